This design comes from an exercise in tuning for small area and a short achievable clock period on the open sky130 flow, not from production work.
Where RTL was checked, it was by simulation tests only, not by an equivalence proof against the original.
Runs are listed by start time; runs that overlapped did not see each other's results, and the first one shown may already differ from the original design.
Not every run is shown, and edits may drop behaviour that the tests do not exercise.
Function not checked in runs 2 to 4: the RTL went through the layout flow alone.
Power is estimated from default activity; no workload was simulated.

$ cat flow/run.sh
#!/bin/bash
# synth_recipe.tcl (not shown) runs the flow's synth.tcl, then flattens the netlist and writes it again
# the make line also repeats each setting of config.mk as NAME=value (left out here)
make -C /OpenROAD-flow-scripts/flow DESIGN_CONFIG=/design/flow/config.mk WORK_HOME=/design/flow/orfs CLKGATE_MAP_FILE= SYNTH_SCRIPT=/design/flow/synth_recipe.tcl finish
$ cat flow/constraint.sdc
create_clock -name core_clock -period 9.0 [get_ports {scalerClock}]
set_input_delay 1.8000 -clock core_clock [delete_from_list [all_inputs] [get_ports {scalerClock}]]
set_output_delay 1.8000 -clock core_clock [all_outputs]
set_load 0.01 [all_outputs]
$ cat flow/design.v
package stretchPkg;
    localparam int hActiveBits = 11;
    localparam int vActiveBits = 11;
    localparam int scaleFractionBits = 6;
    localparam int scaleBits = scaleFractionBits + 1;
    localparam int coordBits = hActiveBits + scaleFractionBits;
    localparam int windowBits = 2 * 16 + 2 * hActiveBits + 2;
    function automatic logic [15:0] blendPixels(
        input logic [15:0] left,
        input logic [15:0] right,
        input logic [scaleFractionBits-1:0] fraction
    );
        logic [scaleFractionBits:0] leftWeight;
        logic [10:0] redSum;
        logic [11:0] greenSum;
        logic [10:0] blueSum;
        leftWeight = 7'd64 - {1'b0, fraction};
        redSum = left[15:11] * leftWeight + right[15:11] * fraction;
        greenSum = left[10:5] * leftWeight + right[10:5] * fraction;
        blueSum = left[4:0] * leftWeight + right[4:0] * fraction;
        blendPixels = {redSum[10:6], greenSum[11:6], blueSum[10:6]};
    endfunction
endpackage
`timescale 1ns/1ps
module syncFifo #(
    parameter int dataWidth = 16,
    parameter int addrWidth = 4
) (
    input logic scalerClock,
    input logic reset,
    input logic writeEnable,
    input logic [dataWidth-1:0] writeData,
    input logic readEnable,
    output logic full,
    output logic empty,
    output logic [dataWidth-1:0] readData
);
    localparam int depth = 1 << addrWidth;
    logic [dataWidth-1:0] storage [depth];
    logic [addrWidth-1:0] writePointer;
    logic [addrWidth-1:0] readPointer;
    logic [addrWidth:0] count;
    logic push;
    logic pop;
    assign full = count[addrWidth];
    assign empty = (count == '0);
    assign push = writeEnable && !full;
    assign pop = readEnable && !empty;
    assign readData = storage[readPointer];
    always_ff @(posedge scalerClock) begin
        if (push) begin
            storage[writePointer] <= writeData;
        end
    end
    always_ff @(posedge scalerClock or posedge reset) begin
        if (reset) begin
            writePointer <= '0;
            readPointer <= '0;
            count <= '0;
        end else begin
            if (push) begin
                writePointer <= writePointer + 1'b1;
            end
            if (pop) begin
                readPointer <= readPointer + 1'b1;
            end
            if (push && !pop) begin
                count <= count + 1'b1;
            end else if (pop && !push) begin
                count <= count - 1'b1;
            end
        end
    end
endmodule
`timescale 1ns/1ps
import stretchPkg::*;
module chunkRequestMapper
#(
    parameter int chunkBits = 5,
    localparam int chunkNumBits = hActiveBits - chunkBits,
    localparam int requestBits = vActiveBits + chunkNumBits
) (
    input logic scalerClock,
    input logic reset,
    input logic [scaleBits-1:0] hShrinkFactor,
    input logic downstreamRequestEmpty,
    input logic [requestBits-1:0] downstreamRequestData,
    output logic downstreamRequestRead,
    input logic upstreamRequestRead,
    output logic upstreamRequestEmpty,
    output logic [requestBits-1:0] upstreamRequestData,
    output logic chunkTagWrite,
    output logic [chunkNumBits-1:0] chunkTag,
    input logic chunkTagFull,
    output logic coordWrite,
    output logic [coordBits-1:0] coord,
    input logic coordFull
);
    typedef enum logic {stateIdle, stateWalk} mapState;
    mapState state;
    logic [requestBits-1:0] currentRequest;
    logic [chunkBits-1:0] pixelCount;
    logic [requestBits-1:0] lastRequest;
    logic [requestBits-1:0] previousRequest;
    logic lastValid;
    logic previousValid;
    logic upstreamQueueFull;
    logic [hActiveBits-1:0] outputColumn;
    logic [requestBits-1:0] thisChunkRequest;
    logic [requestBits-1:0] nextChunkRequest;
    logic [requestBits-1:0] issuedRequest;
    logic needThisChunk;
    logic needNextChunk;
    logic advance;
    assign outputColumn = {currentRequest[chunkNumBits-1:0], pixelCount};
    assign coord = coordBits'(coordBits'(outputColumn) * coordBits'(hShrinkFactor)
        + coordBits'(hShrinkFactor[scaleBits-1:1]));
    assign thisChunkRequest = {currentRequest[requestBits-1:chunkNumBits],
        coord[coordBits-1:scaleFractionBits+chunkBits]};
    assign nextChunkRequest = {currentRequest[requestBits-1:chunkNumBits],
        coord[coordBits-1:scaleFractionBits+chunkBits] + 1'b1};
    assign needThisChunk = !((lastValid && lastRequest == thisChunkRequest)
        || (previousValid && previousRequest == thisChunkRequest));
    assign needNextChunk = (coord[scaleFractionBits-1:0] != '0)
        && (&coord[scaleFractionBits+chunkBits-1:scaleFractionBits])
        && !((lastValid && lastRequest == nextChunkRequest)
        || (previousValid && previousRequest == nextChunkRequest));
    assign advance = (state == stateWalk) && !coordFull && !chunkTagFull && !upstreamQueueFull;
    assign coordWrite = advance;
    assign chunkTagWrite = advance && (needThisChunk || needNextChunk);
    assign issuedRequest = needThisChunk ? thisChunkRequest : nextChunkRequest;
    assign chunkTag = issuedRequest[chunkNumBits-1:0];
    syncFifo #(
        .dataWidth(requestBits),
        .addrWidth(chunkNumBits)
    ) upstreamRequestQueue (
        .scalerClock(scalerClock),
        .reset(reset),
        .writeEnable(chunkTagWrite),
        .writeData(issuedRequest),
        .readEnable(upstreamRequestRead),
        .full(upstreamQueueFull),
        .empty(upstreamRequestEmpty),
        .readData(upstreamRequestData)
    );
    always_ff @(posedge scalerClock or posedge reset) begin
        if (reset) begin
            state <= stateIdle;
            downstreamRequestRead <= 1'b0;
            currentRequest <= '0;
            pixelCount <= '0;
            lastRequest <= '0;
            previousRequest <= '0;
            lastValid <= 1'b0;
            previousValid <= 1'b0;
        end else begin
            downstreamRequestRead <= 1'b0;
            case (state)
                stateIdle: begin
                    lastValid <= 1'b0;
                    previousValid <= 1'b0;
                    if (!downstreamRequestEmpty) begin
                        downstreamRequestRead <= 1'b1;
                        currentRequest <= downstreamRequestData;
                        pixelCount <= '0;
                        state <= stateWalk;
                    end
                end
                stateWalk: begin
                    if (chunkTagWrite) begin
                        lastRequest <= issuedRequest;
                        previousRequest <= lastRequest;
                        lastValid <= 1'b1;
                        previousValid <= lastValid;
                    end
                    if (advance) begin
                        pixelCount <= pixelCount + 1'b1;
                        if (&pixelCount) begin
                            state <= stateIdle;
                        end
                    end
                end
                default: state <= stateIdle;
            endcase
        end
    end
endmodule
`timescale 1ns/1ps
import stretchPkg::*;
module upstreamPixelTracker
#(
    parameter int chunkBits = 5,
    localparam int chunkNumBits = hActiveBits - chunkBits
) (
    input logic scalerClock,
    input logic reset,
    input logic upstreamPixelWrite,
    input logic [15:0] upstreamPixelData,
    output logic upstreamPixelFull,
    input logic chunkTagWrite,
    input logic [chunkNumBits-1:0] chunkTag,
    output logic chunkTagFull,
    output logic pixelReady,
    input logic windowAdvance,
    output logic [windowBits-1:0] window
);
    logic [15:0] headPixel;
    logic [15:0] leftColor;
    logic [15:0] rightColor;
    logic [hActiveBits-1:0] leftColumn;
    logic [hActiveBits-1:0] rightColumn;
    logic windowValid;
    logic pixelEmpty;
    logic [chunkNumBits-1:0] headChunk;
    logic tagEmpty;
    logic tagRead;
    logic [chunkBits-1:0] pixelCount;
    logic rightLoaded;
    syncFifo #(
        .dataWidth(16),
        .addrWidth(chunkBits + 1)
    ) pixelQueue (
        .scalerClock(scalerClock),
        .reset(reset),
        .writeEnable(upstreamPixelWrite),
        .writeData(upstreamPixelData),
        .readEnable(windowAdvance),
        .full(upstreamPixelFull),
        .empty(pixelEmpty),
        .readData(headPixel)
    );
    syncFifo #(
        .dataWidth(chunkNumBits),
        .addrWidth(chunkNumBits)
    ) pendingChunkQueue (
        .scalerClock(scalerClock),
        .reset(reset),
        .writeEnable(chunkTagWrite),
        .writeData(chunkTag),
        .readEnable(tagRead),
        .full(chunkTagFull),
        .empty(tagEmpty),
        .readData(headChunk)
    );
    assign pixelReady = !pixelEmpty && !tagEmpty;
    assign tagRead = windowAdvance && (&pixelCount);
    assign window = {leftColor, rightColor, leftColumn, rightColumn, windowValid, 1'b0};
    always_ff @(posedge scalerClock or posedge reset) begin
        if (reset) begin
            leftColor <= '0;
            rightColor <= '0;
            leftColumn <= '0;
            rightColumn <= '0;
            windowValid <= 1'b0;
            pixelCount <= '0;
            rightLoaded <= 1'b0;
        end else if (windowAdvance) begin
            leftColor <= rightColor;
            leftColumn <= rightColumn;
            rightColor <= headPixel;
            rightColumn <= {headChunk, pixelCount};
            windowValid <= rightLoaded;
            rightLoaded <= 1'b1;
            pixelCount <= pixelCount + 1'b1;
        end
    end
endmodule
`timescale 1ns/1ps
import stretchPkg::*;
module interpolationStage
(
    input logic scalerClock,
    input logic reset,
    input logic coordWrite,
    input logic [coordBits-1:0] coord,
    output logic coordFull,
    input logic [windowBits-1:0] window,
    input logic pixelReady,
    output logic windowAdvance,
    input logic responseFull,
    output logic responseWrite,
    output logic [15:0] responseData
);
    localparam int coordQueueBits = 5;
    logic [coordBits-1:0] headCoord;
    logic coordEmpty;
    logic coordRead;
    logic [coordBits-1:0] heldCoord;
    logic holdValid;
    logic covered;
    syncFifo #(
        .dataWidth(coordBits),
        .addrWidth(coordQueueBits)
    ) coordQueue (
        .scalerClock(scalerClock),
        .reset(reset),
        .writeEnable(coordWrite),
        .writeData(coord),
        .readEnable(coordRead),
        .full(coordFull),
        .empty(coordEmpty),
        .readData(headCoord)
    );
    logic [15:0] leftColor;
    logic [15:0] rightColor;
    logic [hActiveBits-1:0] leftColumn;
    logic [hActiveBits-1:0] rightColumn;
    logic windowValid;
    logic [hActiveBits-1:0] heldColumn;
    logic [scaleFractionBits-1:0] heldFraction;
    assign {leftColor, rightColor, leftColumn, rightColumn, windowValid} = window[windowBits-1:1];
    assign {heldColumn, heldFraction} = heldCoord;
    assign covered = holdValid && windowValid && (leftColumn == heldColumn)
        && (heldFraction == '0 || rightColumn == heldColumn + 1'b1);
    assign responseWrite = covered && !responseFull;
    assign responseData = stretchPkg::blendPixels(leftColor, rightColor, heldFraction);
    assign windowAdvance = holdValid && !covered && pixelReady;
    assign coordRead = !coordEmpty && (!holdValid || responseWrite);
    always_ff @(posedge scalerClock or posedge reset) begin
        if (reset) begin
            heldCoord <= '0;
            holdValid <= 1'b0;
        end else if (coordRead) begin
            heldCoord <= headCoord;
            holdValid <= 1'b1;
        end else if (responseWrite) begin
            holdValid <= 1'b0;
        end
    end
endmodule
`timescale 1ns/1ps
import stretchPkg::*;
module videoHorizontalStretch
#(
    parameter int chunkBits = 5,
    localparam int chunkNumBits = hActiveBits - chunkBits,
    localparam int requestBits = vActiveBits + chunkNumBits
) (
    input logic scalerClock,
    input logic reset,
    input logic [scaleBits-1:0] hShrinkFactor,
    input logic downstreamRequestEmpty,
    input logic [requestBits-1:0] downstreamRequestData,
    output logic downstreamRequestRead,
    output logic responseWrite,
    output logic [15:0] responseData,
    input logic responseFull,
    input logic upstreamRequestRead,
    output logic upstreamRequestEmpty,
    output logic [requestBits-1:0] upstreamRequestData,
    input logic upstreamPixelWrite,
    input logic [15:0] upstreamPixelData,
    output logic upstreamPixelFull
);
    logic chunkTagWrite;
    logic [chunkNumBits-1:0] chunkTag;
    logic chunkTagFull;
    logic coordWrite;
    logic [coordBits-1:0] coord;
    logic coordFull;
    logic [windowBits-1:0] window;
    logic pixelReady;
    logic windowAdvance;
    chunkRequestMapper #(.chunkBits(chunkBits)) mapper (
        .scalerClock(scalerClock),
        .reset(reset),
        .hShrinkFactor(hShrinkFactor),
        .downstreamRequestEmpty(downstreamRequestEmpty),
        .downstreamRequestData(downstreamRequestData),
        .downstreamRequestRead(downstreamRequestRead),
        .upstreamRequestRead(upstreamRequestRead),
        .upstreamRequestEmpty(upstreamRequestEmpty),
        .upstreamRequestData(upstreamRequestData),
        .chunkTagWrite(chunkTagWrite),
        .chunkTag(chunkTag),
        .chunkTagFull(chunkTagFull),
        .coordWrite(coordWrite),
        .coord(coord),
        .coordFull(coordFull)
    );
    upstreamPixelTracker #(.chunkBits(chunkBits)) tracker (
        .scalerClock(scalerClock),
        .reset(reset),
        .upstreamPixelWrite(upstreamPixelWrite),
        .upstreamPixelData(upstreamPixelData),
        .upstreamPixelFull(upstreamPixelFull),
        .chunkTagWrite(chunkTagWrite),
        .chunkTag(chunkTag),
        .chunkTagFull(chunkTagFull),
        .pixelReady(pixelReady),
        .windowAdvance(windowAdvance),
        .window(window)
    );
    interpolationStage interpolator (
        .scalerClock(scalerClock),
        .reset(reset),
        .coordWrite(coordWrite),
        .coord(coord),
        .coordFull(coordFull),
        .window(window),
        .pixelReady(pixelReady),
        .windowAdvance(windowAdvance),
        .responseFull(responseFull),
        .responseWrite(responseWrite),
        .responseData(responseData)
    );
endmodule
$ cat flow/config.mk
export PLATFORM = sky130hd
export DESIGN_NAME = videoHorizontalStretch
export DESIGN_NICKNAME = videoHorizontalStretch
export VERILOG_FILES = /design/flow/design.v
export SDC_FILE = /design/flow/constraint.sdc
export NUM_CORES = 4
export LEC_CHECK = 0
export CAP_MARGIN = 20
export CORE_MARGIN = 2
export CORE_UTILIZATION = 40
export SLEW_MARGIN = 20
==> results of run 1 <==
[layer usage]
layer	global-route usage	up-vias
met5	0	-
li1	-	27500
met2	0.301	2007
met1	0.256	35100
met4	0.0505	6
met3	0.0281	471
[power breakdown]
| group | total [W] | internal, W | switching, W | leakage [nW] |
|---|---|---|---|---|
| Combinational | 0.0198 | 0.00870 | 0.0111 | 15.6 |
| Sequential | 0.0204 | 0.0198 | 0.000685 | 30.0 |
| Clock | 0.0137 | 0.00792 | 0.00582 | 5.33 |
| Total | 0.0540 | 0.0364 | 0.0176 | 50.9 |
[sequential cells by signal, indices dropped and copies added, names as in the netlist, 7 cells and up]
name and cells:
mapper.upstreamRequestQueue.storage 1088, interpolator.coordQueue.storage 544, tracker.rightColumn 11, tracker.leftColumn 11, mapper.currentRequest 17, tracker.leftColor 16
tracker.pendingChunkQueue.count 7, tracker.pixelQueue.count 7, mapper.lastRequest 17, interpolator.heldCoord 17, mapper.upstreamRequestQueue.count 7, mapper.previousRequest 17
tracker.rightColor 16, tracker.pixelQueue.storage 1024, tracker.pendingChunkQueue.storage 384
[area by class of cell]
| cell class | count | area, um2 | share of cell area |
|---|---|---|---|
| Clock inverter | 185 | 1820 | 0.0116 |
| Clock buffer | 431 | 9080 | 0.0581 |
| Antenna cell | 6 | 15.0 | 0.0000960 |
| Inverter | 264 | 1010 | 0.00645 |
| Timing Repair Buffer | 472 | 4860 | 0.0311 |
| Multi-Input combinational cell | 2739 | 37300 | 0.238 |
| Sequential cell | 3252 | 96700 | 0.618 |
| Tap cell | 4515 | 5650 | 0.0361 |
[cell families after synthesis]
logic type	after synthesis	synth area share
XOR/XNOR	175	0.0113
multiplexers	1100	0.174
buffers and inverters	597	0.0167
AO/OA/AOI/OAI	185	0.00903
AND/OR/NAND/NOR	921	0.0324
flip-flops	3252	0.714
adder cells (fa/ha/maj)	358	0.0433
[synthesized netlist by cell type, drive strengths merged (16+ instances only)]
| cell type | count |
|---|---|
| edfxtp | 3040 |
| mux4 | 989 |
| nand2 | 274 |
| inv | 264 |
| nor2 | 244 |
| clkbuf | 220 |
| dfrtp | 212 |
| fa | 184 |
| ha | 174 |
| and2 | 154 |
| xnor2 | 141 |
| buf | 113 |
| nor3 | 93 |
| mux2 | 92 |
| a21oi | 54 |
| o21ai | 46 |
| nand4 | 36 |
| xor2 | 34 |
| nand3 | 32 |
| mux2i | 19 |
| nand3b | 16 |
[final timing paths]
kind | startpoint | endpoint | cells after the start
max reg2reg | mapper.pixelCount[0] | mapper.upstreamRequestQueue.count[6] | 33
min in group asynchronous | reset | tracker.leftColor[5] | 2
max in group asynchronous | reset | mapper.currentRequest[14] | 3
min reg2reg | tracker.rightLoaded | tracker.windowValid | 2
min | tracker.rightLoaded | tracker.windowValid | 2
max | interpolator.heldCoord[2] | responseData[13] | 18
[stage by stage]
step / instances / hold WS, ps
3_5_place_dp: 11200 / 444
4_1_cts: 11900 / 463
2_1_floorplan: 6588 / 430
5_1_grt: 11900 / 494
3_3_place_gp: 11200 / 445
6_report: 11900 / 462
[repair_timing]
item                                    CTS  global route
setup buffers                             3             7
pin swaps                                 1             1
hold buffers                              0             0
endpoints found under the setup margin    7             6
resized for setup                        12            13
[cell usage in the layout (no fill, tap or decap), drive strengths merged, types with 92 or more instances in the layout]
cell type,count
clkinv,133
edfxtp,3040
nor2,244
dfrtp,212
inv,281
nand2,274
mux2,92
buf,406
mux4,989
fa,184
and2,154
xnor2,141
ha,174
clkbuf,431
nor3,93
[tightest hold or removal path, cell delays in order, from the launching register on]
cell and delay, ps:
sky130_fd_sc_hd__dfrtp_1 330, sky130_fd_sc_hd__nand2_1 50, sky130_fd_sc_hd__nand2_1 50
==> run notes, run 1 <==
----------------------------------------------------
[Run status]
  Run status ... no timing/DRC/antenna violations

[Global route]
  Initial antenna violation count ... 18
  Pin count of the biggest net entering global routing ... roughly 130
  Wire length of the first global-routing pass ... between 400,000 and 500,000 um
  Total global routing track utilization ... 0.183
  Global route total overflow ... 0
  Via count of the first global-routing pass ... 68.2k

[Drt]
  Via count normalized by instance count ... 5.49
  Total via count in the routed design ... approximately 65k
  Total met3 wirelength after detailed routing ... 18,900 um
  Pre-Repair DR Iteration Count ... 5
  Final routed wire length divided by cell count ... 26.5 um
  Met2 layer wire length in the routed design ... 154,000 um
  Routed length on met1 ... about 130,000 um
  Post-route antenna net violation count ... 0
  DRC violation count after routing ... 0
  Total wirelength of the detailed-routed design ... 314,000 um
  Iteration-0 DRC count of the detailed router ... 6,018
  Max Used Layer ... met5

[Yosys]
  Most used DFF post-synth ... sky130_fd_sc_hd__edfxtp_1
  Portion of the post-synthesis area used by sequential elements ... 0.714
  Number of flops mapped to enable cells by yosys ... 3,040
  Fraction of synthesized cell area taken by the top area cell type ... 0.674
  Share of flip-flops with an asynchronous set or reset after synthesis ... 0.0652
  Synth Register Bits ... approximately 3.3k
  Most area-consuming cells after synthesis ... sky130_fd_sc_hd__edfxtp_1 (67%), sky130_fd_sc_hd__mux4_2 (16%), sky130_fd_sc_hd__dfrtp_1 (3.9%)
  Most area-hungry cell type in the Yosys netlist ... sky130_fd_sc_hd__edfxtp_1
  Count of warnings emitted by yosys ... 7
  Mean post-synth cell area ... 20.5 um2
  Post-synthesis cell count ... 6,588
  Post-synth cell types ... 70
  Total standard cell area after synthesis ... 0.135 mm2
  Net count of the mapped netlist ... 6,992

[Setup path]
  Type of element capturing the critical path ... output pin
  Type of origin of the critical path ... register
  Most used cell, CP ... sky130_fd_sc_hd__fa_1
  Endpoint required time on the critical path ... 7200 ps
  Flop-to-flop setup slack ... 1420 ps
  Category of cells accounting for the largest share of critical-path delay ... adder cells
  Worst Path Buf+Inv ... 4
  CP Data Arrival Time ... 6850 ps
  Critical-path cell list ... or3_4 > nor3_4 > xnor2_4 > nand2_1 > fa_1 > inv_1 > fa_1 > inv_1 > fa_1 > inv_1 > fa_1 > fa_1 > ha_1 > nor2b_1 > o21a_1 > o21a_1 > nor2_1 > clkdlybuf4s50_1
  Worst-path cell with the longest stage delay ... sky130_fd_sc_hd__clkdlybuf4s50_1
  Max Fanout on Critical Path ... 5
  Max stage delay on crit path ... 610 ps
  CP Class ... register to output pin

[CTS]
  CTS tree ... done
  CTS Buf Count ... 339
  Clock transition time at the flip-flop clock pins of the worst setup and hold paths ... 60 ps
  Maximum root-to-sink buffer count ... 4
  CTS H-tree lvls ... 5
  Number of clock sinks ... 3,252
  Clock network latency to the later pin of the worst-skew pair ... 930 ps
  Root cell of the clock tree ... sky130_fd_sc_hd__clkbuf_16

[STA]
  Setup TNS ... 0 ps
  Unrepaired setup endpoints after global routing ... no
  Min cycle time layout ... 8650 ps
  Relative slew margins ... 0.214
  Worst Max-Slew Pin Slew ... 1180 ps
  Setup violation total in the final timing report ... 0
  Worst-case clock skew ... 109 ps
  Period Utilization, post-route ... 0.961
  Final slew viol count ... 0
  Hold violation total from the final report ... 0
  FMAX ... 116 MHz
  Worst path setup slack after routing ... 352 ps

[Pwr]
  PD cells ... 345 mW/mm2
  Leakage ... 50.9 nW
  Total power of the final layout ... 0.0540 W
  Peak supply drop ... between 1 and 1.5 mV

[Job]
  Max-capacitance violation count ... 0

[Min path]
  Worst min-delay path category ... register to register

[Floorplanning]
  Overall die area ... about 0.34 mm2
  Chip Width ... 586 um
  Effective utilization at floorplan ... 0.402
  Core area ... roughly 0.34 mm2
  Die extent in y ... 586 um
  I/O Pins ... 83
  Number of placement rows ... 213

[Placed design]
  Final weighted congestion of routability-driven global placement ... 0.784
  Input/output buffers ... 82
  Worst Setup Slack post-DPL ... -410 ps
  DP HPWL ... 183,000 um
  Placement Cell Area ... 0.145 mm2

[Finish]
  Fin util ... 0.464
  Net total in the final layout ... between 7k and 8k
  Cell area after layout ... 0.156 mm2
  Area growth from synthesis to layout ... 15.5%
  Share of layout cells above drive strength 1 ... 0.297
  Layout fillers ... 28.0k

----------------------------------------------------
==> run 2, diff against run 1 <==
==> flow/design.v (replaced) <==
package stretchPkg;
    localparam int hActiveBits = 11;
    localparam int vActiveBits = 11;
    localparam int scaleFractionBits = 6;
    localparam int scaleBits = scaleFractionBits + 1;
    localparam int coordBits = hActiveBits + scaleFractionBits;
    function automatic logic [15:0] blendPixels(
        input logic [15:0] left,
        input logic [15:0] right,
        input logic [scaleFractionBits-1:0] fraction
    );
        logic [scaleFractionBits:0] leftWeight;
        logic [10:0] redSum;
        logic [11:0] greenSum;
        logic [10:0] blueSum;
        leftWeight = 7'd64 - {1'b0, fraction};
        redSum = left[15:11] * leftWeight + right[15:11] * fraction;
        greenSum = left[10:5] * leftWeight + right[10:5] * fraction;
        blueSum = left[4:0] * leftWeight + right[4:0] * fraction;
        blendPixels = {redSum[10:6], greenSum[11:6], blueSum[10:6]};
    endfunction
endpackage
`timescale 1ns/1ps
import stretchPkg::*;
module videoHorizontalStretch
#(
    parameter int chunkBits = 5,
    localparam int chunkNumBits = hActiveBits - chunkBits,
    localparam int requestBits = vActiveBits + chunkNumBits
) (
    input logic scalerClock,
    input logic reset,
    input logic [scaleBits-1:0] hShrinkFactor,
    input logic downstreamRequestEmpty,
    input logic [requestBits-1:0] downstreamRequestData,
    output logic downstreamRequestRead,
    output logic responseWrite,
    output logic [15:0] responseData,
    input logic responseFull,
    input logic upstreamRequestRead,
    output logic upstreamRequestEmpty,
    output logic [requestBits-1:0] upstreamRequestData,
    input logic upstreamPixelWrite,
    input logic [15:0] upstreamPixelData,
    output logic upstreamPixelFull
);
    localparam int queueBits = chunkNumBits;
    localparam int queueDepth = 1 << queueBits;
    localparam int pixelQueueBits = chunkBits + 1;
    localparam int pixelQueueDepth = 1 << pixelQueueBits;
    localparam int coordQueueDepth = 1 << chunkBits;
    logic walking;
    logic dsRead;
    logic [vActiveBits-1:0] currentRow;
    logic [chunkNumBits-1:0] currentChunk;
    logic [chunkBits-1:0] mapCount;
    logic [chunkNumBits-1:0] lastChunk;
    logic [chunkNumBits-1:0] previousChunk;
    logic lastValid;
    logic previousValid;
    logic [coordBits-1:0] coordAccum;
    logic [requestBits-1:0] requestStore [queueDepth];
    logic [queueBits:0] requestWritePointer;
    logic [queueBits:0] requestReadPointer;
    logic requestEmpty;
    logic tagFull;
    logic tagEmpty;
    logic [15:0] pixelStore [pixelQueueDepth];
    logic [pixelQueueBits:0] pixelWritePointer;
    logic [queueBits+chunkBits:0] pixelReadPointer;
    logic pixelFull;
    logic pixelEmpty;
    logic [15:0] leftColor;
    logic [15:0] rightColor;
    logic [hActiveBits-1:0] leftColumn;
    logic [hActiveBits-1:0] rightColumn;
    logic windowValid;
    logic rightLoaded;
    logic [chunkBits:0] coordCount;
    logic coordFull;
    logic coordEmpty;
    logic [coordBits-1:0] headCoord;
    logic [coordBits-1:0] nextBase;
    logic [coordBits-1:0] heldCoord;
    logic holdValid;
    logic covered;
    logic [15:0] blended;
    logic firstColumn;
    logic [coordBits-1:0] baseCoord;
    logic [coordBits-1:0] coord;
    logic [chunkNumBits-1:0] thisChunk;
    logic [chunkNumBits-1:0] nextChunk;
    logic needThisChunk;
    logic needNextChunk;
    logic advance;
    logic requestPush;
    logic [chunkNumBits-1:0] issuedChunk;
    assign firstColumn = (mapCount == '0);
    assign baseCoord = coordBits'({currentChunk, {chunkBits{1'b0}}} * hShrinkFactor)
        + coordBits'(hShrinkFactor[scaleBits-1:1]);
    assign coord = firstColumn ? baseCoord : coordAccum;
    assign thisChunk = coord[coordBits-1:scaleFractionBits+chunkBits];
    assign nextChunk = thisChunk + 1'b1;
    assign needThisChunk = firstColumn
        || !((lastValid && lastChunk == thisChunk) || (previousValid && previousChunk == thisChunk));
    assign needNextChunk = (coord[scaleFractionBits-1:0] != '0)
        && (&coord[scaleFractionBits+chunkBits-1:scaleFractionBits])
        && !((lastValid && lastChunk == nextChunk) || (previousValid && previousChunk == nextChunk));
    assign advance = walking && !coordFull && !tagFull;
    assign requestPush = advance && (needThisChunk || needNextChunk);
    assign issuedChunk = needThisChunk ? thisChunk : nextChunk;
    assign downstreamRequestRead = dsRead;
    always_ff @(posedge scalerClock or posedge reset) begin
        if (reset) begin
            walking <= 1'b0;
            dsRead <= 1'b0;
            mapCount <= '0;
            lastValid <= 1'b0;
            previousValid <= 1'b0;
        end else begin
            dsRead <= 1'b0;
            if (!walking) begin
                lastValid <= 1'b0;
                previousValid <= 1'b0;
                if (!downstreamRequestEmpty) begin
                    dsRead <= 1'b1;
                    mapCount <= '0;
                    walking <= 1'b1;
                end
            end else begin
                if (requestPush) begin
                    lastValid <= 1'b1;
                    previousValid <= lastValid;
                end
                if (advance) begin
                    mapCount <= mapCount + 1'b1;
                    if (&mapCount) begin
                        walking <= 1'b0;
                    end
                end
            end
        end
    end
    always_ff @(posedge scalerClock) begin
        if (!walking) begin
            if (!downstreamRequestEmpty) begin
                {currentRow, currentChunk} <= downstreamRequestData;
            end
        end else begin
            if (requestPush) begin
                lastChunk <= issuedChunk;
                previousChunk <= lastChunk;
            end
            if (advance) begin
                coordAccum <= coord + coordBits'(hShrinkFactor);
            end
        end
    end
    logic requestPop;
    logic tagPop;
    logic [queueBits:0] tagReadPointer;
    logic [queueBits:0] tagCount;
    logic [chunkNumBits-1:0] headChunk;
    assign requestPop = upstreamRequestRead && !requestEmpty;
    assign upstreamRequestEmpty = requestEmpty;
    assign upstreamRequestData = requestStore[requestReadPointer[queueBits-1:0]];
    assign tagReadPointer = pixelReadPointer[queueBits+chunkBits:chunkBits];
    assign tagCount = requestWritePointer - tagReadPointer;
    assign headChunk = requestStore[tagReadPointer[queueBits-1:0]][chunkNumBits-1:0];
    always_ff @(posedge scalerClock) begin
        if (requestPush) begin
            requestStore[requestWritePointer[queueBits-1:0]] <= {currentRow, issuedChunk};
        end
    end
    always_ff @(posedge scalerClock or posedge reset) begin
        if (reset) begin
            requestWritePointer <= '0;
            requestReadPointer <= '0;
            requestEmpty <= 1'b1;
            tagFull <= 1'b0;
            tagEmpty <= 1'b1;
        end else begin
            if (requestPush) begin
                requestWritePointer <= requestWritePointer + 1'b1;
            end
            if (requestPop) begin
                requestReadPointer <= requestReadPointer + 1'b1;
            end
            if (requestPush) begin
                requestEmpty <= 1'b0;
            end else if (requestPop) begin
                requestEmpty <= (requestReadPointer + 1'b1) == requestWritePointer;
            end
            if (requestPush && !tagPop) begin
                tagFull <= tagCount == (queueBits+1)'(queueDepth - 1);
                tagEmpty <= 1'b0;
            end else if (tagPop && !requestPush) begin
                tagFull <= 1'b0;
                tagEmpty <= tagCount == (queueBits+1)'(1);
            end
        end
    end
    logic pixelPush;
    logic pixelReady;
    logic windowAdvance;
    logic [pixelQueueBits:0] pixelCount;
    logic [15:0] headPixel;
    logic [hActiveBits-1:0] headColumn;
    assign upstreamPixelFull = pixelFull;
    assign pixelPush = upstreamPixelWrite && !pixelFull;
    assign pixelReady = !pixelEmpty && !tagEmpty;
    assign pixelCount = pixelWritePointer - pixelReadPointer[pixelQueueBits:0];
    assign headPixel = pixelStore[pixelReadPointer[pixelQueueBits-1:0]];
    assign headColumn = {headChunk, pixelReadPointer[chunkBits-1:0]};
    assign tagPop = windowAdvance && (&pixelReadPointer[chunkBits-1:0]);
    always_ff @(posedge scalerClock) begin
        if (pixelPush) begin
            pixelStore[pixelWritePointer[pixelQueueBits-1:0]] <= upstreamPixelData;
        end
    end
    always_ff @(posedge scalerClock or posedge reset) begin
        if (reset) begin
            pixelWritePointer <= '0;
            pixelReadPointer <= '0;
            pixelFull <= 1'b0;
            pixelEmpty <= 1'b1;
            windowValid <= 1'b0;
            rightLoaded <= 1'b0;
        end else begin
            if (pixelPush) begin
                pixelWritePointer <= pixelWritePointer + 1'b1;
            end
            if (windowAdvance) begin
                pixelReadPointer <= pixelReadPointer + 1'b1;
                windowValid <= rightLoaded;
                rightLoaded <= 1'b1;
            end
            if (pixelPush && !windowAdvance) begin
                pixelFull <= pixelCount == (pixelQueueBits+1)'(pixelQueueDepth - 1);
                pixelEmpty <= 1'b0;
            end else if (windowAdvance && !pixelPush) begin
                pixelFull <= 1'b0;
                pixelEmpty <= pixelCount == (pixelQueueBits+1)'(1);
            end
        end
    end
    always_ff @(posedge scalerClock) begin
        if (windowAdvance) begin
            leftColor <= rightColor;
            leftColumn <= rightColumn;
            rightColor <= headPixel;
            rightColumn <= headColumn;
        end
    end
    logic coordPush;
    logic coordRead;
    logic headIsLast;
    logic [chunkBits-1:0] headIndex;
    logic [hActiveBits-1:0] heldColumn;
    logic [scaleFractionBits-1:0] heldFraction;
    logic [hActiveBits-1:0] headCoordColumn;
    logic [scaleFractionBits-1:0] headCoordFraction;
    logic coveredIfRead;
    logic coveredIfAdvance;
    assign {heldColumn, heldFraction} = heldCoord;
    assign {headCoordColumn, headCoordFraction} = headCoord;
    assign coordPush = advance;
    assign responseWrite = covered && !responseFull;
    assign responseData = blended;
    assign windowAdvance = holdValid && !covered && pixelReady;
    assign coordRead = !coordEmpty && (!holdValid || responseWrite);
    assign headIndex = mapCount - coordCount[chunkBits-1:0];
    assign headIsLast = &headIndex;
    assign coveredIfRead = windowValid && (leftColumn == headCoordColumn)
        && (headCoordFraction == '0 || rightColumn == headCoordColumn + 1'b1);
    assign coveredIfAdvance = rightLoaded && (rightColumn == heldColumn)
        && (heldFraction == '0 || headColumn == heldColumn + 1'b1);
    always_ff @(posedge scalerClock or posedge reset) begin
        if (reset) begin
            coordCount <= '0;
            coordFull <= 1'b0;
            coordEmpty <= 1'b1;
            holdValid <= 1'b0;
            covered <= 1'b0;
        end else begin
            if (coordPush && !coordRead) begin
                coordCount <= coordCount + 1'b1;
                coordFull <= coordCount == (chunkBits+1)'(coordQueueDepth - 1);
                coordEmpty <= 1'b0;
            end else if (coordRead && !coordPush) begin
                coordCount <= coordCount - 1'b1;
                coordFull <= 1'b0;
                coordEmpty <= coordCount == (chunkBits+1)'(1);
            end
            if (coordRead) begin
                holdValid <= 1'b1;
                covered <= coveredIfRead;
            end else if (responseWrite) begin
                holdValid <= 1'b0;
                covered <= 1'b0;
            end else if (windowAdvance) begin
                covered <= coveredIfAdvance;
            end
        end
    end
    always_ff @(posedge scalerClock) begin
        if (coordRead) begin
            if (!headIsLast) begin
                headCoord <= headCoord + coordBits'(hShrinkFactor);
            end else if (coordCount != (chunkBits+1)'(1)) begin
                headCoord <= nextBase;
            end else begin
                headCoord <= coord;
            end
        end else if (coordEmpty) begin
            headCoord <= coord;
        end
        if (coordPush && firstColumn) begin
            nextBase <= coord;
        end
        if (coordRead) begin
            heldCoord <= headCoord;
            blended <= stretchPkg::blendPixels(leftColor, rightColor, headCoordFraction);
        end else if (windowAdvance) begin
            blended <= stretchPkg::blendPixels(rightColor, headPixel, heldFraction);
        end
    end
endmodule
==> run notes, run 2 <==
----------------------------------------------------
[Run status]
  Run status ... no timing/DRC/antenna violations

[Drt]
  Pre-Repair DR Iteration Count ... 5 (unchanged)
  DRC violation count after routing ... 0 (unchanged)
  Total via count in the routed design ... 58.8k (-9.7%)
  Final routed wire length divided by cell count ... 27.5 um (+3.7%)
  Via count normalized by instance count ... 5.69 (+3.7%)
  Total wirelength of the detailed-routed design ... 284,000 um (-9.7%)
  Iteration-0 DRC count of the detailed router ... 6,426 (+6.8%)
  Post-route antenna net violation count ... 0 (unchanged)

[STA]
  Setup TNS ... 0 ps (unchanged)
  Final slew viol count ... 0 (unchanged)
  Min cycle time layout ... 8190 ps (-457 ps)
  Hold violation total from the final report ... 0 (unchanged)
  Worst Max-Slew Pin Slew ... 1120 ps (-57.8 ps)
  Worst-case clock skew ... 70.2 ps (-38.9 ps)
  Unrepaired setup endpoints after global routing ... no
  Relative slew margins ... 0.252 (+0.0386)
  Setup violation total in the final timing report ... 0 (unchanged)
  FMAX ... 122 MHz (+5.6%)
  Period Utilization, post-route ... 0.910 (-0.0508)

[Yosys]
  Dominant combinational cell family by area after synthesis ... multiplexers
  Share of synthesized cell area in full adder, half adder and majority cells ... 0.0820 (+0.0387)
  Xor/xnor cell area share of the yosys netlist ... 0.0201 (+0.00883)
  Most area-consuming cells after synthesis ... sky130_fd_sc_hd__edfxtp_1 (63%), sky130_fd_sc_hd__mux4_2 (13%), sky130_fd_sc_hd__fa_1 (5.3%)
  Most area-hungry cell type in the Yosys netlist ... sky130_fd_sc_hd__edfxtp_1
  Commonest cells post-synth ... sky130_fd_sc_hd__edfxtp_1 (2,279), sky130_fd_sc_hd__mux4_2 (629), sky130_fd_sc_hd__inv_1 (439)
  Portion of the post-synthesis area used by sequential elements ... 0.642 (-0.0716)
  Number of flops mapped to enable cells by yosys ... 2,279 (-25%)
  Count of warnings emitted by yosys ... 1 (-6)
  Simple logic cell fraction of the synthesized area ... 0.0455 (+0.0132)
  Post-synth cell types ... 83 (+19%)
  Fraction of synthesized cell area taken by the top area cell type ... 0.628 (-0.0460)
  Mean post-synth cell area ... 17.4 um2 (-15%)
  Share of flip-flops with an asynchronous set or reset after synthesis ... 0.0252 (-0.0400)
  Synth Register Bits ... 2,338 (-28%)
  Net count of the mapped netlist ... 6,845 (-2.1%)
  Total standard cell area after synthesis ... 0.109 mm2 (-20%)
  Cell with the most instances after synthesis ... sky130_fd_sc_hd__edfxtp_1
  Fraction of synthesized area in multiplexers ... 0.153 (-0.0208)
  Post-synthesis cell count ... 6,257 (-5.0%)
  Complex-gate fraction of the synthesized area ... 0.0301 (+0.0211)
  Most used DFF post-synth ... sky130_fd_sc_hd__edfxtp_1

[Setup path]
  CP Data Arrival Time ... 8780 ps (+1930 ps)
  Endpoint required time on the critical path ... 9590 ps (+2390 ps)
  Type of element capturing the critical path ... register
  CP Class ... register to register
  Max Fanout on Critical Path ... 33 (+28)
  Type of origin of the critical path ... register

[Finish]
  Number of flip-flops in the largest register ... 1,088 (unchanged)
  Most common library cell in the layout ignoring fill and taps ... sky130_fd_sc_hd__edfxtp_1
  Area growth from synthesis to layout ... 14.2%
  Net total in the final layout ... 7,135 (-4.5%)
  Share of layout cells above drive strength 1 ... 0.214 (-0.0825)
  Most frequent cells in the layout ... sky130_fd_sc_hd__edfxtp_1 (2,279), sky130_fd_sc_hd__mux4_2 (629), sky130_fd_sc_hd__inv_1 (435)

[CTS]
  Number of resized instances in the post-cts repair step ... 0 (-12)
  Root cell of the clock tree ... sky130_fd_sc_hd__clkbuf_16
  Clock network latency to the later pin of the worst-skew pair ... 920 ps (about the same)
  Hold-fix buffer count after cts ... 0 (unchanged)
  Clock transition time at the flip-flop clock pins of the worst setup and hold paths ... 60 ps (about the same)
  Number of clock sinks ... 2,338 (-28%)
  CTS tree ... done
  CTS Buf Count ... 243 (-28%)
  Setup Buffers After CTS ... 0 (-3)
  CTS H-tree lvls ... 4 (-1)
  Maximum root-to-sink buffer count ... 4 (unchanged)

[Global route]
  Busiest metal layer after global routing ... met2
  Global route total overflow ... 0 (unchanged)
  Initial antenna violation count ... 16 (-2)
  Pin count of the biggest net entering global routing ... 155 (+20%)
  GR Util met2 ... 0.320 (+0.0190)
  Met3 usage ... 0.0343 (+0.00620)
  Global routing usage on met1 ... 0.292 (+0.0364)
  Total global routing track utilization ... 0.204 (+0.0202)
  Via count of the first global-routing pass ... 59.0k (-14%)
  Wire length of the first global-routing pass ... 415,000 um (-11%)

[Placed design]
  Final weighted congestion of routability-driven global placement ... 0.851 (+8.5%)
  DP HPWL ... 178,000 um (-2.6%)
  Input/output buffers ... 82 (unchanged)

[Job]
  Max-capacitance violation count ... 0 (unchanged)

[Floorplanning]
  Core area ... 0.271 mm2 (-20%)
  Overall die area ... 0.277 mm2 (-19%)
  Number of placement rows ... 191 (-10%)
  Effective utilization at floorplan ... 0.402 (+0.000415)
  Die extent in y ... 526 um (-10%)
  Chip Width ... 526 um (-10%)
  I/O Pins ... 83 (unchanged)

[Min path]
  Worst min-delay path category ... register to register

----------------------------------------------------
==> run 2: cell count changes after synthesis, moves of 49 or more <==
| cell | change |
|---|---|
| sky130_fd_sc_hd__nand2_1 | +49 |
| sky130_fd_sc_hd__inv_1 | +176 |
| sky130_fd_sc_hd__fa_1 | +103 |
| sky130_fd_sc_hd__mux4_2 | -360 |
| sky130_fd_sc_hd__ha_1 | +81 |
| sky130_fd_sc_hd__nor2_1 | -70 |
| sky130_fd_sc_hd__o221ai_1 | +116 |
| sky130_fd_sc_hd__dfrtp_1 | -157 |
| sky130_fd_sc_hd__mux2_2 | -82 |
| sky130_fd_sc_hd__mux2i_1 | +225 |
| sky130_fd_sc_hd__and2_1 | +53 |
| sky130_fd_sc_hd__a21oi_1 | +76 |
| sky130_fd_sc_hd__o22ai_1 | +71 |
| sky130_fd_sc_hd__edfxtp_1 | -761 |
==> run 2: layout make-up <==
| type | instances | area, um2 |
|---|---|---|
| timing repair buffer | 365 | 3220 |
| inverter | 445 | 1670 |
| clock inverter | 167 | 2150 |
| tap | 3570 | 4470 |
| multi-input combinational | 3154 | 36600 |
| clock buffer | 284 | 6340 |
| fill | 23000 | 146000 |
| antenna | 5 | 12.5 |
| sequential | 2338 | 69900 |
==> run 2: final timing paths <==
path                                startpoint                    end  slack, ps  depth (start not counted)
min reg2reg                         coordEmpty              holdValid        460                          1
min in group asynchronous                reset   pixelWritePointer[3]       1180                          2
max                        pixelReadPointer[0]             blended[3]        810                         25
max reg2reg                pixelReadPointer[0]             blended[3]        810                         25
min                                 coordEmpty              holdValid        460                          1
max in group asynchronous                reset  requestReadPointer[0]       6660                          3
==> run 2: through the flow <==
step	util	setup WS [ps]	instance area, um2	std cells	hold WS [ps]
floorplan	-	37.3	109000	6257	423
global placement	0.427	146	116000	9868	460
detailed placement	0.428	73.7	116000	9871	459
CTS	0.459	784	124000	10300	466
global route	0.459	397	124000	10300	488
finish	0.459	809	124000	10300	464
==> run 2: cell families (layout without fill, tap and decap cells) <==
family	Yosys count	after routing
AND/OR/NAND/NOR	1017	1017
adder cells (fa/ha/maj)	542	542
flip-flops	2338	2338
multiplexers	877	877
buffers and inverters	765	1261
other	0	5
XOR/XNOR	249	249
AO/OA/AOI/OAI	469	469
==> run 2: metal layers <==
metal  wire length [um]  up-vias
li1                   -    24900
met1             120000    31200
met4               8700        2
met2             132000     2322
met3              22500      411
met5                 11        -
==> run 2: critical path, stage by stage, from the launching register on <==
cell and delay [ps]:
sky130_fd_sc_hd__dfrtp_4 720, sky130_fd_sc_hd__buf_12 310, sky130_fd_sc_hd__buf_4 360, sky130_fd_sc_hd__mux2i_1 140, sky130_fd_sc_hd__o221ai_1 240, sky130_fd_sc_hd__o22ai_1 120
sky130_fd_sc_hd__nor3_1 490, sky130_fd_sc_hd__nor3_1 290, sky130_fd_sc_hd__a21oi_1 760, sky130_fd_sc_hd__nand2_1 170, sky130_fd_sc_hd__fa_1 520, sky130_fd_sc_hd__fa_1 490
sky130_fd_sc_hd__inv_1 50, sky130_fd_sc_hd__fa_1 470, sky130_fd_sc_hd__inv_1 50, sky130_fd_sc_hd__fa_1 470, sky130_fd_sc_hd__inv_1 50, sky130_fd_sc_hd__fa_1 440
sky130_fd_sc_hd__ha_1 300, sky130_fd_sc_hd__a21oi_1 170, sky130_fd_sc_hd__o211ai_1 110, sky130_fd_sc_hd__a31oi_1 300, sky130_fd_sc_hd__o21ai_0 260, sky130_fd_sc_hd__a21oi_1 230
sky130_fd_sc_hd__xor2_1 190, sky130_fd_sc_hd__o21ai_0 90
Power of run 2 is not shown: the default activity estimate is doubtful for this run.
==> run 3, diff against run 2 <==
--- a/flow/design.v
+++ b/flow/design.v
@@ -11,11 +11,21 @@
     );
-        logic [scaleFractionBits:0] leftWeight;
-        logic [10:0] redSum;
-        logic [11:0] greenSum;
-        logic [10:0] blueSum;
-        leftWeight = 7'd64 - {1'b0, fraction};
-        redSum = left[15:11] * leftWeight + right[15:11] * fraction;
-        greenSum = left[10:5] * leftWeight + right[10:5] * fraction;
-        blueSum = left[4:0] * leftWeight + right[4:0] * fraction;
-        blendPixels = {redSum[10:6], greenSum[11:6], blueSum[10:6]};
+        logic signed [5:0] redDiff;
+        logic signed [6:0] greenDiff;
+        logic signed [5:0] blueDiff;
+        logic signed [12:0] redStep;
+        logic signed [13:0] greenStep;
+        logic signed [12:0] blueStep;
+        logic [4:0] red;
+        logic [5:0] green;
+        logic [4:0] blue;
+        redDiff = $signed({1'b0, right[15:11]}) - $signed({1'b0, left[15:11]});
+        greenDiff = $signed({1'b0, right[10:5]}) - $signed({1'b0, left[10:5]});
+        blueDiff = $signed({1'b0, right[4:0]}) - $signed({1'b0, left[4:0]});
+        redStep = redDiff * $signed({1'b0, fraction});
+        greenStep = greenDiff * $signed({1'b0, fraction});
+        blueStep = blueDiff * $signed({1'b0, fraction});
+        red = left[15:11] + redStep[10:6];
+        green = left[10:5] + greenStep[11:6];
+        blue = left[4:0] + blueStep[10:6];
+        blendPixels = {red, green, blue};
     endfunction
@@ -51,4 +61,6 @@
     localparam int coordQueueDepth = 1 << chunkBits;
+    localparam int chunkField = scaleFractionBits + chunkBits;
     logic walking;
     logic dsRead;
+    logic firstColumn;
     logic [vActiveBits-1:0] currentRow;
@@ -61,33 +73,9 @@
     logic [coordBits-1:0] coordAccum;
-    logic [requestBits-1:0] requestStore [queueDepth];
-    logic [queueBits:0] requestWritePointer;
-    logic [queueBits:0] requestReadPointer;
-    logic requestEmpty;
-    logic tagFull;
-    logic tagEmpty;
-    logic [15:0] pixelStore [pixelQueueDepth];
-    logic [pixelQueueBits:0] pixelWritePointer;
-    logic [queueBits+chunkBits:0] pixelReadPointer;
-    logic pixelFull;
-    logic pixelEmpty;
-    logic [15:0] leftColor;
-    logic [15:0] rightColor;
-    logic [hActiveBits-1:0] leftColumn;
-    logic [hActiveBits-1:0] rightColumn;
-    logic windowValid;
-    logic rightLoaded;
-    logic [chunkBits:0] coordCount;
     logic coordFull;
-    logic coordEmpty;
-    logic [coordBits-1:0] headCoord;
-    logic [coordBits-1:0] nextBase;
-    logic [coordBits-1:0] heldCoord;
-    logic holdValid;
-    logic covered;
-    logic [15:0] blended;
-    logic firstColumn;
+    logic tagFull;
     logic [coordBits-1:0] baseCoord;
+    logic [coordBits-1:0] secondCoord;
     logic [coordBits-1:0] coord;
-    logic [chunkNumBits-1:0] thisChunk;
-    logic [chunkNumBits-1:0] nextChunk;
+    logic [chunkNumBits-1:0] accumChunk;
+    logic [chunkNumBits-1:0] accumNextChunk;
     logic needThisChunk;
@@ -97,16 +85,21 @@
     logic [chunkNumBits-1:0] issuedChunk;
-    assign firstColumn = (mapCount == '0);
-    assign baseCoord = coordBits'({currentChunk, {chunkBits{1'b0}}} * hShrinkFactor)
-        + coordBits'(hShrinkFactor[scaleBits-1:1]);
+    logic [requestBits-1:0] issuedRequest;
+    assign baseCoord = coordBits'({currentChunk, {chunkBits{1'b0}}} * hShrinkFactor
+        + hShrinkFactor[scaleBits-1:1]);
+    assign secondCoord = coordBits'({currentChunk, {(chunkBits-1){1'b0}}, 1'b1} * hShrinkFactor
+        + hShrinkFactor[scaleBits-1:1]);
     assign coord = firstColumn ? baseCoord : coordAccum;
-    assign thisChunk = coord[coordBits-1:scaleFractionBits+chunkBits];
-    assign nextChunk = thisChunk + 1'b1;
+    assign accumChunk = coordAccum[coordBits-1:chunkField];
+    assign accumNextChunk = accumChunk + 1'b1;
     assign needThisChunk = firstColumn
-        || !((lastValid && lastChunk == thisChunk) || (previousValid && previousChunk == thisChunk));
-    assign needNextChunk = (coord[scaleFractionBits-1:0] != '0)
-        && (&coord[scaleFractionBits+chunkBits-1:scaleFractionBits])
-        && !((lastValid && lastChunk == nextChunk) || (previousValid && previousChunk == nextChunk));
+        || !((lastValid && lastChunk == accumChunk) || (previousValid && previousChunk == accumChunk));
+    assign needNextChunk = (coordAccum[scaleFractionBits-1:0] != '0)
+        && (&coordAccum[chunkField-1:scaleFractionBits])
+        && !((lastValid && lastChunk == accumNextChunk)
+        || (previousValid && previousChunk == accumNextChunk));
     assign advance = walking && !coordFull && !tagFull;
     assign requestPush = advance && (needThisChunk || needNextChunk);
-    assign issuedChunk = needThisChunk ? thisChunk : nextChunk;
+    assign issuedChunk = firstColumn ? baseCoord[coordBits-1:chunkField]
+        : needThisChunk ? accumChunk : accumNextChunk;
+    assign issuedRequest = {currentRow, issuedChunk};
     assign downstreamRequestRead = dsRead;
@@ -147,2 +140,3 @@
                 {currentRow, currentChunk} <= downstreamRequestData;
+                firstColumn <= 1'b1;
             end
@@ -154,3 +148,4 @@
             if (advance) begin
-                coordAccum <= coord + coordBits'(hShrinkFactor);
+                firstColumn <= 1'b0;
+                coordAccum <= firstColumn ? secondCoord : coordAccum + coordBits'(hShrinkFactor);
             end
@@ -158,2 +153,7 @@
     end
+    logic [requestBits-1:0] requestStore [queueDepth];
+    logic [queueBits:0] requestWritePointer;
+    logic [queueBits:0] requestNextPointer;
+    logic [requestBits-1:0] requestHead;
+    logic requestEmpty;
     logic requestPop;
@@ -163,5 +163,6 @@
     logic [chunkNumBits-1:0] headChunk;
+    logic [pixelQueueBits+chunkNumBits-1:0] pixelReadPointer;
     assign requestPop = upstreamRequestRead && !requestEmpty;
     assign upstreamRequestEmpty = requestEmpty;
-    assign upstreamRequestData = requestStore[requestReadPointer[queueBits-1:0]];
+    assign upstreamRequestData = requestHead;
     assign tagReadPointer = pixelReadPointer[queueBits+chunkBits:chunkBits];
@@ -171,3 +172,9 @@
         if (requestPush) begin
-            requestStore[requestWritePointer[queueBits-1:0]] <= {currentRow, issuedChunk};
+            requestStore[requestWritePointer[queueBits-1:0]] <= issuedRequest;
+        end
+        if (requestPop) begin
+            requestHead <= (requestNextPointer == requestWritePointer) ? issuedRequest
+                : requestStore[requestNextPointer[queueBits-1:0]];
+        end else if (requestEmpty) begin
+            requestHead <= issuedRequest;
         end
@@ -177,6 +184,5 @@
             requestWritePointer <= '0;
-            requestReadPointer <= '0;
+            requestNextPointer <= (queueBits+1)'(1);
             requestEmpty <= 1'b1;
             tagFull <= 1'b0;
-            tagEmpty <= 1'b1;
         end else begin
@@ -186,3 +192,3 @@
             if (requestPop) begin
-                requestReadPointer <= requestReadPointer + 1'b1;
+                requestNextPointer <= requestNextPointer + 1'b1;
             end
@@ -191,3 +197,3 @@
             end else if (requestPop) begin
-                requestEmpty <= (requestReadPointer + 1'b1) == requestWritePointer;
+                requestEmpty <= requestNextPointer == requestWritePointer;
             end
@@ -195,6 +201,4 @@
                 tagFull <= tagCount == (queueBits+1)'(queueDepth - 1);
-                tagEmpty <= 1'b0;
             end else if (tagPop && !requestPush) begin
                 tagFull <= 1'b0;
-                tagEmpty <= tagCount == (queueBits+1)'(1);
             end
@@ -202,2 +206,14 @@
     end
+    logic [15:0] pixelStore [pixelQueueDepth];
+    logic [pixelQueueBits:0] pixelWritePointer;
+    logic [pixelQueueBits-1:0] pixelNextPointer;
+    logic [15:0] pixelHead;
+    logic pixelFull;
+    logic pixelEmpty;
+    logic [15:0] leftColor;
+    logic [15:0] rightColor;
+    logic [hActiveBits-1:0] leftColumn;
+    logic [hActiveBits-1:0] rightColumn;
+    logic windowValid;
+    logic rightLoaded;
     logic pixelPush;
@@ -206,3 +222,2 @@
     logic [pixelQueueBits:0] pixelCount;
-    logic [15:0] headPixel;
     logic [hActiveBits-1:0] headColumn;
@@ -210,5 +225,4 @@
     assign pixelPush = upstreamPixelWrite && !pixelFull;
-    assign pixelReady = !pixelEmpty && !tagEmpty;
+    assign pixelReady = !pixelEmpty;
     assign pixelCount = pixelWritePointer - pixelReadPointer[pixelQueueBits:0];
-    assign headPixel = pixelStore[pixelReadPointer[pixelQueueBits-1:0]];
     assign headColumn = {headChunk, pixelReadPointer[chunkBits-1:0]};
@@ -219,2 +233,8 @@
         end
+        if (windowAdvance) begin
+            pixelHead <= (pixelNextPointer == pixelWritePointer[pixelQueueBits-1:0])
+                ? upstreamPixelData : pixelStore[pixelNextPointer];
+        end else if (pixelEmpty) begin
+            pixelHead <= upstreamPixelData;
+        end
     end
@@ -224,2 +244,3 @@
             pixelReadPointer <= '0;
+            pixelNextPointer <= pixelQueueBits'(1);
             pixelFull <= 1'b0;
@@ -234,2 +255,3 @@
                 pixelReadPointer <= pixelReadPointer + 1'b1;
+                pixelNextPointer <= pixelNextPointer + 1'b1;
                 windowValid <= rightLoaded;
@@ -250,3 +272,3 @@
             leftColumn <= rightColumn;
-            rightColor <= headPixel;
+            rightColor <= pixelHead;
             rightColumn <= headColumn;
@@ -254,2 +276,9 @@
     end
+    logic [chunkBits:0] coordCount;
+    logic coordEmpty;
+    logic [coordBits-1:0] headCoord;
+    logic [coordBits-1:0] heldCoord;
+    logic holdValid;
+    logic covered;
+    logic [15:0] blended;
     logic coordPush;
@@ -264,2 +293,5 @@
     logic coveredIfAdvance;
+    logic [15:0] blendLeft;
+    logic [15:0] blendRight;
+    logic [scaleFractionBits-1:0] blendFraction;
     assign {heldColumn, heldFraction} = heldCoord;
@@ -277,2 +309,5 @@
         && (heldFraction == '0 || headColumn == heldColumn + 1'b1);
+    assign blendLeft = windowAdvance ? rightColor : leftColor;
+    assign blendRight = windowAdvance ? pixelHead : rightColor;
+    assign blendFraction = windowAdvance ? heldFraction : headCoordFraction;
     always_ff @(posedge scalerClock or posedge reset) begin
@@ -310,3 +345,3 @@
             end else if (coordCount != (chunkBits+1)'(1)) begin
-                headCoord <= nextBase;
+                headCoord <= baseCoord;
             end else begin
@@ -317,10 +352,7 @@
         end
-        if (coordPush && firstColumn) begin
-            nextBase <= coord;
-        end
         if (coordRead) begin
             heldCoord <= headCoord;
-            blended <= stretchPkg::blendPixels(leftColor, rightColor, headCoordFraction);
-        end else if (windowAdvance) begin
-            blended <= stretchPkg::blendPixels(rightColor, headPixel, heldFraction);
+        end
+        if (coordRead || windowAdvance) begin
+            blended <= stretchPkg::blendPixels(blendLeft, blendRight, blendFraction);
         end
--- a/flow/config.mk
+++ b/flow/config.mk
@@ -9,3 +9,4 @@
 export CORE_MARGIN = 2
-export CORE_UTILIZATION = 40
+export CORE_UTILIZATION = 50
+export SETUP_SLACK_MARGIN = 4.3
 export SLEW_MARGIN = 20
==> run notes, run 3 <==
----------------------------------------------------
[Yosys]
  Commonest cells post-synth ... sky130_fd_sc_hd__edfxtp_1 (2,264), sky130_fd_sc_hd__mux4_2 (637), sky130_fd_sc_hd__nand2_1 (254)
  Total standard cell area after synthesis ... 0.104 mm2 (-4.5%)
  Synth Register Bits ... 2,360 (+0.94%)
  Fraction of synthesized cell area taken by the top area cell type ... 0.654 (+0.0253)
  Net count of the mapped netlist ... 6,097 (-11%)
  Most used DFF post-synth ... sky130_fd_sc_hd__edfxtp_1
  Most area-consuming cells after synthesis ... sky130_fd_sc_hd__edfxtp_1 (65%), sky130_fd_sc_hd__mux4_2 (14%), sky130_fd_sc_hd__ha_1 (2.4%)
  Number of flops mapped to enable cells by yosys ... 2,264 (-0.66%)
  Post-synth cell types ... 81 (-2.4%)
  Share of flip-flops with an asynchronous set or reset after synthesis ... 0.0271 (+0.00188)
  Portion of the post-synthesis area used by sequential elements ... 0.675 (+0.0333)
  Most area-hungry cell type in the Yosys netlist ... sky130_fd_sc_hd__edfxtp_1
  Cell with the most instances after synthesis ... sky130_fd_sc_hd__edfxtp_1
  Count of warnings emitted by yosys ... 1 (unchanged)
  Mean post-synth cell area ... 18.1 um2 (+4.0%)
  Post-synthesis cell count ... 5,745 (-8.2%)

[STA]
  Setup TNS ... 0 ps (unchanged)
  Final slew viol count ... 0 (unchanged)
  Worst Max-Slew Pin Slew ... 1190 ps (+69.8 ps)
  Unrepaired setup endpoints after global routing ... yes
  Min cycle time layout ... 7490 ps (-705 ps)
  Hold violation total from the final report ... 0 (unchanged)
  Period Utilization, post-route ... 0.832 (-0.0783)
  Worst-case clock skew ... 64.1 ps (-6.13 ps)
  Setup violation total in the final timing report ... 0 (unchanged)
  FMAX ... 134 MHz (+9.4%)
  Relative slew margins ... 0.201 (-0.0513)

[Floorplanning]
  Overall die area ... 0.212 mm2 (-23%)
  Die extent in y ... 460 um (-12%)
  Core area ... 0.207 mm2 (-24%)
  Effective utilization at floorplan ... 0.503 (+0.101)
  Chip Width ... 460 um (-12%)
  I/O Pins ... 83 (unchanged)
  Number of placement rows ... 167 (-13%)

[CTS]
  Number of clock sinks ... 2,360 (+0.94%)
  CTS tree ... done
  Maximum root-to-sink buffer count ... 3 (-1)
  Clock network latency to the later pin of the worst-skew pair ... 890 ps (-30 ps)
  Root cell of the clock tree ... sky130_fd_sc_hd__clkbuf_16
  CTS Buf Count ... 238 (-2.1%)
  CTS H-tree lvls ... 4 (unchanged)
  Clock transition time at the flip-flop clock pins of the worst setup and hold paths ... 60 ps (about the same)

[Setup path]
  Type of element capturing the critical path ... register
  CP Class ... register to register
  Most used cell, CP ... sky130_fd_sc_hd__fa_1
  Endpoint required time on the critical path ... 9580 ps (about the same)
  Worst-path cell with the longest stage delay ... sky130_fd_sc_hd__dfstp_2
  Category of cells accounting for the largest share of critical-path delay ... adder cells
  CP Data Arrival Time ... 8060 ps (-720 ps)
  Worst Path Buf+Inv ... 6 (+1)
  Type of origin of the critical path ... register
  Max stage delay on crit path ... 550 ps (-210 ps)
  Max Fanout on Critical Path ... 7 (-79%)

[Job]
  Max-capacitance violation count ... 0 (unchanged)

[Min path]
  Worst min-delay path category ... register to register

[Drt]
  Total wirelength of the detailed-routed design ... 272,000 um (-4.0%)
  Post-route antenna net violation count ... 0 (unchanged)
  Via count normalized by instance count ... 6.18 (+8.7%)
  Total via count in the routed design ... 56.3k (-4.1%)
  DRC violation count after routing ... 0 (unchanged)
  Iteration-0 DRC count of the detailed router ... 5,963 (-7.2%)
  Final routed wire length divided by cell count ... 29.9 um (+8.9%)
  Pre-Repair DR Iteration Count ... 5 (unchanged)

[Finish]
  Most frequent cells in the layout ... sky130_fd_sc_hd__edfxtp_1 (2,264), sky130_fd_sc_hd__mux4_2 (637), sky130_fd_sc_hd__buf_4 (277)
  Share of layout cells above drive strength 1 ... 0.277 (+0.0624)
  Net total in the final layout ... 6,558 (-8.1%)
  Number of flip-flops in the largest register ... 1,088 (unchanged)
  Most common library cell in the layout ignoring fill and taps ... sky130_fd_sc_hd__edfxtp_1
  Area growth from synthesis to layout ... 16.2%
  Area of the multi-input gates ... 0.0336 mm2 (-8.2%)
  Register area ... 0.0703 mm2 (+0.47%)
  Layout fillers ... 15.3k (-33%)

[Placed design]
  DP HPWL ... 155,000 um (-13%)
  Input/output buffers ... 82 (unchanged)
  Final weighted congestion of routability-driven global placement ... 0.820 (-3.7%)

[Global route]
  Via count of the first global-routing pass ... 56.2k (-4.7%)
  Pin count of the biggest net entering global routing ... 118 (-24%)
  Wire length of the first global-routing pass ... 396,000 um (-4.6%)
  Global route total overflow ... 0 (unchanged)
  Initial antenna violation count ... 14 (-2)
  Total global routing track utilization ... 0.258 (+0.0548)

[Run status]
  Run status ... no timing/DRC/antenna violations

----------------------------------------------------
run 3: changes by cell type in the layout (fill, tap and decap cells not counted), sizes merged, moves of 74 or more:
cell,previous run,this run
inv,450,226
o21ai,34,108
fa,287,103
buf,299,427
nor3,143,48
and2,208,82
nor2,173,251
run 3: layer usage:
| metal | track usage | routed length, um | vias up |
|---|---|---|---|
| li1 | - | - | 23900 |
| met1 | 0.390 | 118000 | 29900 |
| met2 | 0.400 | 128000 | 2156 |
| met3 | 0.0424 | 21000 | 392 |
| met4 | 0.0557 | 5840 | 4 |
| met5 | 0 | 34 | - |
run 3: area by class of cell:
class,count,area share
sequential,2360,0.582
multi-input combinational,2889,0.278
clock buffer,302,0.0518
timing repair buffer,493,0.0435
tap,2704,0.0280
clock inverter,130,0.0104
inverter,224,0.00701
antenna,7,0.000145
run 3: cells by family (layout without fill, tap and decap cells):
kind of cell,count (synthesis),after routing,synth area share
AO/OA/AOI/OAI,523,532,0.0325
XOR/XNOR,259,259,0.0219
adder cells (fa/ha/maj),307,307,0.0443
buffers and inverters,512,1149,0.0200
flip-flops,2360,2360,0.675
multiplexers,932,939,0.167
other,0,7,0
AND/OR/NAND/NOR,852,852,0.0391
run 3: per-stage QoR:
stage                     std cells  utilization  cell area (um2)  hold WS [ps]  worst slack (ps)
after floorplan                5745            -           105000           424              1350
after global placement         8449        0.528           109000           451               799
after detailed placement       8450        0.528           109000           461               698
after CTS                      9035        0.578           120000           449              1530
after global routing           9103        0.584           121000           464              1220
final                          9109        0.584           121000           446              1510
run 3: path summary, 6_finish.rpt:
check,start,to,slack [ps],cells after the start
worst max-delay path,pixelEmpty,blended[10],1510,32
worst min-delay path,coordEmpty,holdValid,450,1
worst max register to register,pixelEmpty,blended[10],1510,32
worst min register to register,coordEmpty,holdValid,450,1
max in group asynchronous,reset,pixelReadPointer[6],6460,3
min in group asynchronous,reset,pixelNextPointer[5],1180,2
run 3: timing repair:
| item | 4_1_cts | 5_1_grt |
|---|---|---|
| cloned | 39 | 4 |
| setup buffers | 114 | 61 |
| hold buffers | 0 | 0 |
| pin swaps | 110 | 86 |
| endpoints found under the setup margin | 430 | 510 |
| resized for setup | 275 | 100 |
run 3: worst register-to-register path, delay by kind of cell (launching register included):
| family | cells | cell delay [ps] |
|---|---|---|
| buffers and inverters | 6 | 580 |
| XOR/XNOR | 2 | 270 |
| multiplexers | 1 | 190 |
| AND/OR/NAND/NOR | 9 | 1350 |
| adder cells (fa/ha/maj) | 8 | 3150 |
| AO/OA/AOI/OAI | 6 | 1070 |
| flip-flops | 1 | 550 |
Power of run 3 is not shown: the default activity estimate is doubtful for this run.
==> run 4, diff against run 3 <==
--- a/flow/config.mk
+++ b/flow/config.mk
@@ -9,4 +9,3 @@
 export CORE_MARGIN = 2
-export CORE_UTILIZATION = 50
-export SETUP_SLACK_MARGIN = 4.3
+export CORE_UTILIZATION = 40
 export SLEW_MARGIN = 20
==> run notes, run 4 <==
----------------------------------------------------
[Run status]
  Run status ... no timing/DRC/antenna violations

[CTS]
  CTS Buf Count ... 239 (+0.42%)
  Clock network latency to the later pin of the worst-skew pair ... 920 ps (+30 ps)
  CTS tree ... done
  Number of clock sinks ... 2,360 (unchanged)
  Setup Buffers After CTS ... 0 (-100%)
  Number of resized instances in the post-cts repair step ... 0 (-100%)
  Root cell of the clock tree ... sky130_fd_sc_hd__clkbuf_16
  Clock transition time at the flip-flop clock pins of the worst setup and hold paths ... 60 ps (about the same)
  Maximum root-to-sink buffer count ... 3 (unchanged)
  CTS H-tree lvls ... 4 (unchanged)
  Hold-fix buffer count after cts ... 0 (unchanged)

[Finish]
  Register area ... 0.0703 mm2 (about the same)
  Most common library cell in the layout ignoring fill and taps ... sky130_fd_sc_hd__edfxtp_1
  Area growth from synthesis to layout ... 13.1%
  Most frequent cells in the layout ... sky130_fd_sc_hd__edfxtp_1 (2,264), sky130_fd_sc_hd__mux4_2 (637), sky130_fd_sc_hd__nand2_1 (254)
  Share of layout cells above drive strength 1 ... 0.219 (-0.0576)
  Post-Layout Cell Count ... 9,600 (+5.4%)
  Layout fillers ... 21.9k (+43%)
  Number of flip-flops in the largest register ... 1,088 (unchanged)
  Net total in the final layout ... 6,341 (-3.3%)
  Fin util ... 0.454 (-0.130)
  Area of the multi-input gates ... 0.0320 mm2 (-4.7%)

[Global route]
  Pin count of the biggest net entering global routing ... 137 (+16%)
  Total global routing track utilization ... 0.196 (-0.0629)
  Global route total overflow ... 0 (unchanged)
  Initial antenna violation count ... 3 (-11)
  Via count of the first global-routing pass ... 56.0k (-0.38%)
  Wire length of the first global-routing pass ... 382,000 um (-3.4%)

[Drt]
  Iteration-0 DRC count of the detailed router ... 5,508 (-7.6%)
  DRC violation count after routing ... 0 (unchanged)
  Pre-Repair DR Iteration Count ... 5 (unchanged)
  Via count normalized by instance count ... 5.67 (-8.3%)
  Post-route antenna net violation count ... 0 (unchanged)
  Total wirelength of the detailed-routed design ... 259,000 um (-4.9%)
  Total via count in the routed design ... 54.4k (-3.3%)
  Final routed wire length divided by cell count ... 27.0 um (-9.8%)

[Yosys]
  Portion of the post-synthesis area used by sequential elements ... 0.675 (unchanged)
  Count of warnings emitted by yosys ... 1 (unchanged)
  Most used DFF post-synth ... sky130_fd_sc_hd__edfxtp_1
  Post-synthesis cell count ... 5,745 (unchanged)
  Total standard cell area after synthesis ... 0.104 mm2 (unchanged)
  Net count of the mapped netlist ... 6,097 (unchanged)
  Mean post-synth cell area ... 18.1 um2 (unchanged)
  Most area-consuming cells after synthesis ... sky130_fd_sc_hd__edfxtp_1 (65%), sky130_fd_sc_hd__mux4_2 (14%), sky130_fd_sc_hd__ha_1 (2.4%)
  Share of flip-flops with an asynchronous set or reset after synthesis ... 0.0271 (unchanged)
  Most area-hungry cell type in the Yosys netlist ... sky130_fd_sc_hd__edfxtp_1
  Cell with the most instances after synthesis ... sky130_fd_sc_hd__edfxtp_1
  Commonest cells post-synth ... sky130_fd_sc_hd__edfxtp_1 (2,264), sky130_fd_sc_hd__mux4_2 (637), sky130_fd_sc_hd__nand2_1 (254)
  Fraction of synthesized cell area taken by the top area cell type ... 0.654 (unchanged)
  Post-synth cell types ... 81 (unchanged)
  Synth Register Bits ... 2,360 (unchanged)
  Number of flops mapped to enable cells by yosys ... 2,264 (unchanged)

[STA]
  Hold violation total from the final report ... 0 (unchanged)
  Worst-case clock skew ... 101 ps (+37.3 ps)
  Worst path setup slack after routing ... 603 ps (-911 ps)
  Min cycle time layout ... 8400 ps (+911 ps)
  Unrepaired setup endpoints after global routing ... no
  Final slew viol count ... 0 (unchanged)
  Worst Max-Slew Pin Slew ... 1240 ps (+48.5 ps)
  FMAX ... 119 MHz (-11%)
  Period Utilization, post-route ... 0.933 (+0.101)
  Setup violation total in the final timing report ... 0 (unchanged)
  Relative slew margins ... 0.169 (-0.0326)
  Setup TNS ... 0 ps (unchanged)

[Setup path]
  Max stage delay on crit path ... 510 ps (-40 ps)
  Type of element capturing the critical path ... register
  Type of origin of the critical path ... register
  Endpoint required time on the critical path ... 9650 ps (+70 ps)
  Worst-path cell with the longest stage delay ... sky130_fd_sc_hd__fa_1
  CP Class ... register to register
  Max Fanout on Critical Path ... 19 (+12)
  CP Data Arrival Time ... 9050 ps (+990 ps)

[Placed design]
  Input/output buffers ... 82 (unchanged)
  Count of placed standard cells including taps ... 9,150 (+8.3%)
  DP HPWL ... 156,000 um (+0.76%)
  Worst Setup Slack post-DPL ... 619 ps (-78.5 ps)
  Final weighted congestion of routability-driven global placement ... 0.819 (-0.11%)

[Job]
  Max-capacitance violation count ... 0 (unchanged)

[Min path]
  Worst min-delay path category ... register to register

[Floorplanning]
  Die extent in y ... 514 um (+12%)
  Chip Width ... 514 um (+12%)
  Effective utilization at floorplan ... 0.402 (-0.101)
  Core area ... 0.259 mm2 (+25%)
  Number of placement rows ... 187 (+12%)
  Overall die area ... 0.264 mm2 (+25%)
  I/O Pins ... 83 (unchanged)

----------------------------------------------------
## run 4: cell counts after synthesis
No cell type changed its count.
## run 4: final timing paths
kind	start	endpoint	slack, ps	depth (start not counted)
min in group asynchronous	reset	pixelNextPointer[4]	1190	2
max in group asynchronous	reset	requestNextPointer[1]	6480	3
worst max register to register	pixelEmpty	blended[10]	600	33
worst min register to register	lastChunk[0]	previousChunk[0]	420	0
worst min-delay path	lastChunk[0]	previousChunk[0]	420	0
worst max-delay path	pixelEmpty	blended[10]	600	33
## run 4: layout make-up
type	count	area share
Multi-Input combinational cell	2873	0.272
Timing Repair Buffer	291	0.0203
Tap cell	3402	0.0362
Clock buffer	283	0.0523
Clock inverter	164	0.0144
Inverter	224	0.00716
Antenna cell	3	0.0000638
Sequential cell	2360	0.598
## run 4: metrics by stage
step	hold slack, ps	cell area [um2]
after floorplan	424	104000
after global placement	456	110000
after detailed placement	459	110000
after CTS	424	118000
after global routing	441	118000
final	423	118000
## run 4: critical path, delay by kind of cell, from the launching register on
kind	cells	cell delay, ps
DFF	1	390
AOI/OAI and AO/OA	8	2200
adders and majority gates	8	3050
and+or+nand+nor	11	1590
xor gates and xnor gates	2	510
buffers and inverters	4	410
## run 4: logic make-up after synthesis
logic type	Yosys count	share of synthesized area
AOI/OAI and AO/OA	523	0.0325
xor gates and xnor gates	259	0.0219
adders and majority gates	307	0.0443
buffers and inverters	512	0.0200
DFF	2360	0.675
muxes	932	0.167
and+or+nand+nor	852	0.0391
## run 4: metal layers
layer,global-route usage,vias up,wire (um)
met2,0.313,1794,124000
met5,0,-,13
met1,0.277,28900,112000
met3,0.0310,366,16000
met4,0.0579,2,7150
li1,-,23400,-
Power of run 4 is not shown: the default activity estimate is doubtful for this run.
==> run 5, diff against run 4 <==
--- a/flow/design.v
+++ b/flow/design.v
@@ -6,2 +6,14 @@
     localparam int coordBits = hActiveBits + scaleFractionBits;
+    function automatic logic [5:0] blendChannel(
+        input logic [5:0] left,
+        input logic [5:0] right,
+        input logic [scaleFractionBits-1:0] fraction
+    );
+        logic [11:0] sum;
+        sum = {6'b0, left};
+        for (int i = 0; i < scaleFractionBits; i++) begin
+            sum = sum + ({6'b0, fraction[i] ? right : left} << i);
+        end
+        blendChannel = sum[11:6];
+    endfunction
     function automatic logic [15:0] blendPixels(
@@ -11,21 +23,9 @@
     );
-        logic signed [5:0] redDiff;
-        logic signed [6:0] greenDiff;
-        logic signed [5:0] blueDiff;
-        logic signed [12:0] redStep;
-        logic signed [13:0] greenStep;
-        logic signed [12:0] blueStep;
-        logic [4:0] red;
+        logic [5:0] red;
         logic [5:0] green;
-        logic [4:0] blue;
-        redDiff = $signed({1'b0, right[15:11]}) - $signed({1'b0, left[15:11]});
-        greenDiff = $signed({1'b0, right[10:5]}) - $signed({1'b0, left[10:5]});
-        blueDiff = $signed({1'b0, right[4:0]}) - $signed({1'b0, left[4:0]});
-        redStep = redDiff * $signed({1'b0, fraction});
-        greenStep = greenDiff * $signed({1'b0, fraction});
-        blueStep = blueDiff * $signed({1'b0, fraction});
-        red = left[15:11] + redStep[10:6];
-        green = left[10:5] + greenStep[11:6];
-        blue = left[4:0] + blueStep[10:6];
-        blendPixels = {red, green, blue};
+        logic [5:0] blue;
+        red = blendChannel({1'b0, left[15:11]}, {1'b0, right[15:11]}, fraction);
+        green = blendChannel(left[10:5], right[10:5], fraction);
+        blue = blendChannel({1'b0, left[4:0]}, {1'b0, right[4:0]}, fraction);
+        blendPixels = {red[4:0], green, blue[4:0]};
     endfunction
@@ -62,7 +62,10 @@
     localparam int chunkField = scaleFractionBits + chunkBits;
+    logic [scaleBits-1:0] shrink;
+    always_ff @(posedge scalerClock) begin
+        shrink <= hShrinkFactor;
+    end
     logic walking;
     logic dsRead;
-    logic firstColumn;
     logic [vActiveBits-1:0] currentRow;
-    logic [chunkNumBits-1:0] currentChunk;
+    logic [coordBits-1:0] baseCoord;
     logic [chunkBits-1:0] mapCount;
@@ -75,4 +78,3 @@
     logic tagFull;
-    logic [coordBits-1:0] baseCoord;
-    logic [coordBits-1:0] secondCoord;
+    logic [coordBits-1:0] headBaseCoord;
     logic [coordBits-1:0] coord;
@@ -86,11 +88,9 @@
     logic [requestBits-1:0] issuedRequest;
-    assign baseCoord = coordBits'({currentChunk, {chunkBits{1'b0}}} * hShrinkFactor
-        + hShrinkFactor[scaleBits-1:1]);
-    assign secondCoord = coordBits'({currentChunk, {(chunkBits-1){1'b0}}, 1'b1} * hShrinkFactor
-        + hShrinkFactor[scaleBits-1:1]);
-    assign coord = firstColumn ? baseCoord : coordAccum;
+    assign headBaseCoord = coordBits'({downstreamRequestData[chunkNumBits-1:0],
+        {chunkBits{1'b0}}} * shrink + shrink[scaleBits-1:1]);
+    assign coord = coordAccum;
     assign accumChunk = coordAccum[coordBits-1:chunkField];
     assign accumNextChunk = accumChunk + 1'b1;
-    assign needThisChunk = firstColumn
-        || !((lastValid && lastChunk == accumChunk) || (previousValid && previousChunk == accumChunk));
+    assign needThisChunk =
+        !((lastValid && lastChunk == accumChunk) || (previousValid && previousChunk == accumChunk));
     assign needNextChunk = (coordAccum[scaleFractionBits-1:0] != '0)
@@ -101,4 +101,3 @@
     assign requestPush = advance && (needThisChunk || needNextChunk);
-    assign issuedChunk = firstColumn ? baseCoord[coordBits-1:chunkField]
-        : needThisChunk ? accumChunk : accumNextChunk;
+    assign issuedChunk = needThisChunk ? accumChunk : accumNextChunk;
     assign issuedRequest = {currentRow, issuedChunk};
@@ -139,4 +138,5 @@
             if (!downstreamRequestEmpty) begin
-                {currentRow, currentChunk} <= downstreamRequestData;
-                firstColumn <= 1'b1;
+                currentRow <= downstreamRequestData[requestBits-1:chunkNumBits];
+                baseCoord <= headBaseCoord;
+                coordAccum <= headBaseCoord;
             end
@@ -148,4 +148,3 @@
             if (advance) begin
-                firstColumn <= 1'b0;
-                coordAccum <= firstColumn ? secondCoord : coordAccum + coordBits'(hShrinkFactor);
+                coordAccum <= coordAccum + coordBits'(shrink);
             end
@@ -169,3 +168,15 @@
     assign tagCount = requestWritePointer - tagReadPointer;
-    assign headChunk = requestStore[tagReadPointer[queueBits-1:0]][chunkNumBits-1:0];
+    logic [requestBits-1:0] requestNextWord;
+    always_comb begin
+        headChunk = '0;
+        requestNextWord = '0;
+        for (int i = 0; i < queueDepth; i++) begin
+            if (tagReadPointer[queueBits-1:0] == queueBits'(i)) begin
+                headChunk = headChunk | requestStore[i][chunkNumBits-1:0];
+            end
+            if (requestNextPointer[queueBits-1:0] == queueBits'(i)) begin
+                requestNextWord = requestNextWord | requestStore[i];
+            end
+        end
+    end
     always_ff @(posedge scalerClock) begin
@@ -176,3 +187,3 @@
             requestHead <= (requestNextPointer == requestWritePointer) ? issuedRequest
-                : requestStore[requestNextPointer[queueBits-1:0]];
+                : requestNextWord;
         end else if (requestEmpty) begin
@@ -228,2 +239,11 @@
     assign headColumn = {headChunk, pixelReadPointer[chunkBits-1:0]};
+    logic [15:0] pixelNextWord;
+    always_comb begin
+        pixelNextWord = '0;
+        for (int i = 0; i < pixelQueueDepth; i++) begin
+            if (pixelNextPointer == pixelQueueBits'(i)) begin
+                pixelNextWord = pixelNextWord | pixelStore[i];
+            end
+        end
+    end
     assign tagPop = windowAdvance && (&pixelReadPointer[chunkBits-1:0]);
@@ -235,3 +255,3 @@
             pixelHead <= (pixelNextPointer == pixelWritePointer[pixelQueueBits-1:0])
-                ? upstreamPixelData : pixelStore[pixelNextPointer];
+                ? upstreamPixelData : pixelNextWord;
         end else if (pixelEmpty) begin
@@ -343,3 +363,3 @@
             if (!headIsLast) begin
-                headCoord <= headCoord + coordBits'(hShrinkFactor);
+                headCoord <= headCoord + coordBits'(shrink);
             end else if (coordCount != (chunkBits+1)'(1)) begin
--- a/flow/config.mk
+++ b/flow/config.mk
@@ -9,3 +9,4 @@
 export CORE_MARGIN = 2
-export CORE_UTILIZATION = 40
+export CORE_UTILIZATION = 50
+export SETUP_SLACK_MARGIN = 4.5
 export SLEW_MARGIN = 20
==> run notes, run 5 <==
----------------------------------------------------
[Setup path]
  Worst Path Buf+Inv ... 4 (unchanged)
  Max stage delay on crit path ... 570 ps (+60 ps)
  Type of element capturing the critical path ... register
  CP Class ... register to register
  Flop-to-flop setup slack ... 3930 ps (+3330 ps)
  Worst-path cell with the longest stage delay ... sky130_fd_sc_hd__fa_1
  Type of origin of the critical path ... register
  Critical-path cell list ... nand3b_4 > buf_12 > inv_12 > buf_6 > nor2_4 > a21oi_4 > nand2_1 > o21ai_2 > fa_1 > fa_1 > fa_1 > inv_1 > fa_1 > ha_1 > nand3_2 > a2111oi_4 > o21ai_2 > a21boi_2 > o211ai_1 > nand2_1 > a21oi_2 > xnor2_1
  Endpoint required time on the critical path ... 9670 ps (+20 ps)
  Most used cell, CP ... sky130_fd_sc_hd__fa_1
  CP Data Arrival Time ... 5730 ps (-3320 ps)
  Max Fanout on Critical Path ... 8 (-11)
  Category of cells accounting for the largest share of critical-path delay ... adder cells

[Min path]
  Worst min-delay path category ... register to register

[Job]
  Max-capacitance violation count ... 0 (unchanged)

[Yosys]
  Mean post-synth cell area ... 15.3 um2 (-15%)
  Synth Register Bits ... 2,377 (+0.72%)
  Number of flops mapped to enable cells by yosys ... 2,274 (+0.44%)
  Share of flip-flops with an asynchronous set or reset after synthesis ... 0.0269 (-0.000194)
  Net count of the mapped netlist ... 6,539 (+7.2%)
  Most used DFF post-synth ... sky130_fd_sc_hd__edfxtp_1
  Most area-consuming cells after synthesis ... sky130_fd_sc_hd__edfxtp_1 (71%), sky130_fd_sc_hd__a22oi_1 (5.6%), sky130_fd_sc_hd__nand4_1 (2.2%)
  Portion of the post-synthesis area used by sequential elements ... 0.733 (+0.0574)
  Fraction of synthesized cell area taken by the top area cell type ... 0.708 (+0.0542)
  Count of warnings emitted by yosys ... 1 (unchanged)
  Post-synth cell types ... 79 (-2.5%)
  Most area-hungry cell type in the Yosys netlist ... sky130_fd_sc_hd__edfxtp_1
  Total standard cell area after synthesis ... 0.0965 mm2 (-7.3%)
  Cell with the most instances after synthesis ... sky130_fd_sc_hd__edfxtp_1
  Post-synthesis cell count ... 6,289 (+9.5%)
  Commonest cells post-synth ... sky130_fd_sc_hd__edfxtp_1 (2,274), sky130_fd_sc_hd__a22oi_1 (723), sky130_fd_sc_hd__nand3_1 (400)

[CTS]
  CTS Buf Count ... 236 (-1.3%)
  Number of clock sinks ... 2,377 (+0.72%)
  CTS tree ... done
  Root cell of the clock tree ... sky130_fd_sc_hd__clkbuf_16
  Maximum root-to-sink buffer count ... 3 (unchanged)
  Clock transition time at the flip-flop clock pins of the worst setup and hold paths ... 60 ps (about the same)
  Clock network latency to the later pin of the worst-skew pair ... 930 ps (about the same)
  CTS H-tree lvls ... 4 (unchanged)

[Placed design]
  Worst Setup Slack post-DPL ... 2540 ps (+1920 ps)
  DP HPWL ... 244,000 um (+57%)
  Count of placed standard cells including taps ... 8,900 (-2.7%)
  Input/output buffers ... 82 (unchanged)
  Final weighted congestion of routability-driven global placement ... 1.01 (+23%)

[STA]
  Final slew viol count ... 0 (unchanged)
  Relative slew margins ... 0.108 (-0.0606)
  Min cycle time layout ... 5070 ps (-3330 ps)
  Worst path setup slack after routing ... 3930 ps (+3330 ps)
  Min Hold Slack ... 474 ps (+51.2 ps)
  Worst Max-Slew Pin Slew ... 1340 ps (+97.0 ps)
  Unrepaired setup endpoints after global routing ... yes
  Setup violation total in the final timing report ... 0 (unchanged)
  Hold violation total from the final report ... 0 (unchanged)
  FMAX ... 197 MHz (+66%)
  Setup TNS ... 0 ps (unchanged)
  Period Utilization, post-route ... 0.563 (-0.370)
  Worst-case clock skew ... 47.0 ps (-54.4 ps)

[Drt]
  Total via count in the routed design ... 69.0k (+27%)
  Met2 layer wire length in the routed design ... 177,000 um (+43%)
  Total met3 wirelength after detailed routing ... 59,900 um (+280%)
  DRC violation count after routing ... 0 (unchanged)
  Pre-Repair DR Iteration Count ... 7 (+2)
  Via count normalized by instance count ... 7.29 (+29%)
  Iteration-0 DRC count of the detailed router ... 13.5k (+140%)
  Post-route antenna net violation count ... 0 (unchanged)
  Max Used Layer ... met5
  Final routed wire length divided by cell count ... 43.5 um (+61%)
  Routed length on met1 ... 139,000 um (+24%)
  Total wirelength of the detailed-routed design ... 412,000 um (+59%)

[Pwr]
  Comb pwr share ... 0.337
  Total power of the final layout ... between 0.03 and 0.04 W
  Peak supply drop ... 0.393 mV
  Switching part of the total power ... 0.360
  Relative contribution of sequential cells to total power ... 0.394
  PD cells ... 332 mW/mm2
  Leakage ... approximately 37 nW
  Internal portion of total power ... 0.0239 W
  Power share of the clock group ... 0.269
  Power dissipated by switching net loads ... between 0.01 and 0.015 W

[Floorplanning]
  Die extent in y ... 443 um (-14%)
  Effective utilization at floorplan ... 0.502 (+0.100)
  Core area ... 0.192 mm2 (-26%)
  Overall die area ... 0.196 mm2 (-26%)
  Number of placement rows ... 161 (-14%)
  Chip Width ... 443 um (-14%)
  I/O Pins ... 83 (unchanged)

[Global route]
  Total global routing track utilization ... 0.411 (+0.215)
  Via count of the first global-routing pass ... 63.6k (+14%)
  Global route total overflow ... 0 (unchanged)
  Initial antenna violation count ... 23 (+20)
  Pin count of the biggest net entering global routing ... 67 (-51%)
  Wire length of the first global-routing pass ... 546,000 um (+43%)

[Finish]
  Net total in the final layout ... 6,972 (+10%)
  Most frequent cells in the layout ... sky130_fd_sc_hd__edfxtp_1 (2,274), sky130_fd_sc_hd__a22oi_1 (723), sky130_fd_sc_hd__nand3_1 (391)
  Number of flip-flops in the largest register ... 1,088 (unchanged)
  Share of layout cells above drive strength 1 ... 0.173 (-0.0460)
  Most common library cell in the layout ignoring fill and taps ... sky130_fd_sc_hd__edfxtp_1
  Area growth from synthesis to layout ... 16.7%
  Post-Layout Cell Count ... 9,467 (-1.4%)

[Run status]
  Run status ... no timing/DRC/antenna violations

----------------------------------------------------
run 5: path summary, 6_finish.rpt:
| kind | depth (start not counted) | endpoint | startpoint |
|---|---|---|---|
| hold reg to reg | 0 | previousChunk[0] | lastChunk[0] |
| setup reg to reg | 22 | blended[10] | pixelEmpty |
| setup / recovery | 22 | blended[10] | pixelEmpty |
| max in group asynchronous | 3 | dsRead | reset |
| hold / removal | 0 | previousChunk[0] | lastChunk[0] |
| min in group asynchronous | 2 | pixelNextPointer[2] | reset |
run 5: kinds of logic after synthesis:
family          synth area share
compound gates             0.105
xor+xnor                  0.0184
fa+ha+maj                 0.0329
buf+inv                   0.0196
flops                      0.733
mux                      0.00602
simple gates              0.0855
run 5: through the flow:
| step | utilization | area (um2) |
|---|---|---|
| after floorplan | - | 96900 |
| after global placement | 0.536 | 103000 |
| after detailed placement | 0.536 | 103000 |
| after CTS | 0.582 | 112000 |
| after global routing | 0.586 | 113000 |
| final | 0.586 | 113000 |
run 5: power by group through the flow:
stage	Clock [W]	Combinational (W)	Sequential, W
floorplan	0	0.00681	0.0147
finish	0.0100	0.0126	0.0147
CTS	0.0100	0.0118	0.0147
detailed placement	0	0.0114	0.0149
global route	0.0104	0.0134	0.0148
global placement	0	0.0113	0.0149
run 5: worst register-to-register path, cell delays in order, from the launching register on:
cell,delay [ps]
sky130_fd_sc_hd__dfstp_2,530
sky130_fd_sc_hd__nand3b_4,150
sky130_fd_sc_hd__buf_12,150
sky130_fd_sc_hd__inv_12,70
sky130_fd_sc_hd__buf_6,120
sky130_fd_sc_hd__nor2_4,170
sky130_fd_sc_hd__a21oi_4,110
sky130_fd_sc_hd__nand2_1,120
sky130_fd_sc_hd__o21ai_2,60
sky130_fd_sc_hd__fa_1,570
sky130_fd_sc_hd__fa_1,450
sky130_fd_sc_hd__fa_1,520
sky130_fd_sc_hd__inv_1,50
sky130_fd_sc_hd__fa_1,430
sky130_fd_sc_hd__ha_1,310
sky130_fd_sc_hd__nand3_2,80
sky130_fd_sc_hd__a2111oi_4,250
sky130_fd_sc_hd__o21ai_2,100
sky130_fd_sc_hd__a21boi_2,150
sky130_fd_sc_hd__o211ai_1,120
sky130_fd_sc_hd__nand2_1,130
sky130_fd_sc_hd__a21oi_2,70
sky130_fd_sc_hd__xnor2_1,110
run 5: metal layers:
layer	global-route usage	vias to the layer above
met5	0.00659	-
met4	0.286	29
met3	0.139	1727
met2	0.603	6548
met1	0.514	34500
li1	-	26200
run 5: area by class of cell:
type,instances,area (um2)
Timing Repair Buffer,499,4160
Inverter,159,614
Timing Repair inverter,3,47.5
Clock inverter,154,1580
Tap cell,2526,3160
Clock buffer,286,6250
Fill cell,14900,79600
Multi-Input combinational cell,3446,26100
Sequential cell,2377,70700
Antenna cell,17,42.5
run 5: timing repair:
action | 4_1_cts | 5_1_grt
cloned | 10 | 0
resized for setup | 101 | 64
setup endpoints to repair | 480 | 441
setup buffers | 62 | 35
endpoints found under the hold margin | 0 | 0
hold buffers | 0 | 0
pin swaps | 50 | 41
==> run 6, diff against run 5 <==
--- a/flow/design.v
+++ b/flow/design.v
@@ -6,3 +6,3 @@
     localparam int coordBits = hActiveBits + scaleFractionBits;
-    function automatic logic [5:0] blendChannel(
+    function automatic logic [12:0] blendChannelPartial(
         input logic [5:0] left,
@@ -11,10 +11,26 @@
     );
-        logic [11:0] sum;
-        sum = {6'b0, left};
+        logic [11:0] row [7];
+        logic [11:0] s1, c1, s2, c2, s3, c3, s4, c4, s5, c5;
+        logic [6:0] low;
+        row[0] = {6'b0, left};
         for (int i = 0; i < scaleFractionBits; i++) begin
-            sum = sum + ({6'b0, fraction[i] ? right : left} << i);
+            row[i+1] = {6'b0, fraction[i] ? right : left} << i;
         end
-        blendChannel = sum[11:6];
+        s1 = row[0] ^ row[1] ^ row[2];
+        c1 = ((row[0] & row[1]) | (row[0] & row[2]) | (row[1] & row[2])) << 1;
+        s2 = row[3] ^ row[4] ^ row[5];
+        c2 = ((row[3] & row[4]) | (row[3] & row[5]) | (row[4] & row[5])) << 1;
+        s3 = s1 ^ c1 ^ s2;
+        c3 = ((s1 & c1) | (s1 & s2) | (c1 & s2)) << 1;
+        s4 = s3 ^ c3 ^ c2;
+        c4 = ((s3 & c3) | (s3 & c2) | (c3 & c2)) << 1;
+        s5 = s4 ^ c4 ^ row[6];
+        c5 = ((s4 & c4) | (s4 & row[6]) | (c4 & row[6])) << 1;
+        low = {1'b0, s5[5:0]} + {1'b0, c5[5:0]};
+        blendChannelPartial = {s5[11:6], c5[11:6], low[6]};
     endfunction
-    function automatic logic [15:0] blendPixels(
+    function automatic logic [5:0] blendChannelFinish(input logic [12:0] partial);
+        blendChannelFinish = partial[12:7] + partial[6:1] + {5'b0, partial[0]};
+    endfunction
+    function automatic logic [38:0] blendPixelsPartial(
         input logic [15:0] left,
@@ -23,2 +39,8 @@
     );
+        blendPixelsPartial = {
+            blendChannelPartial({1'b0, left[15:11]}, {1'b0, right[15:11]}, fraction),
+            blendChannelPartial(left[10:5], right[10:5], fraction),
+            blendChannelPartial({1'b0, left[4:0]}, {1'b0, right[4:0]}, fraction)};
+    endfunction
+    function automatic logic [15:0] blendPixelsFinish(input logic [38:0] partial);
         logic [5:0] red;
@@ -26,6 +48,6 @@
         logic [5:0] blue;
-        red = blendChannel({1'b0, left[15:11]}, {1'b0, right[15:11]}, fraction);
-        green = blendChannel(left[10:5], right[10:5], fraction);
-        blue = blendChannel({1'b0, left[4:0]}, {1'b0, right[4:0]}, fraction);
-        blendPixels = {red[4:0], green, blue[4:0]};
+        red = blendChannelFinish(partial[38:26]);
+        green = blendChannelFinish(partial[25:13]);
+        blue = blendChannelFinish(partial[12:0]);
+        blendPixelsFinish = {red[4:0], green, blue[4:0]};
     endfunction
@@ -75,2 +97,4 @@
     logic previousValid;
+    logic [coordBits-1:0] accumSum;
+    logic [coordBits-1:0] accumCarry;
     logic [coordBits-1:0] coordAccum;
@@ -78,3 +102,4 @@
     logic tagFull;
-    logic [coordBits-1:0] headBaseCoord;
+    logic [coordBits-1:0] headBaseSum;
+    logic [coordBits-1:0] headBaseCarry;
     logic [coordBits-1:0] coord;
@@ -88,4 +113,27 @@
     logic [requestBits-1:0] issuedRequest;
-    assign headBaseCoord = coordBits'({downstreamRequestData[chunkNumBits-1:0],
-        {chunkBits{1'b0}}} * shrink + shrink[scaleBits-1:1]);
+    logic [coordBits-1:0] productRow [chunkNumBits];
+    logic [coordBits-1:0] ps1, pc1, ps2, pc2, ps3, pc3, ps4, pc4, ps5, pc5, halfRow;
+    logic [coordBits-1:0] shrinkRow;
+    always_comb begin
+        for (int j = 0; j < chunkNumBits; j++) begin
+            productRow[j] = downstreamRequestData[j] ? (coordBits'(shrink) << (j + chunkBits)) : '0;
+        end
+        halfRow = coordBits'(shrink[scaleBits-1:1]);
+        ps1 = productRow[0] ^ productRow[1] ^ productRow[2];
+        pc1 = ((productRow[0] & productRow[1]) | (productRow[0] & productRow[2])
+            | (productRow[1] & productRow[2])) << 1;
+        ps2 = productRow[3] ^ productRow[4] ^ productRow[5];
+        pc2 = ((productRow[3] & productRow[4]) | (productRow[3] & productRow[5])
+            | (productRow[4] & productRow[5])) << 1;
+        ps3 = ps1 ^ pc1 ^ ps2;
+        pc3 = ((ps1 & pc1) | (ps1 & ps2) | (pc1 & ps2)) << 1;
+        ps4 = pc2 ^ halfRow;
+        pc4 = (pc2 & halfRow) << 1;
+        ps5 = ps3 ^ pc3 ^ ps4;
+        pc5 = ((ps3 & pc3) | (ps3 & ps4) | (pc3 & ps4)) << 1;
+    end
+    assign headBaseSum = ps5 ^ pc5 ^ pc4;
+    assign headBaseCarry = ((ps5 & pc5) | (ps5 & pc4) | (pc5 & pc4)) << 1;
+    assign coordAccum = accumSum + accumCarry;
+    assign shrinkRow = coordBits'(shrink);
     assign coord = coordAccum;
@@ -93,8 +141,29 @@
     assign accumNextChunk = accumChunk + 1'b1;
-    assign needThisChunk =
-        !((lastValid && lastChunk == accumChunk) || (previousValid && previousChunk == accumChunk));
-    assign needNextChunk = (coordAccum[scaleFractionBits-1:0] != '0)
-        && (&coordAccum[chunkField-1:scaleFractionBits])
-        && !((lastValid && lastChunk == accumNextChunk)
-        || (previousValid && previousChunk == accumNextChunk));
+    logic needThisNext;
+    logic needNextNext;
+    logic [coordBits-1:0] stepSum;
+    logic [coordBits-1:0] stepCarry;
+    logic [coordBits-1:0] stepCoord;
+    logic [chunkNumBits-1:0] stepChunk;
+    logic [chunkNumBits-1:0] stepNextChunk;
+    logic [chunkNumBits-1:0] lastChunkNext;
+    logic [chunkNumBits-1:0] previousChunkNext;
+    logic lastValidNext;
+    logic previousValidNext;
+    assign stepSum = accumSum ^ accumCarry ^ shrinkRow;
+    assign stepCarry = ((accumSum & accumCarry) | (accumSum & shrinkRow)
+        | (accumCarry & shrinkRow)) << 1;
+    assign stepCoord = stepSum + stepCarry;
+    assign stepChunk = stepCoord[coordBits-1:chunkField];
+    assign stepNextChunk = stepChunk + 1'b1;
+    assign lastChunkNext = requestPush ? issuedChunk : lastChunk;
+    assign previousChunkNext = requestPush ? lastChunk : previousChunk;
+    assign lastValidNext = requestPush || lastValid;
+    assign previousValidNext = requestPush ? lastValid : previousValid;
+    assign needThisNext = !((lastValidNext && lastChunkNext == stepChunk)
+        || (previousValidNext && previousChunkNext == stepChunk));
+    assign needNextNext = (stepCoord[scaleFractionBits-1:0] != '0)
+        && (&stepCoord[chunkField-1:scaleFractionBits])
+        && !((lastValidNext && lastChunkNext == stepNextChunk)
+        || (previousValidNext && previousChunkNext == stepNextChunk));
     assign advance = walking && !coordFull && !tagFull;
@@ -139,4 +208,6 @@
                 currentRow <= downstreamRequestData[requestBits-1:chunkNumBits];
-                baseCoord <= headBaseCoord;
-                coordAccum <= headBaseCoord;
+                accumSum <= headBaseSum;
+                accumCarry <= headBaseCarry;
+                needThisChunk <= 1'b1;
+                needNextChunk <= 1'b0;
             end
@@ -148,3 +219,9 @@
             if (advance) begin
-                coordAccum <= coordAccum + coordBits'(shrink);
+                accumSum <= stepSum;
+                accumCarry <= stepCarry;
+                needThisChunk <= needThisNext;
+                needNextChunk <= needNextNext;
+                if (mapCount == '0) begin
+                    baseCoord <= coordAccum;
+                end
             end
@@ -182,3 +259,3 @@
     always_ff @(posedge scalerClock) begin
-        if (requestPush) begin
+        if (!tagFull) begin
             requestStore[requestWritePointer[queueBits-1:0]] <= issuedRequest;
@@ -249,4 +326,13 @@
     assign tagPop = windowAdvance && (&pixelReadPointer[chunkBits-1:0]);
+    logic pixelEmptyNext;
+    always_comb begin
+        pixelEmptyNext = pixelEmpty;
+        if (pixelPush && !windowAdvance) begin
+            pixelEmptyNext = 1'b0;
+        end else if (windowAdvance && !pixelPush) begin
+            pixelEmptyNext = pixelCount == (pixelQueueBits+1)'(1);
+        end
+    end
     always_ff @(posedge scalerClock) begin
-        if (pixelPush) begin
+        if (!pixelFull) begin
             pixelStore[pixelWritePointer[pixelQueueBits-1:0]] <= upstreamPixelData;
@@ -281,7 +367,6 @@
                 pixelFull <= pixelCount == (pixelQueueBits+1)'(pixelQueueDepth - 1);
-                pixelEmpty <= 1'b0;
             end else if (windowAdvance && !pixelPush) begin
                 pixelFull <= 1'b0;
-                pixelEmpty <= pixelCount == (pixelQueueBits+1)'(1);
             end
+            pixelEmpty <= pixelEmptyNext;
         end
@@ -302,3 +387,3 @@
     logic covered;
-    logic [15:0] blended;
+    logic [38:0] blended;
     logic coordPush;
@@ -320,4 +405,7 @@
     assign responseWrite = covered && !responseFull;
-    assign responseData = blended;
-    assign windowAdvance = holdValid && !covered && pixelReady;
+    assign responseData = stretchPkg::blendPixelsFinish(blended);
+    logic advanceNext;
+    logic holdValidNext;
+    logic coveredNext;
+    assign advanceNext = holdValidNext && !coveredNext && !pixelEmptyNext;
     assign coordRead = !coordEmpty && (!holdValid || responseWrite);
@@ -332,2 +420,15 @@
     assign blendFraction = windowAdvance ? heldFraction : headCoordFraction;
+    always_comb begin
+        holdValidNext = holdValid;
+        coveredNext = covered;
+        if (coordRead) begin
+            holdValidNext = 1'b1;
+            coveredNext = coveredIfRead;
+        end else if (responseWrite) begin
+            holdValidNext = 1'b0;
+            coveredNext = 1'b0;
+        end else if (windowAdvance) begin
+            coveredNext = coveredIfAdvance;
+        end
+    end
     always_ff @(posedge scalerClock or posedge reset) begin
@@ -339,2 +440,3 @@
             covered <= 1'b0;
+            windowAdvance <= 1'b0;
         end else begin
@@ -349,11 +451,5 @@
             end
-            if (coordRead) begin
-                holdValid <= 1'b1;
-                covered <= coveredIfRead;
-            end else if (responseWrite) begin
-                holdValid <= 1'b0;
-                covered <= 1'b0;
-            end else if (windowAdvance) begin
-                covered <= coveredIfAdvance;
-            end
+            holdValid <= holdValidNext;
+            covered <= coveredNext;
+            windowAdvance <= advanceNext;
         end
@@ -376,3 +472,3 @@
         if (coordRead || windowAdvance) begin
-            blended <= stretchPkg::blendPixels(blendLeft, blendRight, blendFraction);
+            blended <= stretchPkg::blendPixelsPartial(blendLeft, blendRight, blendFraction);
         end
--- a/flow/config.mk
+++ b/flow/config.mk
@@ -7,6 +7,8 @@
 export LEC_CHECK = 0
-export CAP_MARGIN = 20
+export CAP_MARGIN = 25
 export CORE_MARGIN = 2
-export CORE_UTILIZATION = 50
-export SETUP_SLACK_MARGIN = 4.5
-export SLEW_MARGIN = 20
+export CORE_UTILIZATION = 70
+export CTS_CLUSTER_DIAMETER = 100
+export CTS_CLUSTER_SIZE = 20
+export SETUP_SLACK_MARGIN = 4.7
+export SLEW_MARGIN = 25
==> run notes, run 6 <==
----------------------------------------------------
[Yosys]
  Xor/xnor cell area share of the yosys netlist ... 0.0175 (-0.000927)
  Synth Register Bits ... 2,412 (+1.5%)
  Dominant combinational cell family by area after synthesis ... compound AO/OA/AOI/OAI gates
  Complex-gate fraction of the synthesized area ... 0.107 (+0.00186)
  Post-synth cell types ... 88 (+11%)
  Simple logic cell fraction of the synthesized area ... 0.0856 (+0.000121)
  Net count of the mapped netlist ... 6,781 (+3.7%)
  Share of flip-flops with an asynchronous set or reset after synthesis ... 0.0269 (about the same)
  Fraction of synthesized area in multiplexers ... 0.00845 (+0.00244)
  Commonest cells post-synth ... sky130_fd_sc_hd__edfxtp_1 (2,308), sky130_fd_sc_hd__a22oi_1 (732), sky130_fd_sc_hd__nor2_1 (416)
  Portion of the post-synthesis area used by sequential elements ... 0.724 (-0.00822)
  Post-synthesis cell count ... 6,498 (+3.3%)
  Most used DFF post-synth ... sky130_fd_sc_hd__edfxtp_1
  Most area-hungry cell type in the Yosys netlist ... sky130_fd_sc_hd__edfxtp_1
  Fraction of synthesized cell area taken by the top area cell type ... 0.700 (-0.00784)
  Most area-consuming cells after synthesis ... sky130_fd_sc_hd__edfxtp_1 (70%), sky130_fd_sc_hd__a22oi_1 (5.5%), sky130_fd_sc_hd__nand4_1 (2.2%)
  Share of synthesized cell area in full adder, half adder and majority cells ... 0.0380 (+0.00512)
  Mean post-synth cell area ... 15.2 um2 (-0.67%)
  Number of flops mapped to enable cells by yosys ... 2,308 (+1.5%)
  Total standard cell area after synthesis ... 0.0990 mm2 (+2.6%)
  Count of warnings emitted by yosys ... 5 (+4)
  Cell with the most instances after synthesis ... sky130_fd_sc_hd__edfxtp_1

[STA]
  Period Utilization, post-route ... 0.513 (-0.0497)
  Hold violation total from the final report ... 0 (unchanged)
  Relative slew margins ... 0.153 (+0.0449)
  Min Hold Slack ... 498 ps (+23.8 ps)
  Worst Max-Slew Pin Slew ... 1270 ps (-68.9 ps)
  Min cycle time layout ... 4620 ps (-447 ps)
  Unrepaired setup endpoints after global routing ... yes
  Setup violation total in the final timing report ... 0 (unchanged)
  Final slew viol count ... 0 (unchanged)
  Setup TNS ... 0 ps (unchanged)
  Worst-case clock skew ... 46.9 ps (-0.155 ps)
  FMAX ... 216 MHz (+9.7%)

[Floorplanning]
  Number of placement rows ... 138 (-14%)
  Chip Width ... 380 um (-14%)
  I/O Pins ... 83 (unchanged)
  Overall die area ... 0.144 mm2 (-26%)
  Core area ... 0.141 mm2 (-27%)
  Die extent in y ... 380 um (-14%)
  Effective utilization at floorplan ... 0.703 (+0.201)

[CTS]
  Hold-fix buffer count after cts ... 0 (unchanged)
  CTS tree ... done
  Root cell of the clock tree ... sky130_fd_sc_hd__clkbuf_16
  Number of clock sinks ... 2,412 (+1.5%)
  Maximum root-to-sink buffer count ... 3 (unchanged)
  Clock network latency to the later pin of the worst-skew pair ... 860 ps (-70 ps)
  Clock transition time at the flip-flop clock pins of the worst setup and hold paths ... 80 ps (+20 ps)
  CTS H-tree lvls ... 4 (unchanged)
  CTS Buf Count ... 138 (-42%)

[Finish]
  Area growth from synthesis to layout ... 11.2%
  Most frequent cells in the layout ... sky130_fd_sc_hd__edfxtp_1 (2,308), sky130_fd_sc_hd__a22oi_1 (732), sky130_fd_sc_hd__nand3_1 (406)
  Number of flip-flops in the largest register ... 1,088 (unchanged)
  Cell area after layout ... 0.110 mm2 (-2.3%)
  Fin util ... 0.781 (+0.195)
  Most common library cell in the layout ignoring fill and taps ... sky130_fd_sc_hd__edfxtp_1
  Net total in the final layout ... 7,081 (+1.6%)
  Share of layout cells above drive strength 1 ... 0.146 (-0.0273)

[Setup path]
  Beginning of the worst register-to-register path ... pixelReadPointer[7]
  Flop-to-flop setup slack ... 4380 ps (+450 ps)
  CP Class ... register to register
  Type of element capturing the critical path ... register
  Worst r2r dst ... windowAdvance
  Max Fanout on Critical Path ... 54 (+46)
  Critical path destination ... windowAdvance
  CP Data Arrival Time ... 5290 ps (-440 ps)
  Type of origin of the critical path ... register
  Worst setup startpoint ... pixelReadPointer[7]
  Depth of the worst register-to-register path ... 11 (-50%)
  Endpoint required time on the critical path ... 9670 ps (about the same)

[Placed design]
  Input/output buffers ... 82 (unchanged)
  Final weighted congestion of routability-driven global placement ... 1.06 (+4.8%)
  DP HPWL ... 234,000 um (-4.0%)
  Placement Cell Area ... 0.104 mm2 (+1.4%)

[Drt]
  Pre-Repair DR Iteration Count ... 17 (+10)
  Post-route antenna net violation count ... 0 (unchanged)
  Via count normalized by instance count ... 8.39 (+15%)
  Final routed wire length divided by cell count ... 45.6 um (+4.9%)
  Total via count in the routed design ... 73.4k (+6.4%)
  DRC violation count after routing ... 0 (unchanged)
  Iteration-0 DRC count of the detailed router ... 17.8k (+32%)
  Total wirelength of the detailed-routed design ... 399,000 um (-3.0%)

[Global route]
  Pin count of the biggest net entering global routing ... 93 (+39%)
  Via count of the first global-routing pass ... 67.3k (+5.8%)
  Initial antenna violation count ... 39 (+70%)
  Wire length of the first global-routing pass ... 531,000 um (-2.9%)
  Global route total overflow ... 0 (unchanged)
  Total global routing track utilization ... 0.540 (+0.129)

[Job]
  Max-capacitance violation count ... 0 (unchanged)

[Pwr]
  PD cells ... 333 mW/mm2 (+0.40%)
  Peak supply drop ... 0.449 mV (+14%)
  Leakage ... 35.9 nW (-2.6%)

[Run status]
  Run status ... no timing/DRC/antenna violations

[Min path]
  Worst min-delay path category ... register to register

----------------------------------------------------
==> run 6: cell type report <==
class,count,area [um2]
Fill cell,7806,30800
Multi-Input combinational cell,3579,27100
Inverter,190,718
Timing Repair Buffer,476,4140
Clock buffer,164,3600
Sequential cell,2412,71800
Antenna cell,24,60.1
Clock inverter,14,293
Timing Repair inverter,1,5.00
Tap cell,1890,2360
==> run 6: metrics by stage <==
stage	cells	worst slack, ps	power [W]
finish	8750	4380	0.0367
floorplan	6498	4540	0.0232
global placement	8451	4020	0.0281
detailed placement	8455	4060	0.0285
global route	8727	4380	0.0374
CTS	8647	4450	0.0349
==> run 6: cell families after synthesis <==
group	count (synthesis)
flops	2412
simple gates	1653
compound gates	1418
buf+inv	507
fa+ha+maj	237
xor+xnor	193
mux	78
==> run 6: critical path: stages (launching register included) <==
cell and delay [ps]:
sky130_fd_sc_hd__dfrtp_2 760, sky130_fd_sc_hd__nor2_4 30, sky130_fd_sc_hd__buf_4 350, sky130_fd_sc_hd__buf_4 450
sky130_fd_sc_hd__nand3_1 220, sky130_fd_sc_hd__nand4_1 120, sky130_fd_sc_hd__nor4_1 1020, sky130_fd_sc_hd__nand3_1 450
sky130_fd_sc_hd__xnor2_1 250, sky130_fd_sc_hd__nand4_1 180, sky130_fd_sc_hd__o31ai_1 140, sky130_fd_sc_hd__a211oi_1 400
==> run 6: worst min path at each step <==
| stage | startpoint | to | slack [ps] | depth (start not counted) |
|---|---|---|---|---|
| after detailed placement | coordEmpty | holdValid | 480 | 1 |
| after global routing | coordEmpty | holdValid | 520 | 1 |
| after CTS | pixelWritePointer[6] | pixelWritePointer[6] | 510 | 1 |
| final | pixelWritePointer[6] | pixelWritePointer[6] | 500 | 1 |
| after global placement | pixelWritePointer[6] | pixelWritePointer[6] | 480 | 1 |
| after floorplan | headCoord[10] | heldCoord[10] | 420 | 0 |
==> run 6: what timing repair did <==
item	CTS	global route
pin swaps	11	40
setup buffers	14	60
endpoints found under the hold margin	0	0
gates resized for setup	64	122
endpoints found under the setup margin	74	62
cloned	0	8
==> run 6: metal layers <==
layer	GRT usage	part of all wire
met5	0.0294	0.0027
met4	0.460	0.12
met3	0.279	0.19
met2	0.724	0.40
met1	0.641	0.29
==> run 6: report_power, final <==
group / total, W / switching (W) / leakage, nW / internal [W]
combinational: 0.0142 / 0.00967 / 11.9 / 0.00453
clock: 0.00654 / 0.00366 / 1.88 / 0.00288
sequential: 0.0159 / 0.000853 / 22.1 / 0.0151
total: 0.0367 / 0.0142 / 35.9 / 0.0225

==> separate check: timing with driven ports <==
No port has a modelled driver above. Below, the same layouts with a new extraction and two added sets of constraints.
Step 1, drivers: a clkbuf_16 drives scalerClock and a buf_2 each remaining input, both assumed.
Step 2 times the ports against the registers' clock, not the clock port: input delays grow and output delays shrink by t, the midpoint of the rising clock arrivals with the driver on.
a / b / c = no drivers / after step 1 / after step 2; a / b = the first two.
| run | t, ns | slack for setup (ns) | worst setup path after step 2 |
|---|---|---|---|
| run 1 | 0.987 | 0.352 / 0.249 / -0.484 | input to register |
| run 2 | 0.964 | 0.809 / 0.809 / 0.083 | input to register |
| run 3 | 0.946 | 1.513 / 1.513 / 1.513 | register to register |
| run 4 | 0.959 | 0.603 / 0.603 / 0.603 | register to register |
| run 5 | 1.002 | 3.932 / 3.932 / 3.358 | input to register |
| run 6 | 0.925 | 4.380 / 4.380 / 3.938 | input to register |
With both steps, setup timing fails in run 1, where it was met with ideal ports. The setup slack of run 1, which loses most, moves by -0.103 ns with the drivers and by -0.836 ns with both steps.
